This design comes from an exercise in tuning for small area and a short achievable clock period on the open sky130 flow, not from production work.
Where RTL was checked, it was by simulation tests only, not by an equivalence proof against the original.
Order is by start time. A run may have started before the one above it ended, and the first run may already hold edits.
Not every run is shown, and edits may drop behaviour that the tests do not exercise.
Only the layout flow was run in runs 2 and 3; the RTL was not checked for function there.
Power is estimated from default activity; no workload was simulated.

==> flow/design.v <==
`default_nettype none
module decode_stage (
  input  logic        clk,
  input  logic        rst_n,
  input  logic [31:0] instrF,
  input  logic [31:0] pcPlus4F,
  input  logic        stallD,
  input  logic        forwardAD,
  input  logic        forwardBD,
  input  logic [31:0] aluOutM,
  input  logic        regWriteW,
  input  logic [4:0]  writeRegW,
  input  logic [31:0] resultW,
  output logic [31:0] instrD,
  output logic [31:0] pcPlus4D,
  output logic [31:0] rd1D,
  output logic [31:0] rd2D,
  output logic [4:0]  rsD,
  output logic [4:0]  rtD,
  output logic [4:0]  rdD,
  output logic [31:0] signImmD,
  output logic [31:0] pcBranchD,
  output logic        pcSrcD
);
  localparam logic [5:0] c_OP_BEQ = 6'b000100;
  localparam logic [5:0] c_OP_BNE = 6'b000101;
  localparam logic [5:0] c_OP_J   = 6'b000010;
  logic [31:0] r_instr;
  logic [31:0] r_pc4;
  logic [31:0] r_regs [32];
  logic        w_wr_en;
  logic [5:0]  w_op;
  logic [31:0] w_cmp_a;
  logic [31:0] w_cmp_b;
  logic        w_taken;
  logic [31:0] w_target;
  always_ff @(posedge clk) begin
    if (!rst_n) begin
      r_instr <= '0;
      r_pc4   <= '0;
    end else if (!stallD) begin
      if (pcSrcD) begin
        r_instr <= '0;
        r_pc4   <= '0;
      end else begin
        r_instr <= instrF;
        r_pc4   <= pcPlus4F;
      end
    end
  end
  assign w_wr_en = regWriteW && (writeRegW != 5'd0);
  always_ff @(posedge clk) begin
    if (!rst_n) begin
      for (int i = 0; i < 32; i++) begin
        r_regs[i] <= '0;
      end
    end else if (w_wr_en) begin
      r_regs[writeRegW] <= resultW;
    end
  end
  assign instrD   = r_instr;
  assign pcPlus4D = r_pc4;
  assign rsD      = r_instr[25:21];
  assign rtD      = r_instr[20:16];
  assign rdD      = r_instr[15:11];
  assign signImmD = {{16{r_instr[15]}}, r_instr[15:0]};
  assign w_op     = r_instr[31:26];
  always_comb begin
    rd1D = r_regs[rsD];
    rd2D = r_regs[rtD];
    if (w_wr_en && (writeRegW == rsD)) rd1D = resultW;
    if (w_wr_en && (writeRegW == rtD)) rd2D = resultW;
    if (rsD == 5'd0) rd1D = '0;
    if (rtD == 5'd0) rd2D = '0;
  end
  assign w_cmp_a = forwardAD ? aluOutM : rd1D;
  assign w_cmp_b = forwardBD ? aluOutM : rd2D;
  always_comb begin
    w_taken  = 1'b0;
    w_target = r_pc4 + {signImmD[29:0], 2'b00};
    case (w_op)
      c_OP_BEQ: w_taken = (w_cmp_a == w_cmp_b);
      c_OP_BNE: w_taken = (w_cmp_a != w_cmp_b);
      c_OP_J: begin
        w_taken  = 1'b1;
        w_target = {r_pc4[31:28], r_instr[25:0], 2'b00};
      end
      default: w_taken = 1'b0;
    endcase
  end
  assign pcSrcD    = w_taken & ~stallD;
  assign pcBranchD = w_target;
endmodule
`default_nettype wire
==> flow/run.sh <==
#!/bin/bash
# synth_recipe.tcl (not shown) runs the flow's synth.tcl, then flattens the netlist and writes it again
# the make line also repeats each setting of config.mk as NAME=value (left out here)
make -C /OpenROAD-flow-scripts/flow DESIGN_CONFIG=/design/flow/config.mk WORK_HOME=/design/flow/orfs CLKGATE_MAP_FILE= SYNTH_SCRIPT=/design/flow/synth_recipe.tcl finish
==> flow/config.mk <==
export PLATFORM = sky130hd
export DESIGN_NAME = decode_stage
export DESIGN_NICKNAME = decode_stage
export VERILOG_FILES = /design/flow/design.v
export SDC_FILE = /design/flow/constraint.sdc
export NUM_CORES = 4
export LEC_CHECK = 0
export CAP_MARGIN = 20
export CORE_MARGIN = 2
export CORE_UTILIZATION = 40
export SLEW_MARGIN = 20
==> flow/constraint.sdc <==
create_clock -name core_clock -period 8.0 [get_ports {clk}]
set_input_delay 1.6000 -clock core_clock [delete_from_list [all_inputs] [get_ports {clk}]]
set_output_delay 1.6000 -clock core_clock [all_outputs]
set_load 0.01 [all_outputs]
==> results of run 1 <==
-- synth_stat cells (all sizes together) (7+ instances only) --
| library cell | instances | area (µm²) |
|---|---|---|
| o21ai | 107 | 539 |
| nand3b | 8 | 60.1 |
| mux2 | 7 | 78.8 |
| nor4 | 86 | 920 |
| nor3b | 10 | 80.1 |
| nor3 | 388 | 1950 |
| clkbuf | 332 | 1250 |
| mux4 | 379 | 8600 |
| o21bai | 7 | 56.3 |
| xor2 | 44 | 385 |
| mux2i | 413 | 4150 |
| o22ai | 24 | 150 |
| o32ai | 7 | 61.3 |
| nor2 | 139 | 529 |
| inv | 39 | 146 |
| a221oi | 26 | 246 |
| or3 | 9 | 61.3 |
| a31oi | 22 | 138 |
| a21o | 22 | 165 |
| nand2b | 23 | 144 |
| a22o | 34 | 298 |
| a21oi | 117 | 586 |
| nand4 | 20 | 125 |
| edfxtp | 1024 | 30700 |
| buf | 235 | 1650 |
| o31ai | 20 | 155 |
| xnor2 | 50 | 438 |
| dfxtp | 74 | 1480 |
| or2 | 11 | 68.8 |
| nand3 | 79 | 395 |
| nor2b | 27 | 169 |
| nand2 | 124 | 465 |
| o211ai | 19 | 143 |
| a22oi | 157 | 1190 |
| ha | 29 | 363 |
| and2 | 618 | 3870 |
| and3 | 43 | 269 |
| a211oi | 20 | 160 |
-- cell families (layout without fill, tap and decap cells) --
logic type      count (synthesis)  count (layout)  share of synthesized area
buf+inv                       611            1019                     0.0486
other cells                     1              44                  0.0000594
fa+ha+maj                      30              30                    0.00607
flops                        1098            1098                      0.511
mux                           799             799                      0.203
simple gates                 1606            1606                      0.147
xor+xnor                       94              94                     0.0130
compound gates                642             642                     0.0708
-- repair_timing --
action	4_1_cts	5_1_grt
setup buffers	2	2
hold buffers	0	0
resized for setup	6	5
endpoints found under the setup margin	1	1
pin swaps	0	1
-- worst max path at each step --
| stage | from | to | slack [ns] | cells after the start |
|---|---|---|---|---|
| floorplan | writeRegW[2] | pcSrcD | 1.12 | 15 |
| global placement | writeRegW[4] | pcSrcD | -0.16 | 17 |
| detailed placement | writeRegW[4] | pcSrcD | -0.19 | 17 |
| CTS | writeRegW[2] | pcSrcD | 0.003 | 16 |
| global route | writeRegW[3] | pcSrcD | 0.27 | 18 |
| finish | flop | pcSrcD | 0.34 | 14 |
-- per-stage QoR --
step / util / instance area [µm²] / total power [mW] / setup TNS [ns] / instances
3_3_place_gp: 0.450 / 70300 / 10.0 / -0.156 / 7145
4_1_cts: 0.475 / 74300 / 15.5 / 0 / 7375
6_report: 0.476 / 74400 / 15.6 / 0 / 7390
3_5_place_dp: 0.450 / 70400 / 10.0 / -0.190 / 7148
2_1_floorplan: - / 63200 / 8.45 / 0 / 4912
5_1_grt: 0.476 / 74400 / 15.9 / 0 / 7380
-- worst register-to-register path, stage by stage (launching register included) --
cell      delay (ns)
dfxtp_4         0.87
buf_12          0.39
and2_1          0.75
a22oi_1         0.28
a21oi_1         0.40
nor3_1          0.10
a211oi_1        0.38
xor2_1          0.19
nor4_2          0.28
buf_4           0.17
a41oi_1         0.14
or3_4           0.47
buf_4           0.18
o211a_4         0.50
buf_4           0.36
nor4_2          0.27
-- layout make-up --
| type | instances | area share |
|---|---|---|
| sequential | 1098 | 0.434 |
| multi-input combinational | 3203 | 0.383 |
| timing repair buffer | 750 | 0.0946 |
| clock buffer | 141 | 0.0423 |
| tap | 2058 | 0.0346 |
| clock inverter | 84 | 0.00880 |
| inverter | 44 | 0.00222 |
| antenna | 12 | 0.000404 |
-- layer usage --
metal / track usage / vias up
met5: 0 / -
met4: 0.190 / 28
met3: 0.124 / 827
met2: 0.514 / 3980
met1: 0.467 / 25200
li1: - / 19500
-- layout by cell type (no fill, tap or decap), drive strengths merged, types with 34 or more instances in the layout --
cell type      count
and2             618
nor4              86
a21oi            117
nand3             79
o21ai            107
clkinv            66
xor2              44
inv               49
mux4             379
and3              43
nor2             139
buf              407
mux2i            413
dfxtp             74
clkdlybuf4s50    340
nor3             388
a22oi            157
a22o              34
clkbuf           141
edfxtp          1024
nand2            124
xnor2             50
-- sequential cells by signal (all words and copies together) (netlist names), named ones only --
name	flops
r_instr	32
r_regs	1024
r_pc4	32
-- where the power goes --
group	internal, mW	leakage, nW	switching [mW]
combinational	1.28	12.8	1.97
clock	3.06	1.87	2.49
sequential	6.59	10.4	0.235
==> flow_summary.json, run 1 <==
{
  "vias_per_cell": 6.70,
  "pre_cts_slack_ns": -0.190,
  "synth_cell_types": 96,
  "crit_buf_inv": 3,
  "die_y_um": 401,
  "drc": 0,
  "timing.final.ws_setup_ns": 0.342,
  "area_growth_pct": 17.9,
  "synthFlopType": "edfxtp_1",
  "syn_inst": 4881,
  "grt_pass1_vias": 47300,
  "dieArea_um2": 161000,
  "synth.avg_cell_area_um2": 12.9,
  "slew_headroom": 0.159,
  "start_kind": "flop",
  "leakage_nw": 25.0,
  "grt_overflow_total": 0,
  "root_buffer": "clkbuf_16",
  "first_pass_iters": 6,
  "seqCellArea_um2": 32300,
  "wl_met2_um": 124000,
  "fillCellCount": 13900,
  "start_util": 0.403,
  "critical_path.max_stage_delay_ns": 0.87,
  "finalMaxSlewViolations": 0,
  "drv_cap": 0,
  "postSynth.asyncResetShare": 0,
  "clk_pin_slew_ns": 0.06,
  "gp_congestion": 1.03,
  "final.min_clock_period_ns": 7.66,
  "crit_slowest_cell": "dfxtp_4",
  "io_buffers": 346,
  "num_rows": 145,
  "synth-edff-count": 1024,
  "cts_sinks": 1098,
  "ant_nets": 0,
  "crit_type": "flop to primary output",
  "drtIter0Drc": 8011,
  "cp_top_family": "simple AND/OR/NAND/NOR gates",
  "post-route-period-util": 0.957,
  "clkLatencyLatePin_ns": 0.81,
  "num_io_pins": 347,
  "drive_above_1_share": 0.216,
  "grt_max_degree": 113,
  "hp-class": "flop to flop",
  "final_nets": 5387,
  "routed.top_layer": "met5",
  "worstPathMaxFanout": 33,
  "drt-wirelength-per-cell_um": 39.6,
  "multiInputGateArea_um2": 28500,
  "cts.htree.levels": 3,
  "tightestPinTransition_ns": 1.26,
  "yosysSeqAreaShare": 0.511,
  "irDropWorstVdd_uv": 187,
  "hpwl_um": 194000,
  "routed_wl_um": 293000,
  "whs_ns": 0.581,
  "min_to": "r_pc4[15]",
  "path_cells": "buf_12 -> and2_1 -> a22oi_1 -> a21oi_1 -> nor3_1 -> a211oi_1 -> xor2_1 -> nor4_2 -> buf_4 -> a41oi_1 -> or3_4 -> or3b_2 -> a31oi_1 -> dlymetal6s2s_1",
  "cts_tree": "done",
  "required_ns": 6.40,
  "cts_max_path_buffers": 3,
  "die_w_um": 401,
  "ys_ff_latch": 1098,
  "cts_buffers": 121,
  "cp.arrival_ns": 6.06,
  "syn-cell-area_um2": 63100,
  "grt_pass1_wl_um": 396000,
  "crit_path_end_kind": "primary output",
  "wl_met1_um": 107000,
  "power.density_nw_per_um2": 210,
  "fmax_mhz": 131,
  "rrSetupSlack_ns": 2.18,
  "timing.rr.end": "r_pc4[29]",
  "rsz0062_at_grt": "no",
  "finalHoldViolations": 0,
  "setup_viol": 0,
  "worstHoldPathCells": 2,
  "hp-start": "r_pc4[15]",
  "r2r_cells": 15,
  "track_usage": 0.355,
  "antenna_found_initial": 39,
  "met3_length_um": 43200,
  "status": "no timing/DRC/antenna violations",
  "vias": 49500,
  "coreArea_um2": 156000,
  "ys_warn_count": 1,
  "finClkSkew_ns": 0.0434
}
==> run 2: changes to the inputs <==
--- a/flow/design.v
+++ b/flow/design.v
@@ -28,11 +28,5 @@
   logic [31:0] r_instr;
   logic [31:0] r_pc4;
-  logic [31:0] r_regs [32];
-  logic        w_wr_en;
-  logic [5:0]  w_op;
-  logic [31:0] w_cmp_a;
-  logic [31:0] w_cmp_b;
-  logic        w_taken;
-  logic [31:0] w_target;
+  logic [31:0] r_regs [1:31];
   always_ff @(posedge clk) begin
     if (!rst_n) begin
@@ -49,12 +43,17 @@
     end
   end
-  assign w_wr_en = regWriteW && (writeRegW != 5'd0);
+  logic [31:1] w_wsel;
+  logic [31:1] w_wen;
+  logic [31:0] w_wdata;
+  always_comb begin
+    for (int k = 1; k < 32; k++) begin
+      w_wsel[k] = regWriteW && (writeRegW == 5'(k));
+      w_wen[k]  = !rst_n || w_wsel[k];
+    end
+  end
+  assign w_wdata = rst_n ? resultW : '0;
   always_ff @(posedge clk) begin
-    if (!rst_n) begin
-      for (int i = 0; i < 32; i++) begin
-        r_regs[i] <= '0;
-      end
-    end else if (w_wr_en) begin
-      r_regs[writeRegW] <= resultW;
+    for (int k = 1; k < 32; k++) begin
+      if (w_wen[k]) r_regs[k] <= w_wdata;
     end
   end
@@ -65,21 +64,53 @@
   assign rdD      = r_instr[15:11];
   assign signImmD = {{16{r_instr[15]}}, r_instr[15:0]};
-  assign w_op     = r_instr[31:26];
+  logic [31:1] w_sel1, w_sel2;
+  logic [31:0] w_reg1, w_reg2;
   always_comb begin
-    rd1D = r_regs[rsD];
-    rd2D = r_regs[rtD];
-    if (w_wr_en && (writeRegW == rsD)) rd1D = resultW;
-    if (w_wr_en && (writeRegW == rtD)) rd2D = resultW;
-    if (rsD == 5'd0) rd1D = '0;
-    if (rtD == 5'd0) rd2D = '0;
+    w_reg1 = '0;
+    w_reg2 = '0;
+    for (int k = 1; k < 32; k++) begin
+      w_sel1[k] = (rsD == 5'(k));
+      w_sel2[k] = (rtD == 5'(k));
+      w_reg1 = w_reg1 | ({32{w_sel1[k]}} & r_regs[k]);
+      w_reg2 = w_reg2 | ({32{w_sel2[k]}} & r_regs[k]);
+    end
   end
-  assign w_cmp_a = forwardAD ? aluOutM : rd1D;
-  assign w_cmp_b = forwardBD ? aluOutM : rd2D;
+  logic w_byp1, w_byp2;
+  assign w_byp1 = regWriteW && (writeRegW == rsD) && (rsD != 5'd0);
+  assign w_byp2 = regWriteW && (writeRegW == rtD) && (rtD != 5'd0);
+  assign rd1D = w_byp1 ? resultW : w_reg1;
+  assign rd2D = w_byp2 ? resultW : w_reg2;
+  logic eq_ar, eq_a2, eq_r2, eq_1a, eq_1r, eq_12, w_eq;
+  assign eq_ar = (aluOutM == resultW);
+  assign eq_a2 = (aluOutM == w_reg2);
+  assign eq_r2 = (resultW == w_reg2);
+  assign eq_1a = (w_reg1  == aluOutM);
+  assign eq_1r = (w_reg1  == resultW);
+  assign eq_12 = (w_reg1  == w_reg2);
+  always_comb begin
+    if (forwardAD) begin
+      if (forwardBD)   w_eq = 1'b1;
+      else if (w_byp2) w_eq = eq_ar;
+      else             w_eq = eq_a2;
+    end else if (w_byp1) begin
+      if (forwardBD)   w_eq = eq_ar;
+      else if (w_byp2) w_eq = 1'b1;
+      else             w_eq = eq_r2;
+    end else begin
+      if (forwardBD)   w_eq = eq_1a;
+      else if (w_byp2) w_eq = eq_1r;
+      else             w_eq = eq_12;
+    end
+  end
+  logic [5:0]  w_op;
+  logic        w_taken;
+  logic [31:0] w_target;
+  assign w_op = r_instr[31:26];
   always_comb begin
     w_taken  = 1'b0;
     w_target = r_pc4 + {signImmD[29:0], 2'b00};
     case (w_op)
-      c_OP_BEQ: w_taken = (w_cmp_a == w_cmp_b);
-      c_OP_BNE: w_taken = (w_cmp_a != w_cmp_b);
+      c_OP_BEQ: w_taken = w_eq;
+      c_OP_BNE: w_taken = !w_eq;
       c_OP_J: begin
         w_taken  = 1'b1;
--- a/flow/config.mk
+++ b/flow/config.mk
@@ -8,4 +8,5 @@
 export CAP_MARGIN = 20
 export CORE_MARGIN = 2
-export CORE_UTILIZATION = 40
+export CORE_UTILIZATION = 60
+export SETUP_SLACK_MARGIN = 3.5
 export SLEW_MARGIN = 20
==> flow_summary.json, run 2 <==
{
  "haltStage": "5_1_grt",
  "syn-cell-area_um2": 50600,
  "synth.avg_cell_area_um2": 12.8,
  "synth-edff-count": 992,
  "synth_cell_types": 80,
  "ys_ff_latch": 1056,
  "num_rows": 106,
  "ys_warn_count": 2,
  "yosysTopAreaCell": "edfxtp_1",
  "cts_sinks": 1056,
  "synthFlopType": "edfxtp_1",
  "start_util": 0.605,
  "netlist.area_leader.share": 0.589,
  "io_buffers": 346,
  "grt_overflow_total": 2,
  "hpwl_um": 157000,
  "num_io_pins": 347,
  "yosysMostFrequentCell": "edfxtp_1",
  "root_buffer": "clkbuf_16",
  "die_w_um": 294,
  "gp_congestion": 1.14,
  "status": "did not finish",
  "die_y_um": 294,
  "synthTopCellsByArea": "edfxtp_1, a22oi_1, and3_1",
  "placed_cell_area_um2": 57000,
  "yosys-top-cells-count": "edfxtp_1, a22oi_1, and3_1",
  "cts_buffers": 106,
  "track_usage": 0.659,
  "yosysSeqAreaShare": 0.615,
  "cts_max_path_buffers": 3,
  "error": "[ERROR GRT-0232] Routing congestion too high. Check the congestion heatmap in the GUI.",
  "grt_max_degree": 77,
  "syn_inst": 3939,
  "postSynth.asyncResetShare": 0,
  "cts.htree.levels": 3
}
run 2: cell types whose count changed after synthesis, sizes merged, moves of 292 or more:
cell   before  now
nor3      388   30
mux2i     413   15
a22oi     157  549
and3       43  335
mux4      379    0
and2      618   56
run 2: worst max-delay path by stage:
stage	depth (start not counted)	start	end
4_1_cts	17	r_instr[19]	pcSrcD
3_5_place_dp	13	resultW[29]	pcSrcD
3_3_place_gp	13	resultW[29]	pcSrcD
2_1_floorplan	15	writeRegW[2]	pcSrcD
run 2: cell families after synthesis:
family | after synthesis | synth area share
and+or+nand+nor | 1109 | 0.127
adders and majority gates | 30 | 0.00757
xor gates and xnor gates | 157 | 0.0272
buffers and inverters | 382 | 0.0341
AOI/OAI and AO/OA | 1151 | 0.178
DFF | 1056 | 0.615
muxes | 54 | 0.0117
run 2: power groups by stage:
stage | Clock (mW) | Combinational, mW | Sequential, mW
after CTS | 4.80 | 3.92 | 6.92
after detailed placement | 0 | 3.48 | 7.04
after global placement | 0 | 3.44 | 7.02
after floorplan | 0 | 1.70 | 6.91
run 2: metal layers:
layer / overflow / track usage
met2: 0 / 0.798
met5: 0 / 0.204
met1: 2 / 0.727
met4: 0 / 0.544
met3: 0 / 0.509
run 2: through the flow:
step	hold WS, ns	worst slack (ns)	total power [mW]	util	std cells
floorplan	0.575	1.90	8.61	-	3939
global placement	0.553	0.354	10.5	0.680	5221
detailed placement	0.562	0.336	10.5	0.682	5227
CTS	0.575	1.31	15.6	0.766	5672
run 2: timing repair:
action,CTS
setup endpoints to repair,161
cloned,15
setup buffers,233
pin swaps,107
hold buffers,0
gates resized for setup,525
==> run 3: changes to the inputs <==
--- a/flow/design.v
+++ b/flow/design.v
@@ -64,28 +64,50 @@
   assign rdD      = r_instr[15:11];
   assign signImmD = {{16{r_instr[15]}}, r_instr[15:0]};
+  logic [4:0]  w_rsF, w_rtF;
   logic [31:1] w_sel1, w_sel2;
-  logic [31:0] w_reg1, w_reg2;
+  logic [31:0] w_regF1, w_regF2;
+  logic        w_bypF1, w_bypF2;
+  logic [31:0] r_rd1, r_rd2;
+  assign w_rsF = instrF[25:21];
+  assign w_rtF = instrF[20:16];
   always_comb begin
-    w_reg1 = '0;
-    w_reg2 = '0;
+    w_regF1 = '0;
+    w_regF2 = '0;
     for (int k = 1; k < 32; k++) begin
-      w_sel1[k] = (rsD == 5'(k));
-      w_sel2[k] = (rtD == 5'(k));
-      w_reg1 = w_reg1 | ({32{w_sel1[k]}} & r_regs[k]);
-      w_reg2 = w_reg2 | ({32{w_sel2[k]}} & r_regs[k]);
+      w_sel1[k] = (w_rsF == 5'(k));
+      w_sel2[k] = (w_rtF == 5'(k));
+      w_regF1 = w_regF1 | ({32{w_sel1[k]}} & r_regs[k]);
+      w_regF2 = w_regF2 | ({32{w_sel2[k]}} & r_regs[k]);
     end
   end
+  assign w_bypF1 = regWriteW && (writeRegW == w_rsF) && (w_rsF != 5'd0);
+  assign w_bypF2 = regWriteW && (writeRegW == w_rtF) && (w_rtF != 5'd0);
   logic w_byp1, w_byp2;
   assign w_byp1 = regWriteW && (writeRegW == rsD) && (rsD != 5'd0);
   assign w_byp2 = regWriteW && (writeRegW == rtD) && (rtD != 5'd0);
-  assign rd1D = w_byp1 ? resultW : w_reg1;
-  assign rd2D = w_byp2 ? resultW : w_reg2;
+  always_ff @(posedge clk) begin
+    if (!rst_n) begin
+      r_rd1 <= '0;
+      r_rd2 <= '0;
+    end else if (stallD) begin
+      if (w_byp1) r_rd1 <= resultW;
+      if (w_byp2) r_rd2 <= resultW;
+    end else if (pcSrcD) begin
+      r_rd1 <= '0;
+      r_rd2 <= '0;
+    end else begin
+      r_rd1 <= w_bypF1 ? resultW : w_regF1;
+      r_rd2 <= w_bypF2 ? resultW : w_regF2;
+    end
+  end
+  assign rd1D = w_byp1 ? resultW : r_rd1;
+  assign rd2D = w_byp2 ? resultW : r_rd2;
   logic eq_ar, eq_a2, eq_r2, eq_1a, eq_1r, eq_12, w_eq;
   assign eq_ar = (aluOutM == resultW);
-  assign eq_a2 = (aluOutM == w_reg2);
-  assign eq_r2 = (resultW == w_reg2);
-  assign eq_1a = (w_reg1  == aluOutM);
-  assign eq_1r = (w_reg1  == resultW);
-  assign eq_12 = (w_reg1  == w_reg2);
+  assign eq_a2 = (aluOutM == r_rd2);
+  assign eq_r2 = (resultW == r_rd2);
+  assign eq_1a = (r_rd1   == aluOutM);
+  assign eq_1r = (r_rd1   == resultW);
+  assign eq_12 = (r_rd1   == r_rd2);
   always_comb begin
     if (forwardAD) begin
--- a/flow/config.mk
+++ b/flow/config.mk
@@ -8,5 +8,5 @@
 export CAP_MARGIN = 20
 export CORE_MARGIN = 2
-export CORE_UTILIZATION = 60
+export CORE_UTILIZATION = 50
 export SETUP_SLACK_MARGIN = 3.5
 export SLEW_MARGIN = 20
==> flow_summary.json, run 3 <==
{
  "ant_nets": 0,
  "final_core_util": 0.639,
  "grt_pass1_wl_um": 357000,
  "drive_above_1_share": 0.234,
  "vias_per_cell": 8.00,
  "cts_buffers": 113,
  "first_pass_iters": 13,
  "leakage_nw": 22.7,
  "setup.worst_path.start": "writeRegW[4]",
  "syn_inst": 3872,
  "finClkSkew_ns": 0.0314,
  "vias": 47000,
  "power_mw": 15.1,
  "yosysSeqAreaShare": 0.635,
  "timing.rr.end": "r_instr[0]",
  "root_buffer": "clkbuf_16",
  "yosys-top-cells-count": "edfxtp_1, a22oi_1, a22o_1",
  "final_cells": 5881,
  "start_util": 0.502,
  "rrSetupSlack_ns": 3.00,
  "synth.avg_cell_area_um2": 13.2,
  "synthTopCellsByArea": "edfxtp_1, a22o_1, a22oi_1",
  "clk_pin_slew_ns": 0.06,
  "largest_register_ffs": 992,
  "grt_overflow_total": 0,
  "top_register": "r_regs",
  "setup_viol": 0,
  "syn-cell-area_um2": 51000,
  "cts_sinks": 1120,
  "synth_cell_types": 71,
  "required_ns": 6.40,
  "hp-start": "r_pc4[1]",
  "tns_ns": 0,
  "critPathCapture": "pcSrcD",
  "drv_cap": 0,
  "area_growth_pct": 27.2,
  "yosysMostFrequentCell": "edfxtp_1",
  "crit_type": "primary input to primary output",
  "dieArea_um2": 104000,
  "r2r_cells": 19,
  "hpwl_um": 157000,
  "start_kind": "primary input",
  "drc": 0,
  "timing.final.ws_setup_ns": 1.54,
  "fillCellCount": 7662,
  "cts_max_path_buffers": 3,
  "ys_warn_count": 2,
  "rsz0062_at_grt": "yes",
  "routed_wl_um": 272000,
  "ctsHoldBuffers": 0,
  "final_nets": 4573,
  "synthFlopType": "edfxtp_1",
  "irDropWorstVdd_uv": 325,
  "whs_ns": 0.496,
  "tightestPinTransition_ns": 1.26,
  "yosysTopAreaCell": "edfxtp_1",
  "final_area_um2": 64800,
  "finalMaxSlewViolations": 0,
  "drtIter0Drc": 11300,
  "fmax_mhz": 155,
  "layout_commonest_cell": "edfxtp_1",
  "layout_common_cells": "edfxtp_1, a22oi_1, a22o_1",
  "synth-edff-count": 992,
  "post-route-period-util": 0.807,
  "io_buffers": 346,
  "clkLatencyLatePin_ns": 0.77,
  "die_y_um": 323,
  "ys_ff_latch": 1120,
  "num_io_pins": 347,
  "grt_pass1_vias": 42700,
  "power.density_nw_per_um2": 232,
  "grt_max_degree": 74,
  "final.min_clock_period_ns": 6.46,
  "placed_cell_area_um2": 56900,
  "slew_headroom": 0.155,
  "antenna_found_initial": 21,
  "status": "no timing/DRC/antenna violations",
  "cts_tree": "done",
  "track_usage": 0.506,
  "pre_cts_slack_ns": 0.559,
  "cp.arrival_ns": 4.86,
  "place_inst": 5418,
  "postSynth.asyncResetShare": 0,
  "crit_path_end_kind": "primary output",
  "finalHoldViolations": 0,
  "num_rows": 117,
  "cts.htree.levels": 3,
  "coreArea_um2": 101000,
  "die_w_um": 323,
  "netlist.area_leader.share": 0.585,
  "hp-class": "flop to flop",
  "gp_congestion": 1.03,
  "worstPathMaxFanout": 8,
  "drt-wirelength-per-cell_um": 46.3,
  "r2r_start": "r_instr[16]"
}
==> run 3: worst max-delay path: stages <==
cell and delay, ns:
buf_6 0.10, or2_4 0.25, buf_6 0.11, buf_6 0.11, o21ai_4 0.17, buf_8 0.17, and4_1 0.23, nor2_2 0.07
a222oi_1 0.80, a31oi_1 0.19, a221o_1 0.39, nor3_4 0.25, a2bb2oi_4 0.24, nor2_2 0.04, buf_2 0.13
==> run 3: cells by family (layout without fill, tap and decap cells) <==
group	count (synthesis)	in the layout	synth area share
AOI/OAI and AO/OA	1408	1408	0.217
and+or+nand+nor	716	717	0.0720
xor gates and xnor gates	151	151	0.0260
muxes	24	24	0.00518
adders and majority gates	30	30	0.00751
other	0	12	0
DFF	1120	1120	0.635
buffers and inverters	423	1051	0.0376
==> run 3: timing repair <==
item	4_1_cts	5_1_grt
cloned	8	10
setup buffers	151	67
pin swaps	67	62
setup endpoints to repair	221	217
gates resized for setup	749	173
==> run 3: layout make-up <==
| type | count | area [µm²] | share of cell area |
|---|---|---|---|
| Antenna cell | 12 | 30.0 | 0.000463 |
| Clock inverter | 77 | 762 | 0.0118 |
| Multi-Input combinational cell | 2330 | 19000 | 0.294 |
| Timing Repair Buffer | 773 | 7620 | 0.118 |
| Sequential cell | 1120 | 32400 | 0.500 |
| Clock buffer | 135 | 2990 | 0.0462 |
| Inverter | 66 | 264 | 0.00407 |
| Tap cell | 1368 | 1710 | 0.0264 |
==> run 3: worst min path at each step <==
| stage | endpoint | slack, ns | cells past startpoint |
|---|---|---|---|
| finish | r_pc4[1] | 0.50 | 1 |
| global route | r_pc4[1] | 0.52 | 1 |
| CTS | r_pc4[1] | 0.50 | 1 |
| detailed placement | r_pc4[1] | 0.47 | 1 |
| global placement | r_pc4[1] | 0.47 | 1 |
| floorplan | r_pc4[0] | 0.52 | 1 |
==> run 3: power by group <==
group / internal (mW) / switching (mW) / total [mW]
registers: 6.93 / 0.393 / 7.32
logic: 0.807 / 1.46 / 2.26
clock network: 3.09 / 2.38 / 5.47
==> run 3: routing by layer <==
| layer | GRT usage | up-vias | wire length, µm |
|---|---|---|---|
| met2 | 0.701 | 5685 | 109000 |
| met5 | 0 | - | 170 |
| li1 | - | 17200 | - |
| met4 | 0.350 | 22 | 25200 |
| met3 | 0.254 | 1623 | 50900 |
| met1 | 0.611 | 22500 | 87200 |
==> run 4: changes to the inputs <==
--- a/flow/design.v
+++ b/flow/design.v
@@ -72,12 +72,16 @@
   assign w_rtF = instrF[20:16];
   always_comb begin
-    w_regF1 = '0;
-    w_regF2 = '0;
     for (int k = 1; k < 32; k++) begin
       w_sel1[k] = (w_rsF == 5'(k));
       w_sel2[k] = (w_rtF == 5'(k));
-      w_regF1 = w_regF1 | ({32{w_sel1[k]}} & r_regs[k]);
-      w_regF2 = w_regF2 | ({32{w_sel2[k]}} & r_regs[k]);
     end
+  end
+  for (genvar b = 0; b < 32; b++) begin : g_rd
+    logic [31:1] w_col;
+    for (genvar k = 1; k < 32; k++) begin : g_col
+      assign w_col[k] = r_regs[k][b];
+    end
+    decode_stage_rdbit u_rd1 (.sel(w_sel1), .d(w_col), .q(w_regF1[b]));
+    decode_stage_rdbit u_rd2 (.sel(w_sel2), .d(w_col), .q(w_regF2[b]));
   end
   assign w_bypF1 = regWriteW && (writeRegW == w_rsF) && (w_rsF != 5'd0);
@@ -103,45 +107,45 @@
   assign rd1D = w_byp1 ? resultW : r_rd1;
   assign rd2D = w_byp2 ? resultW : r_rd2;
-  logic eq_ar, eq_a2, eq_r2, eq_1a, eq_1r, eq_12, w_eq;
-  assign eq_ar = (aluOutM == resultW);
-  assign eq_a2 = (aluOutM == r_rd2);
-  assign eq_r2 = (resultW == r_rd2);
-  assign eq_1a = (r_rd1   == aluOutM);
-  assign eq_1r = (r_rd1   == resultW);
-  assign eq_12 = (r_rd1   == r_rd2);
-  always_comb begin
-    if (forwardAD) begin
-      if (forwardBD)   w_eq = 1'b1;
-      else if (w_byp2) w_eq = eq_ar;
-      else             w_eq = eq_a2;
-    end else if (w_byp1) begin
-      if (forwardBD)   w_eq = eq_ar;
-      else if (w_byp2) w_eq = 1'b1;
-      else             w_eq = eq_r2;
-    end else begin
-      if (forwardBD)   w_eq = eq_1a;
-      else if (w_byp2) w_eq = eq_1r;
-      else             w_eq = eq_12;
-    end
-  end
-  logic [5:0]  w_op;
-  logic        w_taken;
-  logic [31:0] w_target;
-  assign w_op = r_instr[31:26];
-  always_comb begin
-    w_taken  = 1'b0;
-    w_target = r_pc4 + {signImmD[29:0], 2'b00};
-    case (w_op)
-      c_OP_BEQ: w_taken = w_eq;
-      c_OP_BNE: w_taken = !w_eq;
-      c_OP_J: begin
-        w_taken  = 1'b1;
-        w_target = {r_pc4[31:28], r_instr[25:0], 2'b00};
-      end
-      default: w_taken = 1'b0;
-    endcase
-  end
-  assign pcSrcD    = w_taken & ~stallD;
-  assign pcBranchD = w_target;
+  logic w_isbeq, w_isbne, w_isj;
+  assign w_isbeq = (r_instr[31:26] == c_OP_BEQ);
+  assign w_isbne = (r_instr[31:26] == c_OP_BNE);
+  assign w_isj   = (r_instr[31:26] == c_OP_J);
+  logic eq_ar, eq_a2, eq_r2, eq_1a, eq_1r, eq_12;
+  decode_stage_eq32 u_eq_ar (.a(aluOutM), .b(resultW), .eq(eq_ar));
+  decode_stage_eq32 u_eq_a2 (.a(aluOutM), .b(r_rd2),   .eq(eq_a2));
+  decode_stage_eq32 u_eq_r2 (.a(resultW), .b(r_rd2),   .eq(eq_r2));
+  decode_stage_eq32 u_eq_1a (.a(r_rd1),   .b(aluOutM), .eq(eq_1a));
+  decode_stage_eq32 u_eq_1r (.a(r_rd1),   .b(resultW), .eq(eq_1r));
+  decode_stage_eq32 u_eq_12 (.a(r_rd1),   .b(r_rd2),   .eq(eq_12));
+  logic t_ar, t_a2, t_r2, t_1a, t_1r, t_12, t_same;
+  assign t_same = w_isbeq;
+  assign t_ar = (w_isbeq & eq_ar) | (w_isbne & ~eq_ar);
+  assign t_a2 = (w_isbeq & eq_a2) | (w_isbne & ~eq_a2);
+  assign t_r2 = (w_isbeq & eq_r2) | (w_isbne & ~eq_r2);
+  assign t_1a = (w_isbeq & eq_1a) | (w_isbne & ~eq_1a);
+  assign t_1r = (w_isbeq & eq_1r) | (w_isbne & ~eq_1r);
+  assign t_12 = (w_isbeq & eq_12) | (w_isbne & ~eq_12);
+  logic u_a, u_r, u_1, w_taken;
+  assign u_a = forwardBD ? t_same : (w_byp2 ? t_ar : t_a2);
+  assign u_r = forwardBD ? t_ar   : (w_byp2 ? t_same : t_r2);
+  assign u_1 = forwardBD ? t_1a   : (w_byp2 ? t_1r : t_12);
+  assign w_taken = w_isj | (forwardAD ? u_a : (w_byp1 ? u_r : u_1));
+  assign pcSrcD = w_taken & ~stallD;
+  assign pcBranchD = w_isj ? {r_pc4[31:28], r_instr[25:0], 2'b00}
+                           : r_pc4 + {signImmD[29:0], 2'b00};
+endmodule
+module decode_stage_eq32 (
+  input  logic [31:0] a,
+  input  logic [31:0] b,
+  output logic        eq
+);
+  assign eq = (a == b);
+endmodule
+module decode_stage_rdbit (
+  input  logic [31:1] sel,
+  input  logic [31:1] d,
+  output logic        q
+);
+  assign q = |(sel & d);
 endmodule
 `default_nettype wire
--- a/flow/config.mk
+++ b/flow/config.mk
@@ -8,5 +8,6 @@
 export CAP_MARGIN = 20
 export CORE_MARGIN = 2
-export CORE_UTILIZATION = 50
+export CORE_UTILIZATION = 40
 export SETUP_SLACK_MARGIN = 3.5
 export SLEW_MARGIN = 20
+export SYNTH_HIERARCHICAL = 1
==> flow_summary.json, run 4 <==
{
  "grt_pass1_vias": 37000,
  "dieArea_um2": 129000,
  "num_rows": 130,
  "required_ns": 6.40,
  "ctsHoldBuffers": 0,
  "grt_pass1_wl_um": 281000,
  "gp_congestion": 0.938,
  "first_pass_iters": 7,
  "top_register": "r_regs",
  "slew_headroom": 0.333,
  "yosysTopAreaCell": "edfxtp_1",
  "layout_commonest_cell": "edfxtp_1",
  "syn_inst": 3598,
  "final_area_um2": 62000,
  "yosys-top-cells-count": "edfxtp_1, a22oi_1, xor2_1",
  "drt-wirelength-per-cell_um": 34.3,
  "ys_warn_count": 8,
  "timing.final.ws_setup_ns": 2.56,
  "finClkSkew_ns": 0.0319,
  "die_y_um": 359,
  "critical_path.max_stage_delay_ns": 0.40,
  "io_buffers": 346,
  "worstPathMaxFanout": 6,
  "irDropWorstVdd_uv": 190,
  "leakage_nw": 21.4,
  "timing.rr.end": "r_rd1[10]",
  "fmax_mhz": 184,
  "setup.worst_path.start": "resultW[17]",
  "antenna_found_initial": 17,
  "crit_top_cell": "a211o_1",
  "r2r_cells": 11,
  "rrSetupSlack_ns": 3.75,
  "drv_cap": 0,
  "post-route-period-util": 0.680,
  "cts.htree.levels": 3,
  "rsz0062_at_grt": "yes",
  "clk_pin_slew_ns": 0.06,
  "cts_sinks": 1120,
  "largest_register_ffs": 992,
  "vias": 39300,
  "final_core_util": 0.495,
  "finalMaxSlewViolations": 0,
  "yosysSeqAreaShare": 0.641,
  "syn-cell-area_um2": 50500,
  "num_io_pins": 347,
  "power.density_nw_per_um2": 231,
  "coreArea_um2": 125000,
  "track_usage": 0.302,
  "hp-class": "flop to flop",
  "start_util": 0.402,
  "drive_above_1_share": 0.209,
  "power_mw": 14.3,
  "cts_max_path_buffers": 3,
  "multiInputGateArea_um2": 19100,
  "tightestPinTransition_ns": 0.992,
  "place_inst": 5598,
  "cts_buffers": 117,
  "vias_per_cell": 6.69,
  "cp_top_family": "simple AND/OR/NAND/NOR gates",
  "postSynth.asyncResetShare": 0,
  "synthFlopType": "edfxtp_1",
  "hpwl_um": 124000,
  "finalHoldViolations": 0,
  "whs_ns": 0.497,
  "ant_nets": 0,
  "synthTopCellsByArea": "edfxtp_1, a22oi_1, dfxtp_1",
  "setup_viol": 0,
  "r2r_start": "r_instr[17]",
  "synth.avg_cell_area_um2": 14.0,
  "area_growth_pct": 22.9,
  "root_buffer": "clkbuf_16",
  "netlist.area_leader.share": 0.590,
  "routed_wl_um": 202000,
  "drc": 0,
  "path_cells": "buf_12 -> xor2_4 -> nor4_4 -> nand4_1 -> nor2_1 -> nor4b_4 -> a211o_1 -> a211o_1 -> a21oi_2 -> mux2_4 -> nor2_4 -> buf_6",
  "yosysMostFrequentCell": "edfxtp_1",
  "cp.arrival_ns": 3.84,
  "placed_cell_area_um2": 56800,
  "die_w_um": 359,
  "final_nets": 4300,
  "crit_slowest_cell": "nor4_4",
  "synth_cell_types": 62,
  "crit_type": "primary input to primary output",
  "crit_buf_inv": 2,
  "final_cells": 5883,
  "synth-edff-count": 992,
  "grt_overflow_total": 0,
  "cts_tree": "done",
  "grt_max_degree": 70,
  "seqCellArea_um2": 32400,
  "path_depth": 12,
  "layout_common_cells": "edfxtp_1, a22oi_1, xor2_1",
  "fillCellCount": 10800,
  "clkLatencyLatePin_ns": 0.75,
  "final.min_clock_period_ns": 5.44,
  "drtIter0Drc": 5991,
  "status": "no timing/DRC/antenna violations",
  "start_kind": "primary input",
  "crit_path_end_kind": "primary output",
  "ys_ff_latch": 1120,
  "critPathCapture": "pcSrcD",
  "tns_ns": 0,
  "pre_cts_slack_ns": 1.11
}
-- run 4: cell types whose count changed after synthesis, sizes merged, moves of 60 or more --
cell / delta
clkbuf: -192
a221oi: -178
a21oi: -84
xor2: +96
a22o: -247
nor2: -74
a22oi: +357
or4: +66
nor3: -73
inv: -60
-- run 4: what timing repair did --
item / 4_1_cts / 5_1_grt
endpoints found under the setup margin: 221 / 114
setup buffers: 38 / 21
resized for setup: 589 / 267
pin swaps: 86 / 82
cloned: 4 / 1
-- run 4: how the worst min path moves through the flow --
| stage | start | endpoint | slack, ns | cells after the start |
|---|---|---|---|---|
| after floorplan | r_pc4[0] | r_pc4[0] | 0.54 | 1 |
| after global placement | r_pc4[1] | r_pc4[1] | 0.48 | 1 |
| after detailed placement | r_pc4[1] | r_pc4[1] | 0.49 | 1 |
| after CTS | r_pc4[1] | r_pc4[1] | 0.50 | 1 |
| after global routing | r_pc4[9] | r_pc4[9] | 0.54 | 1 |
| final | r_pc4[1] | r_pc4[1] | 0.50 | 1 |
-- run 4: power breakdown --
| group | switching [mW] | internal [mW] | total, mW |
|---|---|---|---|
| combinational | 1.16 | 0.613 | 1.77 |
| clock | 2.32 | 2.98 | 5.30 |
| sequential | 0.330 | 6.92 | 7.25 |
| total | 3.82 | 10.5 | 14.3 |
-- run 4: per-module statistics from Yosys, one instance, submodules excluded --
module	area [µm²]	cells inside
decode_stage_rdbit	154	20
decode_stage_eq32	347	43
decode_stage	38500	2060
-- run 4: logic make-up (layout without fill, tap and decap cells) --
kind of cell,after synthesis,after routing,share of synthesized area
DFF,1120,1120,0.641
other,0,5,0
xor gates and xnor gates,233,233,0.0404
AOI/OAI and AO/OA,1236,1236,0.192
and+or+nand+nor,720,720,0.0771
adders and majority gates,30,30,0.00759
buffers and inverters,128,758,0.0141
muxes,131,131,0.0277
-- run 4: cell type report --
class | count | share of cell area
Inverter | 5 | 0.000303
Clock inverter | 77 | 0.0109
Antenna cell | 5 | 0.000202
Tap cell | 1650 | 0.0333
Clock buffer | 139 | 0.0487
Timing Repair Buffer | 537 | 0.0766
Sequential cell | 1120 | 0.522
Multi-Input combinational cell | 2350 | 0.308
-- run 4: layer usage --
layer,share of wire,vias to the layer above,track usage
li1,-,16300,-
met1,0.36,19700,0.382
met2,0.45,2793,0.467
met3,0.12,544,0.0776
met4,0.070,28,0.178
met5,0.00088,-,0
==> run 5: changes to the inputs <==
==> flow/design.v (replaced) <==
`default_nettype none
module decode_stage (
  input  logic        clk,
  input  logic        rst_n,
  input  logic [31:0] instrF,
  input  logic [31:0] pcPlus4F,
  input  logic        stallD,
  input  logic        forwardAD,
  input  logic        forwardBD,
  input  logic [31:0] aluOutM,
  input  logic        regWriteW,
  input  logic [4:0]  writeRegW,
  input  logic [31:0] resultW,
  output logic [31:0] instrD,
  output logic [31:0] pcPlus4D,
  output logic [31:0] rd1D,
  output logic [31:0] rd2D,
  output logic [4:0]  rsD,
  output logic [4:0]  rtD,
  output logic [4:0]  rdD,
  output logic [31:0] signImmD,
  output logic [31:0] pcBranchD,
  output logic        pcSrcD
);
  localparam logic [5:0] c_OP_BEQ = 6'b000100;
  localparam logic [5:0] c_OP_BNE = 6'b000101;
  localparam logic [5:0] c_OP_J   = 6'b000010;
  logic [31:0] r_instr;
  logic [31:0] r_pc4;
  logic [31:0] r_pcbr;
  logic [31:0] r_rd1, r_rd2;
  logic [31:0] r_regs [1:31];
  logic w_load, w_hold;
  assign w_load = rst_n && !stallD && !pcSrcD;
  assign w_hold = rst_n && stallD;
  logic [63:0] w_ifid_d;
  for (genvar b = 0; b < 64; b++) begin : g_ifid
    decode_stage_ao2 u_d (
      .c0(w_load), .x0(b < 32 ? instrF[b % 32] : pcPlus4F[b % 32]),
      .c1(w_hold), .x1(b < 32 ? r_instr[b % 32] : r_pc4[b % 32]),
      .d(w_ifid_d[b])
    );
  end
  always_ff @(posedge clk) begin
    r_instr <= w_ifid_d[31:0];
    r_pc4   <= w_ifid_d[63:32];
  end
  assign instrD   = r_instr;
  assign pcPlus4D = r_pc4;
  assign rsD      = r_instr[25:21];
  assign rtD      = r_instr[20:16];
  assign rdD      = r_instr[15:11];
  assign signImmD = {{16{r_instr[15]}}, r_instr[15:0]};
  logic [31:1] w_wen, w_keep;
  logic [31:0] w_wdata;
  always_comb begin
    for (int k = 1; k < 32; k++) begin
      w_wen[k]  = !rst_n || (regWriteW && (writeRegW == 5'(k)));
      w_keep[k] = rst_n && !(regWriteW && (writeRegW == 5'(k)));
    end
  end
  assign w_wdata = rst_n ? resultW : '0;
  for (genvar k = 1; k < 32; k++) begin : g_rf
    logic [31:0] w_d;
    for (genvar b = 0; b < 32; b++) begin : g_bit
      decode_stage_ao2 u_d (
        .c0(w_wen[k]), .x0(w_wdata[b]), .c1(w_keep[k]), .x1(r_regs[k][b]), .d(w_d[b])
      );
    end
    always_ff @(posedge clk) r_regs[k] <= w_d;
  end
  logic [4:0]  w_rsF, w_rtF;
  logic [31:1] w_sel1, w_sel2;
  logic [31:0] w_regF1, w_regF2;
  assign w_rsF = instrF[25:21];
  assign w_rtF = instrF[20:16];
  always_comb begin
    for (int k = 1; k < 32; k++) begin
      w_sel1[k] = (w_rsF == 5'(k));
      w_sel2[k] = (w_rtF == 5'(k));
    end
  end
  for (genvar b = 0; b < 32; b++) begin : g_rd
    logic [31:1] w_col;
    for (genvar k = 1; k < 32; k++) begin : g_col
      assign w_col[k] = r_regs[k][b];
    end
    decode_stage_rdbit u_rd1 (.sel(w_sel1), .d(w_col), .q(w_regF1[b]));
    decode_stage_rdbit u_rd2 (.sel(w_sel2), .d(w_col), .q(w_regF2[b]));
  end
  logic w_bypF1, w_bypF2, w_byp1, w_byp2;
  assign w_bypF1 = regWriteW && (writeRegW == w_rsF) && (w_rsF != 5'd0);
  assign w_bypF2 = regWriteW && (writeRegW == w_rtF) && (w_rtF != 5'd0);
  assign w_byp1  = regWriteW && (writeRegW == rsD) && (rsD != 5'd0);
  assign w_byp2  = regWriteW && (writeRegW == rtD) && (rtD != 5'd0);
  logic w_res1, w_q1, w_reg1, w_res2, w_q2, w_reg2;
  assign w_res1 = (w_hold && w_byp1) || (w_load && w_bypF1);
  assign w_q1   = w_hold && !w_byp1;
  assign w_reg1 = w_load && !w_bypF1;
  assign w_res2 = (w_hold && w_byp2) || (w_load && w_bypF2);
  assign w_q2   = w_hold && !w_byp2;
  assign w_reg2 = w_load && !w_bypF2;
  logic [31:0] w_rd1_d, w_rd2_d;
  for (genvar b = 0; b < 32; b++) begin : g_rdn
    decode_stage_ao3 u_d1 (
      .c0(w_res1), .x0(resultW[b]), .c1(w_q1), .x1(r_rd1[b]),
      .c2(w_reg1), .x2(w_regF1[b]), .d(w_rd1_d[b])
    );
    decode_stage_ao3 u_d2 (
      .c0(w_res2), .x0(resultW[b]), .c1(w_q2), .x1(r_rd2[b]),
      .c2(w_reg2), .x2(w_regF2[b]), .d(w_rd2_d[b])
    );
  end
  always_ff @(posedge clk) begin
    r_rd1 <= w_rd1_d;
    r_rd2 <= w_rd2_d;
  end
  assign rd1D = w_byp1 ? resultW : r_rd1;
  assign rd2D = w_byp2 ? resultW : r_rd2;
  logic [31:0] w_tgtF, w_pcbr_d;
  assign w_tgtF = (instrF[31:26] == c_OP_J) ? {pcPlus4F[31:28], instrF[25:0], 2'b00}
                : pcPlus4F + {{14{instrF[15]}}, instrF[15:0], 2'b00};
  for (genvar b = 0; b < 32; b++) begin : g_pcbr
    decode_stage_ao2 u_d (
      .c0(w_load), .x0(w_tgtF[b]), .c1(w_hold), .x1(r_pcbr[b]), .d(w_pcbr_d[b])
    );
  end
  always_ff @(posedge clk) begin
    r_pcbr <= w_pcbr_d;
  end
  assign pcBranchD = r_pcbr;
  logic w_isbeq, w_isbne, w_isj;
  assign w_isbeq = (r_instr[31:26] == c_OP_BEQ);
  assign w_isbne = (r_instr[31:26] == c_OP_BNE);
  assign w_isj   = (r_instr[31:26] == c_OP_J);
  logic eq_ar, eq_a2, eq_r2, eq_1a, eq_1r, eq_12;
  decode_stage_eq32 u_eq_ar (.a(aluOutM), .b(resultW), .eq(eq_ar));
  decode_stage_eq32 u_eq_a2 (.a(aluOutM), .b(r_rd2),   .eq(eq_a2));
  decode_stage_eq32 u_eq_r2 (.a(resultW), .b(r_rd2),   .eq(eq_r2));
  decode_stage_eq32 u_eq_1a (.a(r_rd1),   .b(aluOutM), .eq(eq_1a));
  decode_stage_eq32 u_eq_1r (.a(r_rd1),   .b(resultW), .eq(eq_1r));
  decode_stage_eq32 u_eq_12 (.a(r_rd1),   .b(r_rd2),   .eq(eq_12));
  logic p_a, p_r, p_1, q_a, q_r, q_2;
  assign p_a = forwardAD;
  assign p_r = !forwardAD && w_byp1;
  assign p_1 = !forwardAD && !w_byp1;
  assign q_a = forwardBD;
  assign q_r = !forwardBD && w_byp2;
  assign q_2 = !forwardBD && !w_byp2;
  logic [5:0] w_sel, w_sb, w_sn;
  assign w_sel = {p_1 & q_2, p_1 & q_r, p_1 & q_a, p_r & q_2, p_a & q_2,
                  (p_a & q_r) | (p_r & q_a)};
  assign w_sb = w_sel & {6{w_isbeq}};
  assign w_sn = w_sel & {6{w_isbne}};
  logic w_early;
  assign w_early = w_isj | (w_isbeq & ((p_a & q_a) | (p_r & q_r)));
  decode_stage_take u_take (
    .eq({eq_12, eq_1r, eq_1a, eq_r2, eq_a2, eq_ar}),
    .sb(w_sb), .sn(w_sn), .early(w_early), .stall(stallD), .taken(pcSrcD)
  );
endmodule
module decode_stage_eq32 (
  input  logic [31:0] a,
  input  logic [31:0] b,
  output logic        eq
);
  assign eq = (a == b);
endmodule
module decode_stage_rdbit (
  input  logic [31:1] sel,
  input  logic [31:1] d,
  output logic        q
);
  logic [10:0] g_n;
  for (genvar i = 0; i < 10; i++) begin : g_grp
    decode_stage_ao3n u_g (
      .c0(sel[3*i+1]), .x0(d[3*i+1]), .c1(sel[3*i+2]), .x1(d[3*i+2]),
      .c2(sel[3*i+3]), .x2(d[3*i+3]), .d_n(g_n[i])
    );
  end
  assign g_n[10] = !(sel[31] && d[31]);
  assign q = !(&g_n);
endmodule
module decode_stage_ao3n (
  input  logic c0, x0, c1, x1, c2, x2,
  output logic d_n
);
  assign d_n = !((c0 & x0) | (c1 & x1) | (c2 & x2));
endmodule
module decode_stage_ao2 (
  input  logic c0, x0, c1, x1,
  output logic d
);
  assign d = (c0 & x0) | (c1 & x1);
endmodule
module decode_stage_ao3 (
  input  logic c0, x0, c1, x1, c2, x2,
  output logic d
);
  assign d = (c0 & x0) | (c1 & x1) | (c2 & x2);
endmodule
module decode_stage_take (
  input  logic [5:0] eq,
  input  logic [5:0] sb,
  input  logic [5:0] sn,
  input  logic       early,
  input  logic       stall,
  output logic       taken
);
  logic [5:0] m_n;
  for (genvar i = 0; i < 6; i++) begin : g_m
    decode_stage_mux2i u_m (.s(eq[i]), .a1(sb[i]), .a0(sn[i]), .y_n(m_n[i]));
  end
  logic w_lo, w_hi, w_none;
  assign w_lo   = !(&m_n[2:0]);
  assign w_hi   = !(&m_n[5:3]);
  assign w_none = !(early | w_lo | w_hi);
  assign taken  = !(stall | w_none);
endmodule
module decode_stage_mux2i (
  input  logic s, a1, a0,
  output logic y_n
);
  assign y_n = !(s ? a1 : a0);
endmodule
`default_nettype wire
==> flow_summary.json, run 5 <==
{
  "rsz0062_at_grt": "yes",
  "drt-wirelength-per-cell_um": 37.0,
  "die_y_um": 352,
  "cts.htree.levels": 3,
  "timing.rr.end": "r_instr[19]",
  "num_io_pins": 347,
  "synth_cell_types": 66,
  "yosysSeqAreaShare": 0.477,
  "yosysMostFrequentCell": "dfxtp_1",
  "critical_path.max_stage_delay_ns": 0.30,
  "synthTopCellsByArea": "dfxtp_1, a22o_1, a222oi_1",
  "required_ns": 6.40,
  "dieArea_um2": 124000,
  "power.density_nw_per_um2": 239,
  "grt_pass1_wl_um": 338000,
  "die_w_um": 352,
  "internal_power_mw": 10.4,
  "vias": 48800,
  "tns_ns": 0,
  "status": "no timing/DRC/antenna violations",
  "drc": 0,
  "hp-start": "r_pcbr[30]",
  "switchingPower_mw": 4.19,
  "clk_pin_slew_ns": 0.06,
  "crit_buf_inv": 2,
  "ys_ff_latch": 1152,
  "area_growth_pct": 26.4,
  "largest_register_ffs": 992,
  "start_util": 0.403,
  "power_mw": 14.6,
  "num_rows": 127,
  "crit_path_end_kind": "primary output",
  "rrSetupSlack_ns": 3.83,
  "postSynth.asyncResetShare": 0,
  "leakage_nw": 24.6,
  "cts_max_path_buffers": 3,
  "root_buffer": "clkbuf_16",
  "clock_power_share": 0.399,
  "finalMaxSlewViolations": 0,
  "crit_type": "primary input to primary output",
  "cp.arrival_ns": 3.67,
  "irDropWorstVdd_uv": 195,
  "grt_overflow_total": 0,
  "synthFlopType": "dfxtp_1",
  "worstPathMaxFanout": 3,
  "path_cells": "dlygate4sd2_1 -> xor2_1 -> nor4_1 -> nand4_1 -> nor2_1 -> mux2i_1 -> and4_1 -> a41oi_2 -> buf_2",
  "p_comb_frac": 0.145,
  "vias_per_cell": 7.41,
  "final_nets": 5044,
  "layout_commonest_cell": "dfxtp_1",
  "power.share.switching": 0.287,
  "min_to": "r_pcbr[30]",
  "yosys-top-cells-count": "dfxtp_1, a22o_1, a222oi_1",
  "post-route-period-util": 0.659,
  "cts_sinks": 1152,
  "ys_warn_count": 9,
  "slew_headroom": 0.146,
  "netlist.area_leader.share": 0.477,
  "r2r_start": "r_rd1[23]",
  "first_pass_iters": 14,
  "p_seq_frac": 0.456,
  "finalHoldViolations": 0,
  "cts_buffers": 121,
  "r2r_cells": 13,
  "cp_top_family": "simple AND/OR/NAND/NOR gates",
  "gp_congestion": 0.957,
  "worstHoldPathCells": 1,
  "finClkSkew_ns": 0.0280,
  "syn-cell-area_um2": 48300,
  "coreArea_um2": 120000,
  "top_register": "r_regs",
  "grt_pass1_vias": 46100,
  "fillCellCount": 10600,
  "syn_inst": 4247,
  "start_kind": "primary input",
  "grt_max_degree": 99,
  "final.min_clock_period_ns": 5.27,
  "tightestPinTransition_ns": 1.28,
  "cts_tree": "done",
  "setup.worst_path.start": "aluOutM[0]",
  "routed_wl_um": 244000,
  "ant_nets": 0,
  "io_buffers": 346,
  "setup_viol": 0,
  "hpwl_um": 146000,
  "fmax_mhz": 190,
  "hp-class": "flop to flop",
  "clkLatencyLatePin_ns": 0.76,
  "synth-edff-count": 0,
  "track_usage": 0.373,
  "layout_common_cells": "dfxtp_1, a22o_1, a222oi_1",
  "yosysTopAreaCell": "dfxtp_1",
  "drv_cap": 0,
  "antenna_found_initial": 10,
  "drive_above_1_share": 0.165,
  "synth.avg_cell_area_um2": 11.4,
  "crit_slowest_cell": "nor4_1",
  "drtIter0Drc": 10300
}
-- run 5: cells by family (layout without fill, tap and decap cells) --
family                   after synthesis  after routing  synth area share
AND/OR/NAND/NOR                      558            558            0.0605
XOR/XNOR                             233            233            0.0422
multiplexers                          71             71            0.0164
adder cells (fa/ha/maj)               30             30           0.00792
other                                  0              7                 0
flip-flops                          1152           1152             0.477
buffers and inverters                199            924            0.0196
AO/OA/AOI/OAI                       2004           2004             0.376
-- run 5: Yosys stat by module (local to each module, per instance), a selection --
module | copies in the design | cells inside | cell area, µm²
decode_stage | 1 | 1868 | 27600
decode_stage_take | 1 | 3 | 28.8
decode_stage_rdbit | 64 | 4 | 27.5
decode_stage_mux2i | 6 | 1 | 10.0
decode_stage_ao3n | 640 | 1 | 10.0
decode_stage_ao2 | 1088 | 1 | 8.76
-- run 5: metrics by stage --
step / util / hold WS, ns / area (µm²) / cells / setup slack [ns]
5_1_grt: 0.509 / 0.481 / 61100 / 6585 / 2.66
4_1_cts: 0.500 / 0.472 / 60000 / 6519 / 2.81
2_1_floorplan: - / 0.460 / 48400 / 4247 / 2.59
3_5_place_dp: 0.460 / 0.452 / 55200 / 6258 / 1.46
3_3_place_gp: 0.460 / 0.452 / 55200 / 6257 / 1.51
6_report: 0.509 / 0.468 / 61100 / 6591 / 2.73
-- run 5: what timing repair did --
action,in CTS,in global routing
hold buffers,0,0
setup buffers,37,57
setup endpoints to repair,226,217
gates resized for setup,419,300
gates cloned,4,3
pin swaps,38,34
-- run 5: final cells by class --
class                           instances  area, µm²  area share
Inverter                              106        403     0.00660
Clock buffer                          184       3690      0.0604
Clock inverter                         36        394     0.00645
Sequential cell                      1152      23100       0.378
Multi-Input combinational cell       2896      25700       0.421
Timing Repair Buffer                  598       5760      0.0944
Tap cell                             1612       2020      0.0330
Antenna cell                            7       17.5    0.000287
-- run 5: worst max path at each step --
stage | to | slack [ns] | cells past startpoint
2_1_floorplan | r_regs[16][0] | 2.59 | 5
3_5_place_dp | pcSrcD | 1.46 | 11
6_report | pcSrcD | 2.73 | 9
5_1_grt | pcSrcD | 2.66 | 9
3_3_place_gp | pcSrcD | 1.51 | 9
4_1_cts | pcSrcD | 2.81 | 9
-- run 5: metal layers --
layer,track usage,routed length (µm),up-vias
li1,-,-,20000
met1,0.459,87700,23700
met2,0.548,102000,4183
met3,0.126,34500,901
met4,0.260,19400,10
met5,0.000785,57,-
-- run 5: power by group through the flow --
stage / registers, mW / logic, mW / clock network, mW
after floorplan: 6.65 / 1.06 / 0
after global routing: 6.71 / 2.18 / 6.07
after CTS: 6.63 / 1.99 / 5.85
after detailed placement: 6.75 / 1.98 / 0
final: 6.66 / 2.13 / 5.83
after global placement: 6.74 / 1.96 / 0
==> run 6: changes to the inputs <==
==> flow/flow/run.sh (new file) <==
#!/bin/bash
# Layout: the standard flow (standard.sh, unchanged synthesis), with two
# changes to how the layout is made:
#  - the port buffers that global placement inserts on every input and output
#    are sky130_fd_sc_hd__buf_2 rather than the resizer's default choice;
#  - timing repair may resize a cell to any footprint (MATCH_CELL_FOOTPRINT=0).
# The make output goes to flow_make.log here; each ORFS step also keeps its own
# log under orfs/logs/.
set -euo pipefail
bash standard.sh MATCH_CELL_FOOTPRINT=0 \
  "BUFFER_PORTS_ARGS=-buffer_cell sky130_fd_sc_hd__buf_2" \
  finish > flow_make.log 2>&1
==> flow/standard.sh (new file) <==
#!/bin/bash
# synth_recipe.tcl (not shown) runs the flow's synth.tcl, then flattens the netlist and writes it again
# the make line also repeats each setting of config.mk as NAME=value (left out here)
make -C /OpenROAD-flow-scripts/flow DESIGN_CONFIG=/design/flow/config.mk WORK_HOME=/design/flow/orfs CLKGATE_MAP_FILE= SYNTH_SCRIPT=/design/flow/synth_recipe.tcl "${@:-finish}"
removed: flow/run.sh
==> flow_summary.json, run 6 <==
{
  "final_nets": 4990,
  "first_pass_iters": 14,
  "hp-class": "flop to flop",
  "worstHoldPathCells": 1,
  "synthTopCellsByArea": "dfxtp_1, a22o_1, a222oi_1",
  "grt_pass1_vias": 46200,
  "coreArea_um2": 120000,
  "rsz0062_at_grt": "yes",
  "antenna_found_initial": 20,
  "fillCellCount": 10700,
  "final_cells": 6536,
  "grt_overflow_total": 0,
  "wl_met2_um": 101000,
  "dieArea_um2": 124000,
  "wl_met1_um": 87600,
  "gp_congestion": 0.941,
  "r2r_cells": 14,
  "drive_above_1_share": 0.199,
  "cp.arrival_ns": 3.55,
  "synth_fa_ha_area_frac": 0.00792,
  "grt_pass1_wl_um": 344000,
  "ys_warn_count": 9,
  "worstPathMaxFanout": 3,
  "routed.top_layer": "met5",
  "slew_headroom": 0.155,
  "vias": 49400,
  "finClkSkew_ns": 0.0507,
  "whs_ns": 0.467,
  "setup_viol": 0,
  "grt_max_degree": 82,
  "vias_per_cell": 7.56,
  "fmax_mhz": 194,
  "yosysTopAreaCell": "dfxtp_1",
  "status": "no timing/DRC/antenna violations",
  "min_to": "r_pc4[9]",
  "layout_common_cells": "dfxtp_1, a22o_1, a222oi_1",
  "required_ns": 6.40,
  "syn-cell-area_um2": 48300,
  "clkLatencyLatePin_ns": 0.79,
  "yosys-top-cells-count": "dfxtp_1, a22o_1, a222oi_1",
  "synth_compound_area_frac": 0.376,
  "num_io_pins": 347,
  "post-route-period-util": 0.644,
  "start_kind": "primary input",
  "largest_register_ffs": 992,
  "cts_tree": "done",
  "place_inst": 6255,
  "rrSetupSlack_ns": 3.78,
  "start_util": 0.403,
  "tightestPinTransition_ns": 1.27,
  "tns_ns": 0,
  "track_usage": 0.383,
  "crit_slowest_cell": "nor4_1",
  "drv_cap": 0,
  "synth.avg_cell_area_um2": 11.4,
  "finalMaxSlewViolations": 0,
  "met3_length_um": 39100,
  "cts_max_path_buffers": 3,
  "routed_wl_um": 249000,
  "num_rows": 127,
  "synthMuxAreaShare": 0.0164,
  "critical_path.max_stage_delay_ns": 0.36,
  "top_register": "r_regs",
  "synth-edff-count": 0,
  "r2r_start": "r_rd1[23]",
  "ctsHoldBuffers": 0,
  "synth_comb_area_leader": "compound AO/OA/AOI/OAI gates",
  "power_mw": 14.5,
  "synth-simple-area-share": 0.0604,
  "synth_cell_types": 66,
  "drc": 0,
  "leakage_nw": 24.4,
  "hpwl_um": 146000,
  "drt-wirelength-per-cell_um": 38.1,
  "yosys.area_share.xor_xnor": 0.0422,
  "netlist.area_leader.share": 0.477,
  "timing.rr.end": "r_pc4[25]",
  "hp-start": "r_pc4[9]",
  "root_buffer": "clkbuf_16",
  "cts_buffers": 119,
  "ant_nets": 0,
  "ys_ff_latch": 1152,
  "irDropWorstVdd_uv": 182,
  "die_y_um": 352,
  "drtIter0Drc": 11300,
  "crit_path_end_kind": "primary output",
  "syn_inst": 4247,
  "final.min_clock_period_ns": 5.15,
  "path_cells": "buf_2 -> xor2_1 -> nor4_1 -> nand4_1 -> nor2_2 -> mux2i_1 -> and4_1 -> a41oi_2 -> buf_6",
  "area_growth_pct": 23.0,
  "postSynth.asyncResetShare": 0,
  "yosysMostFrequentCell": "dfxtp_1",
  "cts.htree.levels": 3,
  "clk_pin_slew_ns": 0.06,
  "crit_type": "primary input to primary output",
  "finalHoldViolations": 0,
  "yosysSeqAreaShare": 0.477,
  "cts_sinks": 1152,
  "die_w_um": 352,
  "layout_commonest_cell": "dfxtp_1",
  "power.density_nw_per_um2": 244,
  "io_buffers": 346,
  "setup.worst_path.start": "aluOutM[12]",
  "synthFlopType": "dfxtp_1"
}
## run 6: where the power goes
| group | internal, mW | total, mW | switching, mW |
|---|---|---|---|
| Combinational | 0.789 | 2.10 | 1.31 |
| Clock | 3.27 | 5.75 | 2.48 |
| Sequential | 6.23 | 6.66 | 0.436 |
| Total | 10.3 | 14.5 | 4.23 |
## run 6: worst max-delay path by stage
stage | endpoint | slack, ns | depth (start not counted)
global placement | pcSrcD | 2.44 | 11
CTS | pcSrcD | 2.95 | 9
detailed placement | pcSrcD | 2.37 | 11
finish | pcSrcD | 2.85 | 9
global route | pcSrcD | 2.81 | 9
floorplan | r_regs[24][0] | 2.59 | 5
## run 6: critical path, delay by kind of cell
family	cells	cell delay (ns)
AO/OA/AOI/OAI	1	0.14
AND/OR/NAND/NOR	4	1.13
multiplexers	1	0.21
XOR/XNOR	1	0.18
buffers and inverters	2	0.29
## run 6: Yosys stat by module (local to each module, per instance), excerpt
module              area, µm²  times used  flops+latches
decode_stage            27600           1           1152
decode_stage_take        28.8           1              0
decode_stage_rdbit       27.5          64              0
decode_stage_ao3         13.8          64              0
decode_stage_ao3n        10.0         640              0
decode_stage_mux2i       10.0           6              0
decode_stage_ao2         8.76        1088              0
## run 6: cells by family (layout without fill, tap and decap cells)
group,count (synthesis),in the layout
AO/OA/AOI/OAI,2004,2004
XOR/XNOR,233,233
adder cells (fa/ha/maj),30,30
buffers and inverters,199,867
flip-flops,1152,1152
multiplexers,71,71
other,0,8
AND/OR/NAND/NOR,558,559
## run 6: layer usage
metal  track usage  vias up
li1              -    19900
met1         0.469    24000
met2         0.550     4444
met3         0.152     1070
met4         0.262       18
met5             0        -
## run 6: repair_timing
item                                    4_1_cts  5_1_grt
endpoints found under the setup margin      210      210
pin swaps                                    27       25
cloned                                        9        2
setup buffers                                28        9
resized for setup                           168      117
## run 6: layout make-up
type                            count  area (µm²)  share of cell area
Timing Repair Buffer              545        4230              0.0710
Inverter                          106         403             0.00677
Multi-Input combinational cell   2897       25800               0.434
Clock inverter                     41         509             0.00856
Clock buffer                      175        3450              0.0580
Antenna cell                        8        20.0            0.000337
Sequential cell                  1152       23100               0.388
Tap cell                         1612        2020              0.0339
## run 6: through the flow
stage	utilization	area, µm²	setup WS, ns
after floorplan	-	48400	2.59
after global placement	0.446	53500	2.44
after detailed placement	0.446	53500	2.37
after CTS	0.488	58600	2.95
after global routing	0.496	59500	2.81
final	0.496	59500	2.85
==> run 7: changes to the inputs <==
--- a/flow/design.v
+++ b/flow/design.v
@@ -92,6 +92,11 @@
   assign w_bypF1 = regWriteW && (writeRegW == w_rsF) && (w_rsF != 5'd0);
   assign w_bypF2 = regWriteW && (writeRegW == w_rtF) && (w_rtF != 5'd0);
-  assign w_byp1  = regWriteW && (writeRegW == rsD) && (rsD != 5'd0);
-  assign w_byp2  = regWriteW && (writeRegW == rtD) && (rtD != 5'd0);
+  logic w_rsnz, w_rtnz, w_byp1_n, w_byp2_n;
+  assign w_rsnz = (rsD != 5'd0);
+  assign w_rtnz = (rtD != 5'd0);
+  decode_stage_bypcmp u_byp1 (.we(regWriteW), .wa(writeRegW), .ra(rsD), .ranz(w_rsnz),
+                              .hit(w_byp1), .hit_n(w_byp1_n));
+  decode_stage_bypcmp u_byp2 (.we(regWriteW), .wa(writeRegW), .ra(rtD), .ranz(w_rtnz),
+                              .hit(w_byp2), .hit_n(w_byp2_n));
   logic w_res1, w_q1, w_reg1, w_res2, w_q2, w_reg2;
   assign w_res1 = (w_hold && w_byp1) || (w_load && w_bypF1);
@@ -116,6 +121,14 @@
     r_rd2 <= w_rd2_d;
   end
-  assign rd1D = w_byp1 ? resultW : r_rd1;
-  assign rd2D = w_byp2 ? resultW : r_rd2;
+  for (genvar g = 0; g < 2; g++) begin : g_out
+    logic w_o1, w_o2;
+    logic w_o1_n, w_o2_n;
+    decode_stage_bypcmp u_c1 (.we(regWriteW), .wa(writeRegW), .ra(rsD), .ranz(w_rsnz),
+                              .hit(w_o1), .hit_n(w_o1_n));
+    decode_stage_bypcmp u_c2 (.we(regWriteW), .wa(writeRegW), .ra(rtD), .ranz(w_rtnz),
+                              .hit(w_o2), .hit_n(w_o2_n));
+    assign rd1D[16*g+15:16*g] = w_o1 ? resultW[16*g+15:16*g] : r_rd1[16*g+15:16*g];
+    assign rd2D[16*g+15:16*g] = w_o2 ? resultW[16*g+15:16*g] : r_rd2[16*g+15:16*g];
+  end
   logic [31:0] w_tgtF, w_pcbr_d;
   assign w_tgtF = (instrF[31:26] == c_OP_J) ? {pcPlus4F[31:28], instrF[25:0], 2'b00}
@@ -141,18 +154,17 @@
   decode_stage_eq32 u_eq_1r (.a(r_rd1),   .b(resultW), .eq(eq_1r));
   decode_stage_eq32 u_eq_12 (.a(r_rd1),   .b(r_rd2),   .eq(eq_12));
-  logic p_a, p_r, p_1, q_a, q_r, q_2;
-  assign p_a = forwardAD;
-  assign p_r = !forwardAD && w_byp1;
-  assign p_1 = !forwardAD && !w_byp1;
-  assign q_a = forwardBD;
-  assign q_r = !forwardBD && w_byp2;
-  assign q_2 = !forwardBD && !w_byp2;
-  logic [5:0] w_sel, w_sb, w_sn;
-  assign w_sel = {p_1 & q_2, p_1 & q_r, p_1 & q_a, p_r & q_2, p_a & q_2,
-                  (p_a & q_r) | (p_r & q_a)};
-  assign w_sb = w_sel & {6{w_isbeq}};
-  assign w_sn = w_sel & {6{w_isbne}};
-  logic w_early;
-  assign w_early = w_isj | (w_isbeq & ((p_a & q_a) | (p_r & q_r)));
+  logic e_nn, e_na, e_an, e_aa;
+  assign e_nn = !forwardAD && !forwardBD;
+  assign e_na = !forwardAD &&  forwardBD;
+  assign e_an =  forwardAD && !forwardBD;
+  assign e_aa =  forwardAD &&  forwardBD;
+  logic [5:0] w_sb, w_sn;
+  logic       w_early;
+  decode_stage_late u_late (
+    .isbeq(w_isbeq), .isbne(w_isbne), .isj(w_isj),
+    .e_nn(e_nn), .e_na(e_na), .e_an(e_an), .e_aa(e_aa),
+    .b1(w_byp1), .b1_n(w_byp1_n), .b2(w_byp2), .b2_n(w_byp2_n),
+    .sb(w_sb), .sn(w_sn), .early(w_early)
+  );
   decode_stage_take u_take (
     .eq({eq_12, eq_1r, eq_1a, eq_r2, eq_a2, eq_ar}),
@@ -165,5 +177,43 @@
   output logic        eq
 );
-  assign eq = (a == b);
+  logic [31:0] l0;    
+  logic [15:0] l1;    
+  logic [7:0]  l2;    
+  logic [3:0]  l3;    
+  logic [1:0]  l4;    
+  for (genvar i = 0; i < 32; i++) begin : g_l0
+    decode_stage_xor2 u (.a(a[i]), .b(b[i]), .y(l0[i]));
+  end
+  for (genvar i = 0; i < 16; i++) begin : g_l1
+    decode_stage_nor2 u (.a(l0[2*i]), .b(l0[2*i+1]), .y(l1[i]));
+  end
+  for (genvar i = 0; i < 8; i++) begin : g_l2
+    decode_stage_nand2 u (.a(l1[2*i]), .b(l1[2*i+1]), .y(l2[i]));
+  end
+  for (genvar i = 0; i < 4; i++) begin : g_l3
+    decode_stage_nor2 u (.a(l2[2*i]), .b(l2[2*i+1]), .y(l3[i]));
+  end
+  for (genvar i = 0; i < 2; i++) begin : g_l4
+    decode_stage_nand2 u (.a(l3[2*i]), .b(l3[2*i+1]), .y(l4[i]));
+  end
+  decode_stage_nor2 u_l5 (.a(l4[0]), .b(l4[1]), .y(eq));
+endmodule
+module decode_stage_xor2 (input logic a, b, output logic y);
+  assign y = a ^ b;
+endmodule
+module decode_stage_nor2 (input logic a, b, output logic y);
+  assign y = !(a | b);
+endmodule
+module decode_stage_nand2 (input logic a, b, output logic y);
+  assign y = !(a & b);
+endmodule
+module decode_stage_xnor2 (input logic a, b, output logic y);
+  assign y = !(a ^ b);
+endmodule
+module decode_stage_nand3 (input logic a, b, c, output logic y);
+  assign y = !(a & b & c);
+endmodule
+module decode_stage_nand4 (input logic a, b, c, d, output logic y);
+  assign y = !(a & b & c & d);
 endmodule
 module decode_stage_rdbit (
@@ -224,3 +274,40 @@
   assign y_n = !(s ? a1 : a0);
 endmodule
+module decode_stage_bypcmp (
+  input  logic       we,
+  input  logic [4:0] wa,
+  input  logic [4:0] ra,
+  input  logic       ranz,    
+  output logic       hit,
+  output logic       hit_n
+);
+  logic [4:0] x;
+  logic       n1, n2;
+  for (genvar i = 0; i < 5; i++) begin : g_x
+    decode_stage_xnor2 u_x (.a(wa[i]), .b(ra[i]), .y(x[i]));
+  end
+  decode_stage_nand3 u_n1 (.a(x[0]), .b(x[1]), .c(x[2]), .y(n1));
+  decode_stage_nand4 u_n2 (.a(x[3]), .b(x[4]), .c(we), .d(ranz), .y(n2));
+  decode_stage_nor2  u_h  (.a(n1), .b(n2), .y(hit));
+  assign hit_n = n1 || n2;
+endmodule
+module decode_stage_late (
+  input  logic       isbeq, isbne, isj,
+  input  logic       e_nn, e_na, e_an, e_aa,
+  input  logic       b1, b1_n, b2, b2_n,
+  output logic [5:0] sb,
+  output logic [5:0] sn,
+  output logic       early
+);
+  logic [5:0] s;
+  assign s[5] = e_nn & b1_n & b2_n;               
+  assign s[4] = e_nn & b1_n & b2;                 
+  assign s[3] = e_na & b1_n;                      
+  assign s[2] = e_nn & b1 & b2_n;                 
+  assign s[1] = e_an & b2_n;                      
+  assign s[0] = (e_an & b2) | (e_na & b1);        
+  assign sb = s & {6{isbeq}};
+  assign sn = s & {6{isbne}};
+  assign early = isj | (isbeq & (e_aa | (e_nn & b1 & b2)));
+endmodule
 `default_nettype wire
==> flow/flow/run.sh (replaced) <==
#!/bin/bash
# Layout: the standard flow (standard.sh, unchanged synthesis), with two
# changes to how the layout is made:
#  - the port buffers that global placement inserts on every input and output
#    are sky130_fd_sc_hd__buf_1 rather than the resizer's default choice;
#  - timing repair may resize a cell to any footprint (MATCH_CELL_FOOTPRINT=0).
# The make output goes to flow_make.log here; each ORFS step also keeps its own
# log under orfs/logs/.
set -euo pipefail
bash standard.sh MATCH_CELL_FOOTPRINT=0 \
  "BUFFER_PORTS_ARGS=-buffer_cell sky130_fd_sc_hd__buf_1" \
  finish > flow_make.log 2>&1
--- a/flow/config.mk
+++ b/flow/config.mk
@@ -9,4 +9,6 @@
 export CORE_MARGIN = 2
 export CORE_UTILIZATION = 40
+export CTS_CLUSTER_DIAMETER = 80
+export CTS_CLUSTER_SIZE = 25
 export SETUP_SLACK_MARGIN = 3.5
 export SLEW_MARGIN = 20
==> flow_summary.json, run 7 <==
{
  "drt-wirelength-per-cell_um": 35.0,
  "clk_pin_slew_ns": 0.09,
  "clock_power_share": 0.276,
  "worstPathMaxFanout": 8,
  "layout_common_cells": "dfxtp_1, a22o_1, a222oi_1",
  "finalMaxSlewViolations": 0,
  "largest_register_ffs": 992,
  "r2r_start": "r_instr[29]",
  "die_w_um": 354,
  "setup.worst_path.start": "resultW[27]",
  "required_ns": 6.40,
  "fillCellCount": 11200,
  "power.density_nw_per_um2": 210,
  "cts_max_path_buffers": 3,
  "critical_path.max_stage_delay_ns": 0.23,
  "drc": 0,
  "routed_wl_um": 229000,
  "p_comb_frac": 0.171,
  "syn-cell-area_um2": 48900,
  "drive_above_1_share": 0.129,
  "root_buffer": "clkbuf_16",
  "p_seq_frac": 0.553,
  "grt_max_degree": 80,
  "dieArea_um2": 125000,
  "final_nets": 5061,
  "whs_ns": 0.477,
  "vias_per_cell": 7.36,
  "start_kind": "primary input",
  "final.min_clock_period_ns": 4.90,
  "r2r_cells": 15,
  "power.share.switching": 0.308,
  "grt_overflow_total": 0,
  "first_pass_iters": 13,
  "grt_pass1_vias": 45100,
  "cts_sinks": 1152,
  "top_register": "r_regs",
  "path_cells": "buf_6 -> xor2_1 -> nor2_1 -> nand2_1 -> nor2_1 -> nand2_1 -> nor2_2 -> mux2i_1 -> a41oi_2 -> buf_4",
  "finClkSkew_ns": 0.0509,
  "coreArea_um2": 122000,
  "ctsHoldBuffers": 0,
  "drtIter0Drc": 10400,
  "tns_ns": 0,
  "io_buffers": 346,
  "hpwl_um": 138000,
  "vias": 48200,
  "num_rows": 128,
  "cts_tree": "done",
  "setup_viol": 0,
  "crit_type": "primary input to primary output",
  "clkLatencyLatePin_ns": 0.75,
  "timing.rr.end": "r_rd1[22]",
  "crit_slowest_cell": "nor2_1",
  "cts.htree.levels": 2,
  "track_usage": 0.342,
  "drv_cap": 0,
  "gp_congestion": 0.919,
  "num_io_pins": 347,
  "ant_nets": 0,
  "rrSetupSlack_ns": 3.69,
  "cp.arrival_ns": 3.30,
  "leakage_nw": 22.8,
  "ys_warn_count": 9,
  "irDropWorstVdd_uv": 219,
  "critPathCapture": "pcSrcD",
  "slew_headroom": 0.295,
  "post-route-period-util": 0.612,
  "cts_buffers": 55,
  "switchingPower_mw": 3.70,
  "area_growth_pct": 16.7,
  "antenna_found_initial": 8,
  "synth.avg_cell_area_um2": 11.1,
  "fmax_mhz": 204,
  "internal_power_mw": 8.32,
  "start_util": 0.402,
  "die_y_um": 354,
  "hp-class": "flop to flop",
  "rsz0062_at_grt": "yes",
  "grt_pass1_wl_um": 320000,
  "crit_path_end_kind": "primary output",
  "tightestPinTransition_ns": 1.06,
  "status": "no timing/DRC/antenna violations",
  "finalHoldViolations": 0,
  "syn_inst": 4404,
  "layout_commonest_cell": "dfxtp_1"
}
==> run 7: stage by stage <==
step	cells	instance area [µm²]	worst slack, ns	power, mW	utilization
after floorplan	4404	49000	2.59	7.76	-
after global placement	6431	53600	2.46	8.58	0.441
after detailed placement	6437	53700	2.37	8.61	0.442
after CTS	6519	55800	3.19	11.9	0.459
after global routing	6536	57100	3.08	12.3	0.469
final	6541	57100	3.10	12.0	0.470
==> run 7: worst max-delay path, delay by kind of cell <==
kind / cells / cell delay, ns
muxes: 1 / 0.22
AOI/OAI and AO/OA: 1 / 0.15
xor gates and xnor gates: 1 / 0.16
and+or+nand+nor: 5 / 0.84
buffers and inverters: 2 / 0.31
==> run 7: final cells by class <==
cell class / instances / area [µm²] / area share
multi-input cells: 3061 / 26200 / 0.459
flip-flops and latches: 1152 / 23100 / 0.404
repair buffers: 520 / 3800 / 0.0667
well taps: 1625 / 2030 / 0.0356
clock buffers: 62 / 1420 / 0.0249
inverters: 101 / 384 / 0.00673
clock inverters: 14 / 163 / 0.00285
diodes: 5 / 12.5 / 0.000219
repair inverters: 1 / 5.00 / 0.0000877
==> run 7: power by group through the flow <==
stage,sequential (mW),clock (mW),combinational (mW)
2_1_floorplan,6.65,0,1.11
3_3_place_gp,6.74,0,1.84
3_5_place_dp,6.74,0,1.87
4_1_cts,6.62,3.33,1.90
5_1_grt,6.70,3.52,2.12
6_report,6.65,3.32,2.05
==> run 7: layer usage <==
layer / up-vias / global-route usage / share of wire
li1: 20000 / - / -
met1: 23500 / 0.426 / 0.37
met2: 3905 / 0.499 / 0.41
met3: 771 / 0.110 / 0.14
met4: 12 / 0.235 / 0.079
met5: - / 0 / 0.00035
==> run 7: what timing repair did <==
action	in CTS	in global routing
setup endpoints to repair	199	155
gates resized for setup	254	290
gates cloned	2	3
pin swaps	51	31
setup buffers	4	6
==> run 7: worst min-delay path by stage <==
stage | from | to | slack [ns] | cells after the start
after floorplan | r_regs[10][0] | r_regs[10][0] | 0.46 | 1
after global placement | r_pc4[4] | r_pc4[4] | 0.45 | 1
after detailed placement | r_pc4[1] | r_pc4[1] | 0.45 | 1
after CTS | r_pc4[1] | r_pc4[1] | 0.48 | 1
after global routing | r_pcbr[4] | r_pcbr[4] | 0.50 | 1
final | r_pc4[29] | r_pc4[29] | 0.48 | 1
==> run 8: changes to the inputs <==
--- a/flow/config.mk
+++ b/flow/config.mk
@@ -11,5 +11,5 @@
 export CTS_CLUSTER_DIAMETER = 80
 export CTS_CLUSTER_SIZE = 25
-export SETUP_SLACK_MARGIN = 3.5
+export SETUP_SLACK_MARGIN = 3.2
 export SLEW_MARGIN = 20
 export SYNTH_HIERARCHICAL = 1
==> flow_summary.json, run 8 <==
{
  "grt_max_degree": 97,
  "irDropWorstVdd_uv": 192,
  "largest_register_ffs": 992,
  "dieArea_um2": 125000,
  "status": "no timing/DRC/antenna violations",
  "final_area_um2": 56100,
  "p_comb_frac": 0.161,
  "die_y_um": 354,
  "rsz0062_at_grt": "yes",
  "final_core_util": 0.461,
  "layout_common_cells": "dfxtp_1, a22o_1, a222oi_1",
  "crit_path_end_kind": "primary output",
  "cts_buffers": 60,
  "clock_power_share": 0.301,
  "syn-cell-area_um2": 48900,
  "drv_cap": 0,
  "drtIter0Drc": 11100,
  "slew_headroom": 0.131,
  "setup_viol": 0,
  "clkLatencyLatePin_ns": 0.78,
  "grt_pass1_wl_um": 332000,
  "gp_congestion": 0.956,
  "fmax_mhz": 202,
  "num_rows": 128,
  "start_util": 0.402,
  "drt-wirelength-per-cell_um": 36.2,
  "layout_commonest_cell": "dfxtp_1",
  "ant_nets": 0,
  "die_w_um": 354,
  "power.share.switching": 0.314,
  "final.min_clock_period_ns": 4.96,
  "coreArea_um2": 122000,
  "routed_wl_um": 237000,
  "internal_power_mw": 8.47,
  "drive_above_1_share": 0.107,
  "cts_sinks": 1152,
  "io_buffers": 346,
  "synth.avg_cell_area_um2": 11.1,
  "area_growth_pct": 14.7,
  "drc": 0,
  "worstPathMaxFanout": 3,
  "first_pass_iters": 11,
  "num_io_pins": 347,
  "finalHoldViolations": 0,
  "p_seq_frac": 0.538,
  "clk_pin_slew_ns": 0.09,
  "required_ns": 6.40,
  "track_usage": 0.356,
  "grt_pass1_vias": 45600,
  "leakage_nw": 22.2,
  "power.density_nw_per_um2": 220,
  "crit_type": "primary input to primary output",
  "post-route-period-util": 0.620,
  "final_nets": 5050,
  "tns_ns": 0,
  "switchingPower_mw": 3.87,
  "cts_tree": "done",
  "cts_max_path_buffers": 3,
  "vias": 48700,
  "cp.arrival_ns": 3.36,
  "ctsHoldBuffers": 0,
  "syn_inst": 4404,
  "top_register": "r_regs",
  "finalMaxSlewViolations": 0,
  "root_buffer": "clkbuf_16",
  "antenna_found_initial": 18,
  "grt_overflow_total": 0,
  "vias_per_cell": 7.45,
  "cts.htree.levels": 2,
  "fillCellCount": 11300,
  "placed_cell_area_um2": 53800,
  "ys_warn_count": 9,
  "tightestPinTransition_ns": 1.30,
  "finClkSkew_ns": 0.0716,
  "start_kind": "primary input",
  "hpwl_um": 145000,
  "hp-class": "flop to flop"
}
-- run 8: final timing paths --
kind	start	end	slack [ns]	cells past startpoint
worst max-delay path	aluOutM[31]	pcSrcD	3.04	10
worst min-delay path	r_pc4[29]	r_pc4[29]	0.48	1
worst max register to register	r_instr[29]	r_rd1[22]	4.20	14
worst min register to register	r_pc4[29]	r_pc4[29]	0.48	1
-- run 8: cell type report --
class                      instances  area, µm²  area share
multi-input combinational       3061      25900       0.463
sequential                      1152      23100       0.411
timing repair buffer             505       2700      0.0481
tap                             1625       2030      0.0362
clock buffer                      69       1570      0.0279
clock inverter                    24        387     0.00689
inverter                         101        384     0.00685
antenna                            6       15.0    0.000268
-- run 8: timing repair --
item,in CTS,in global routing
setup buffers,5,1
setup endpoints to repair,65,2
resized for setup,98,15
pin swaps,7,4
-- run 8: power groups by stage --
stage	combinational [mW]	sequential [mW]	clock, mW
finish	1.99	6.65	3.71
global route	2.05	6.70	3.92
CTS	1.89	6.62	3.73
detailed placement	1.88	6.74	0
global placement	1.86	6.74	0
floorplan	1.10	6.65	0
-- run 8: through the flow --
| step | hold WS, ns | std cells | total power [mW] | setup WS, ns |
|---|---|---|---|---|
| after floorplan | 0.460 | 4404 | 7.76 | 2.56 |
| final | 0.476 | 6543 | 12.3 | 3.04 |
| after CTS | 0.478 | 6534 | 12.2 | 3.08 |
| after detailed placement | 0.451 | 6436 | 8.63 | 2.25 |
| after global placement | 0.450 | 6433 | 8.60 | 2.32 |
| after global routing | 0.487 | 6542 | 12.7 | 2.99 |
-- run 8: worst max-delay path: stages --
cell and delay (ns):
buf_1 0.13, xor2_1 0.16, nor2_1 0.14, nand2_1 0.08, nor2_1 0.23, nand2_2 0.17
nor2_2 0.22, mux2i_1 0.28, a41oi_2 0.16, buf_6 0.18
-- run 8: metal layers --
layer / part of all wire / vias up / global-route usage
li1: - / 20000 / -
met1: 0.36 / 23700 / 0.457
met2: 0.41 / 4217 / 0.510
met3: 0.16 / 855 / 0.117
met4: 0.075 / 12 / 0.231
met5: 0.00033 / - / 0.00151
==> run 9: changes to the inputs <==
--- a/flow/config.mk
+++ b/flow/config.mk
@@ -11,5 +11,5 @@
 export CTS_CLUSTER_DIAMETER = 80
 export CTS_CLUSTER_SIZE = 25
-export SETUP_SLACK_MARGIN = 3.2
+export SETUP_SLACK_MARGIN = 3.0
 export SLEW_MARGIN = 20
 export SYNTH_HIERARCHICAL = 1
==> flow_summary.json, run 9 <==
{
  "timing.rr.end": "r_rd1[21]",
  "finalHoldViolations": 0,
  "dieArea_um2": 125000,
  "tightestPinTransition_ns": 1.24,
  "io_buffers": 346,
  "cts_buffers": 55,
  "grt_pass1_wl_um": 326000,
  "post-route-period-util": 0.624,
  "coreArea_um2": 122000,
  "irDropWorstVdd_uv": 175,
  "start_kind": "primary input",
  "top_register": "r_regs",
  "drc": 0,
  "finalMaxSlewViolations": 0,
  "grt_overflow_total": 0,
  "hp-start": "r_pc4[12]",
  "slew_headroom": 0.172,
  "largest_register_ffs": 992,
  "root_buffer": "clkbuf_16",
  "status": "no timing/DRC/antenna violations",
  "drv_cap": 0,
  "rsz0062_at_grt": "no",
  "cts_tree": "done",
  "r2r_start": "r_instr[29]",
  "clk_pin_slew_ns": 0.09,
  "drt-wirelength-per-cell_um": 35.5,
  "num_io_pins": 347,
  "routed_wl_um": 231000,
  "first_pass_iters": 13,
  "tns_ns": 0,
  "track_usage": 0.349,
  "leakage_nw": 22.0,
  "rrSetupSlack_ns": 3.97,
  "final.min_clock_period_ns": 4.99,
  "power.density_nw_per_um2": 216,
  "fmax_mhz": 200,
  "worstPathMaxFanout": 13,
  "clkLatencyLatePin_ns": 0.75,
  "die_y_um": 354,
  "drive_above_1_share": 0.103,
  "synth.avg_cell_area_um2": 11.1,
  "hpwl_um": 139000,
  "worstHoldPathCells": 1,
  "setup_viol": 0,
  "ys_warn_count": 9,
  "r2r_cells": 14,
  "cts_max_path_buffers": 3,
  "layout_commonest_cell": "dfxtp_1",
  "vias": 48100,
  "layout_common_cells": "dfxtp_1, a22o_1, a222oi_1",
  "cts.htree.levels": 2,
  "grt_max_degree": 97,
  "cp.arrival_ns": 3.39,
  "power_mw": 12.0,
  "grt_pass1_vias": 44900,
  "seqCellArea_um2": 23100,
  "fillCellCount": 11300,
  "syn-cell-area_um2": 48900,
  "gp_congestion": 0.992,
  "drtIter0Drc": 10400,
  "area_growth_pct": 13.7,
  "finClkSkew_ns": 0.0624,
  "num_rows": 128,
  "ant_nets": 0,
  "start_util": 0.402,
  "antenna_found_initial": 12,
  "syn_inst": 4404,
  "required_ns": 6.40,
  "cts_sinks": 1152,
  "crit_path_end_kind": "primary output",
  "ctsHoldBuffers": 0,
  "vias_per_cell": 7.38,
  "min_to": "r_pc4[12]",
  "hp-class": "flop to flop",
  "multiInputGateArea_um2": 25800,
  "final_nets": 5034,
  "die_w_um": 354,
  "crit_type": "primary input to primary output"
}
-- run 9: stage by stage --
step                      area, µm²  instances  hold slack, ns   util  setup WS (ns)
after detailed placement      53500       6423           0.453  0.440           2.25
after CTS                     55300       6499           0.480  0.455           3.00
final                         55600       6514           0.475  0.458           3.01
after floorplan               48900       4404           0.460      -           2.56
after global placement        53400       6421           0.450  0.440           2.00
after global routing          55600       6512           0.496  0.458           3.00
-- run 9: cell type report --
type | count | share of cell area
Antenna cell | 5 | 0.000225
Clock buffer | 62 | 0.0256
Clock inverter | 14 | 0.00394
Inverter | 101 | 0.00690
Multi-Input combinational cell | 3061 | 0.463
Sequential cell | 1152 | 0.415
Tap cell | 1625 | 0.0365
Timing Repair Buffer | 494 | 0.0488
-- run 9: critical path: stages --
cell and delay [ns]:
buf_8 0.14, xnor2_1 0.16, nand4_1 0.28, or2_4 0.37, nand2_1 0.10, nor2_1 0.05
mux2i_1 0.12, and4_1 0.23, a41oi_2 0.15, buf_4 0.19
-- run 9: how the worst max path moves through the flow --
| stage | startpoint | end | slack [ns] | cells past startpoint |
|---|---|---|---|---|
| floorplan | writeRegW[4] | r_regs[20][0] | 2.56 | 6 |
| global placement | writeRegW[3] | rd2D[13] | 2.00 | 6 |
| detailed placement | writeRegW[3] | rd1D[19] | 2.25 | 6 |
| CTS | regWriteW | pcSrcD | 3.00 | 8 |
| global route | resultW[10] | pcSrcD | 3.00 | 11 |
| finish | writeRegW[3] | pcSrcD | 3.01 | 10 |
-- run 9: layer usage --
metal  vias to the layer above  GRT usage  routed length [µm]
met1                     23300      0.440               83900
met3                       810      0.119               34100
met4                        16      0.222               17500
met5                         -          0                  92
met2                      4046      0.510               95700
li1                      19900          -                   -
-- run 9: power breakdown --
part / internal, mW / switching (mW)
Combinational: 0.717 / 1.25
Sequential: 6.22 / 0.427
Clock: 1.37 / 2.03
Total: 8.30 / 3.71
-- run 9: timing repair --
item	4_1_cts	5_1_grt
setup buffers	0	1
pin swaps	3	7
setup endpoints to repair	65	1
gates resized for setup	71	51

==> static timing again, ports no longer ideal <==
The flow's constraints put no driver on any port. The routed layouts listed below were extracted and timed again, unchanged, in two steps.
Step 1 assumes that a clkbuf_16 drives the clock port and a buf_2 every other input.
Step 2 also shifts input and output timing later by t, the mid clock arrival at the registers, as if the neighbouring blocks saw the same clock.
Slacks: ideal ports / drivers / drivers and shift; pairs: ideal ports / drivers.
run	shift t [ns]	setup slack, ns	worst hold slack (ns)	cell pins on the clock port's net
run 1	0.865	0.342 / 0.263 / 0.275	0.581 / 0.581 / 0.581	1
run 3	0.821	1.541 / 1.479 / 1.479	0.496 / 0.496 / 0.496	1
run 4	0.808	2.564 / 2.517 / 2.517	0.497 / 0.497 / 0.497	1
run 5	0.835	2.729 / 2.687 / 2.687	0.468 / 0.468 / 0.468	1
run 6	0.854	2.846 / 2.720 / 2.720	0.467 / 0.467 / 0.467	1
run 7	0.801	3.102 / 3.025 / 2.744	0.477 / 0.477 / 0.477	1
run 8	0.825	3.040 / 3.004 / 2.444	0.476 / 0.476 / 0.476	1
run 9	0.798	3.007 / 2.942 / 2.527	0.475 / 0.475 / 0.475	1
After both steps setup and hold are still met in every run listed. For run 8, which loses most, drivers alone change the setup slack by -0.036 ns; drivers and shift together by -0.596 ns.
